Source: an optimization exercise on an open RTL-to-GDS flow (aim: small area). Production flows keep margins and buffers that such runs may drop. RTL that was checked went through simulation tests only; none was proved equivalent to the original. Order is by start time. A run may have started before the one above it ended, and the first run may already hold edits. The series may have gaps, and a smaller design here may also do less where the tests do not look. The RTL of runs 1 and 2 was laid out without a check of its function. Power figures rest on the tool's default switching activity, not on a simulated workload.

==> flow/design.v <==
`timescale 1ns/10ps
`default_nettype none
package rvPkg;
	localparam int Xlen = 32;
	typedef logic [4:0] RegAddr_t;
	typedef struct packed {
		logic [6:0] funct7;
		RegAddr_t rs2;
		RegAddr_t rs1;
		logic [2:0] funct3;
		RegAddr_t rd;
		logic [6:0] opcode;
	} RvRtype_t;
	typedef struct packed {
		logic [11:0] imm;
		RegAddr_t rs1;
		logic [2:0] funct3;
		RegAddr_t rd;
		logic [6:0] opcode;
	} RvItype_t;
	typedef struct packed {
		logic [6:0] immHi;
		RegAddr_t rs2;
		RegAddr_t rs1;
		logic [2:0] funct3;
		logic [4:0] immLo;
		logic [6:0] opcode;
	} RvStype_t;
	typedef struct packed {
		logic sign;
		logic [5:0] immHi;
		RegAddr_t rs2;
		RegAddr_t rs1;
		logic [2:0] funct3;
		logic [3:0] immLo;
		logic imm11;
		logic [6:0] opcode;
	} RvBtype_t;
	typedef struct packed {
		logic [19:0] imm;
		RegAddr_t rd;
		logic [6:0] opcode;
	} RvUtype_t;
	typedef struct packed {
		logic sign;
		logic [9:0] immLo;
		logic imm11;
		logic [7:0] immHi;
		RegAddr_t rd;
		logic [6:0] opcode;
	} RvJtype_t;
	typedef union packed {
		RvRtype_t r;
		RvItype_t i;
		RvStype_t s;
		RvBtype_t b;
		RvUtype_t u;
		RvJtype_t j;
	} RvInst_t;
	typedef enum logic [1:0] {RegNone, RegGpr, RegPc, RegImm} RegType_t;
	typedef struct packed {
		RegType_t regType;
		RegAddr_t addr;
	} Operand_t;
	typedef logic [Xlen-1:0] ImmData_t;
	typedef enum logic [1:0] {UnitNop, UnitAlu, UnitMem} ExeUnit_t;
	typedef enum logic [1:0] {AluAdd, AluComp, AluShift, AluLogic} AluOp_t;
	typedef enum logic [1:0] {LogicXor, LogicOr, LogicAnd} LogicSel_t;
	typedef struct packed {
		logic sub;
		logic right;
		logic arith;
		logic isUnsigned;
		logic lessThan;
		logic negate;
		logic branch;
		logic jump;
		LogicSel_t logicSel;
	} AluSubOp_t;
	typedef struct packed {
		AluOp_t op;
		AluSubOp_t subOp;
	} AluCmd_t;
	typedef enum logic {MemLoad, MemStore} MemOp_t;
	typedef enum logic [1:0] {MemByte, MemHalf, MemWord} MemSize_t;
	typedef struct packed {
		MemOp_t op;
		MemSize_t size;
		logic isUnsigned;
	} MemCmd_t;
	typedef struct packed {
		AluCmd_t alu;
		MemCmd_t mem;
	} Command_t;
	typedef struct packed {
		logic [Xlen-1:0] pc;
		Operand_t rs1;
		Operand_t rs2;
		Operand_t rd;
		ImmData_t imm;
		ExeUnit_t unit;
		Command_t command;
		logic invalid;
	} DecEntry_t;
	typedef struct packed {
		logic [Xlen-1:0] pc;
		RegAddr_t rd;
		logic writeRd;
		logic [Xlen-1:0] value;
		logic [Xlen-1:0] target;
		logic taken;
		logic memValid;
		MemCmd_t memCmd;
		logic [Xlen-1:0] memAddr;
		logic [Xlen-1:0] storeData;
		logic invalid;
	} Result_t;
endpackage
`default_nettype wire
`timescale 1ns/10ps
`default_nettype none
module rvCore (
	input logic clk,
	input logic reset_,
	input logic inValid,
	output logic inReady,
	input logic [31:0] inPc,
	input logic [31:0] inInst,
	output logic outValid,
	input logic outReady,
	output logic [172:0] outResult
);
	logic [31:0] pcR;
	logic [31:0] instR;
	logic [31:0] regs [1:31];
	logic [31:1] regValid;
	logic take;
	logic [4:0] rd;
	logic [4:0] rs1;
	logic [4:0] rs2;
	logic [2:0] f3;
	logic [6:0] f7;
	logic [4:0] op;
	logic isLoad, isStore, isBranch, isJalr, isJal, isOpImm, isOp, isAuipc, isLui, isNop;
	logic bad;
	logic invalid;
	logic writeRd;
	logic [31:0] a;
	logic [31:0] b;
	logic [31:0] immI, immS, immB, immJ, immU, imm;
	logic [31:0] opB;
	logic [31:0] x;
	logic [31:0] y;
	logic sub;
	logic [31:0] sum;
	logic lt;
	logic eq;
	logic cond;
	logic [31:0] shIn;
	logic [31:0] shR;
	logic [31:0] shOut;
	logic [31:0] aluOut;
	logic [31:0] pc4;
	logic [31:0] value;
	logic [31:0] target;
	assign inReady = !outValid || outReady;
	assign take = outValid && outReady;
	always_ff @(posedge clk or negedge reset_) begin
		if (!reset_) begin
			outValid <= 1'b0;
		end else if (inValid && inReady) begin
			outValid <= 1'b1;
		end else if (outReady) begin
			outValid <= 1'b0;
		end
	end
	always_ff @(posedge clk) begin
		if (inValid && inReady) begin
			pcR <= inPc;
			instR <= inInst;
		end
	end
	assign op = instR[6:2];
	assign rd = instR[11:7];
	assign f3 = instR[14:12];
	assign rs1 = instR[19:15];
	assign rs2 = instR[24:20];
	assign f7 = instR[31:25];
	always_comb begin
		isLoad = 1'b0; isStore = 1'b0; isBranch = 1'b0; isJalr = 1'b0; isJal = 1'b0;
		isOpImm = 1'b0; isOp = 1'b0; isAuipc = 1'b0; isLui = 1'b0; isNop = 1'b0;
		case (op)
			5'b00000: isLoad = 1'b1;
			5'b01000: isStore = 1'b1;
			5'b11000: isBranch = 1'b1;
			5'b11001: isJalr = 1'b1;
			5'b11011: isJal = 1'b1;
			5'b00100: isOpImm = 1'b1;
			5'b01100: isOp = 1'b1;
			5'b00101: isAuipc = 1'b1;
			5'b01101: isLui = 1'b1;
			5'b00011, 5'b11100, 5'b01011, 5'b00001, 5'b01001,
			5'b10100, 5'b10000, 5'b10001, 5'b10010, 5'b10011: isNop = 1'b1;
			default: ;
		endcase
	end
	always_comb begin
		bad = 1'b0;
		if (isLoad) bad = (f3 == 3'd3) || (f3[2:1] == 2'b11);
		if (isStore) bad = (f3[2] || f3 == 3'd3);
		if (isBranch) bad = (f3[2:1] == 2'b01);
		if (isJalr) bad = (f3 != 3'd0);
		if (isOpImm && f3 == 3'd1) bad = (f7 != 7'h00);
		if (isOpImm && f3 == 3'd5) bad = (f7 != 7'h00) && (f7 != 7'h20);
		if (isOp) begin
			if (f7 == 7'h20) bad = (f3 != 3'd0) && (f3 != 3'd5);
			else bad = (f7 != 7'h00);
		end
		invalid = bad || (instR[1:0] != 2'b11) ||
			!(isLoad || isStore || isBranch || isJalr || isJal || isOpImm || isOp ||
			  isAuipc || isLui || isNop);
	end
	assign writeRd = !invalid && (isOp || isOpImm || isLui || isAuipc || isJal || isJalr) &&
		(rd != 5'd0);
	assign a = (rs1 != 5'd0 && regValid[rs1]) ? regs[rs1] : 32'd0;
	assign b = (rs2 != 5'd0 && regValid[rs2]) ? regs[rs2] : 32'd0;
	always_ff @(posedge clk) begin
		if (take && writeRd) begin
			regs[rd] <= value;
		end
	end
	always_ff @(posedge clk or negedge reset_) begin
		if (!reset_) begin
			regValid <= '0;
		end else if (take && writeRd) begin
			regValid[rd] <= 1'b1;
		end
	end
	assign immI = {{20{instR[31]}}, instR[31:20]};
	assign immS = {{20{instR[31]}}, instR[31:25], instR[11:7]};
	assign immB = {{19{instR[31]}}, instR[31], instR[7], instR[30:25], instR[11:8], 1'b0};
	assign immJ = {{11{instR[31]}}, instR[31], instR[19:12], instR[20], instR[30:21], 1'b0};
	assign immU = {instR[31:12], 12'b0};
	always_comb begin
		if (isStore) imm = immS;
		else if (isBranch) imm = immB;
		else if (isJal) imm = immJ;
		else if (isLui || isAuipc) imm = immU;
		else imm = immI;
	end
	assign opB = (isOp || isBranch) ? b : immI;
	assign sub = isOp && f7[5];
	always_comb begin
		if (isAuipc || isJal || isBranch) x = pcR;
		else if (isLui) x = 32'd0;
		else x = a;
		if (isOp) y = sub ? ~b : b;
		else y = imm;
	end
	assign sum = x + y + {31'd0, sub};
	assign eq = (a == opB);
	always_comb begin
		if ((isBranch && f3[1]) || (!isBranch && f3[0])) lt = a < opB;
		else lt = $signed(a) < $signed(opB);
	end
	assign cond = (f3[2] ? lt : eq) ^ f3[0];
	always_comb begin
		for (int n = 0; n < 32; n++) shIn[n] = f3[2] ? a[n] : a[31-n];
		shR = $signed({f3[2] && f7[5] && a[31], shIn}) >>> opB[4:0];
		for (int n = 0; n < 32; n++) shOut[n] = f3[2] ? shR[n] : shR[31-n];
	end
	always_comb begin
		case (f3)
			3'd0: aluOut = sum;
			3'd1, 3'd5: aluOut = shOut;
			3'd2, 3'd3: aluOut = {31'd0, lt};
			3'd4: aluOut = a ^ opB;
			3'd6: aluOut = a | opB;
			default: aluOut = a & opB;
		endcase
	end
	assign pc4 = pcR + 32'd4;
	always_comb begin
		if (isJal || isJalr) value = pc4;
		else if (isOp || isOpImm) value = aluOut;
		else value = sum;
	end
	assign target = {sum[31:1], sum[0] && !(isJal || isJalr)};
	assign outResult = {pcR, rd, writeRd, value, target,
		!invalid && isBranch && cond,
		!invalid && (isLoad || isStore),
		isStore, f3[1:0], f3[2],
		sum, b, invalid};
endmodule
`default_nettype wire
==> flow/run.sh <==
#!/bin/bash
# synth_recipe.tcl (not shown) runs the flow's synth.tcl, then flattens the netlist and writes it again
# the make line also repeats each setting of config.mk as NAME=value (left out here)
make -C /OpenROAD-flow-scripts/flow DESIGN_CONFIG=/design/flow/config.mk WORK_HOME=/design/flow/orfs CLKGATE_MAP_FILE= SYNTH_SCRIPT=/design/flow/synth_recipe.tcl finish
==> flow/config.mk <==
export PLATFORM = sky130hd
export DESIGN_NAME = rvCore
export DESIGN_NICKNAME = rvCore
export VERILOG_FILES = /design/flow/design.v
export SDC_FILE = /design/flow/constraint.sdc
export NUM_CORES = 4
export LEC_CHECK = 0
export CAP_MARGIN = 20
export CORE_MARGIN = 2
export CORE_UTILIZATION = 40
export SLEW_MARGIN = 20
==> flow/constraint.sdc <==
create_clock -name core_clock -period 10.0 [get_ports {clk}]
set_input_delay 2.0000 -clock core_clock [delete_from_list [all_inputs] [get_ports {clk}]]
set_output_delay 2.0000 -clock core_clock [all_outputs]
set_load 0.01 [all_outputs]
==> summary.txt, run 1 <==
The maximum fanout along the worst path is 24. Counting instances, the worst hold path has a depth of 1. The final count of negative-setup-slack endpoints is 0. The area share of the largest cell type after synthesis came out at 51.4%.

The total of max-cap violations came out at 0. The number of failing hold endpoints at the final stage is 0. The diode insertion count for antenna repair is 0. Summed over all layers, the global routing overflow is 0. The top cell types in the final layout, fill and taps aside, are sky130_fd_sc_hd__edfxtp_1 (1,056), sky130_fd_sc_hd__mux4_2 (436), sky130_fd_sc_hd__mux2i_1 (338). The final cell count without fillers came out at 6,794. The tree built by TritonCTS fans out to 1,108 sinks. The worst pin sits at a relative slew slack of a little under a fifth.

The CTS buffer count came out at 120. After synthesis, flip-flops and latches occupy 53.3% of the total area. The initial utilization of the core area, before any placement, comes to 40.2%.

After floorplanning, the core was sized to cover 0.154 mm². The cell that appears most often on the critical path is sky130_fd_sc_hd__o211ai_1. The floorplan step defined a die boundary enclosing 0.157 mm².

The slew at the pin closest to its max-slew limit is 1.22 ns. In this run the most critical hold path is launched from regValid[8]$_DFFE_PN0P_. The antenna violation net count after detailed routing came out at 0. The highest clock rate is a little over 100 MHz. The path class of the tightest hold or removal check is reg2reg.

The number of design rule violations left after detail routing came out at 0. The total detailed-routing wirelength is 238,000 µm. The via count came out at ~44k. The average vias per placed instance is around 6.5. The synthesized instance count came out at 4,396. The synthesized design spends more area on one cell type than any other, namely sky130_fd_sc_hd__edfxtp_1.

Detailed placement finished with a half-perimeter wire length of 160,000 µm. The final worst clock skew is 0.0597 ns. The number of antenna violations at the first check in global routing came to 7. The shortest clock period the worst path allows after layout came out at 9.80 ns. The final RePlAce weighted congestion is 1.04. The clock-pin slew on the worst setup and hold paths came out at 0.06 ns. The worst-case hold slack came out at roughly 0.5 ns. The clock network latency to the later pin of the worst-skew pair is 0.79 ns. For this run, the number of Yosys warnings is 1. CTS placed an instance of sky130_fd_sc_hd__clkbuf_16 at the clock tree root. The arrival time at the worst endpoint is 7.80 ns. The proportion of layout cells with a drive suffix above 1 is 21.7%. Global routing used 29.8% of the available tracks across all layers. The max-slew violation total from the final report came to 0.

The layout-stage area growth over the synthesis result is 15.4%. The worst setup path is captured at an output pin. The vertical extent of the die is 397 µm.

After synthesis the netlist holds a flip-flop and latch count of 1,108. The worst setup path is launched from a register. The via count of the first global-routing pass was 43.1k. The post-synthesis net count is 4,607. In this run the mean area of a mapped cell was 14.0 µm². The part of the cycle the worst path needs is 98.0%. The data required time at the worst endpoint came out at approximately 8.0 ns. The die boundary width came out at 397 µm. The detailed router finished its first iteration with 6,016 violations. The setup path with the least slack is of type reg2out. The synthesized area is around 0.06 mm². Setup repair after global routing left no endpoint under its margin. The largest individual stage delay along the critical path comes from the cell sky130_fd_sc_hd__nor2b_2. The path with the worst hold slack has its endpoint at regValid[8]$_DFFE_PN0P_. The maximum clock path buffer count is 3. The largest net degree at the start of global routing is 77. The leakage power came out at 24.7 nW. Power comes to 13.5 mW. The placed instance count came out at 6,560. After detailed routing, the average wire length per cell comes to 35.1 µm.

The power density over cell area is 190 mW/mm². By area the synthesized netlist is led by sky130_fd_sc_hd__edfxtp_1 (51%), sky130_fd_sc_hd__mux4_2 (16%), sky130_fd_sc_hd__mux2i_1 (5.5%). The quantity of I/O buffers inserted on ports came out at 242. The largest stage delay on the critical path is 0.85 ns. The number of flops mapped to enable cells by yosys is 1,056. The H-tree level count came out at 3. TritonCTS built the clock tree. The capture instance of the worst register-to-register path is regs[7][30]$_DFFE_PP_. After routing, the total negative slack on setup checks comes to 0 ns. The count of nets after finishing is between 4k and 5k. Counting cells, the worst reg-to-reg path comes to 22. Counting flops with an async set or reset pin after synthesis yields a share of 2.89%. Traced cell by cell, the critical path runs through nor2b_2 -> buf_12 -> nand3_1 -> nand4_1 -> nand2_1 -> o21ai_0 -> ha_1 -> a211o_1 -> o211ai_1 -> a211oi_2 -> o211ai_1 -> a211oi_2 -> o41ai_2 -> o21ai_1 -> a21o_1 -> a21oi_2 -> xnor2_2 -> nand2_1 -> o211ai_1 -> buf_4 -> clkdlybuf4s50_1. The detailed-router iteration count before antenna repair came out at 7. Across the VDD grid, the largest voltage drop is about 170 µV.

The library cell used most frequently in the layout, excluding fill and tap cells, is sky130_fd_sc_hd__edfxtp_1. In this run the core area contains 144 standard-cell rows. The first global-routing pass estimated around 330,000 µm of wire.

The flow ran to the end and the layout has no timing, DRC or antenna violations. For this run, the leading register cell type out of synthesis is sky130_fd_sc_hd__edfxtp_1. The post-synthesis cell type count came out at 100. 243 I/O pins were placed. The reg2reg setup slack came out at around 2.9 ns.
[how the worst max path moves through the flow]
stage | startpoint | endpoint | slack, ns
floorplan | instR[15]$_DFFE_PP_ | outResult[117] | 0.74
global placement | instR[15]$_DFFE_PP_ | outResult[133] | 0.29
detailed placement | instR[15]$_DFFE_PP_ | outResult[133] | 0.24
CTS | register | outResult[133] | 0.04
global route | register | outResult[133] | 0.06
finish | register | outResult[133] | 0.20
[sequential cells by signal, summed over array words and instances (netlist names), 31 cells and up, named ones only]
name / count
regs: 992
instR: 32
pcR: 32
regValid: 31
[layout make-up]
type / count / area (µm²)
fillers: 13500 / 82500
multi-input cells: 2831 / 26900
flip-flops and latches: 1108 / 32900
well taps: 2044 / 2560
clock inverters: 73 / 732
repair buffers: 485 / 4530
clock buffers: 149 / 3110
inverters: 104 / 394
[synthesized netlist by cell type (50+ instances only)]
cell and number:
sky130_fd_sc_hd__edfxtp_1 1056, sky130_fd_sc_hd__mux4_2 436, sky130_fd_sc_hd__mux2i_1 340, sky130_fd_sc_hd__nor2_1 319, sky130_fd_sc_hd__nand2_1 222, sky130_fd_sc_hd__a21oi_1 208, sky130_fd_sc_hd__o21ai_0 178, sky130_fd_sc_hd__ha_1 141
sky130_fd_sc_hd__clkbuf_1 137, sky130_fd_sc_hd__inv_1 101, sky130_fd_sc_hd__a211oi_1 89, sky130_fd_sc_hd__buf_2 86, sky130_fd_sc_hd__buf_4 81, sky130_fd_sc_hd__a21o_1 66, sky130_fd_sc_hd__a22oi_1 65, sky130_fd_sc_hd__xnor2_1 63
sky130_fd_sc_hd__nor3_1 61, sky130_fd_sc_hd__mux2_2 51, sky130_fd_sc_hd__nand3_1 50
[critical path: cells and delay by family (launching register included)]
kind / cells / cell delay, ns
DFF: 1 / 0.81
buffers and inverters: 3 / 1.10
AOI/OAI and AO/OA: 11 / 2.96
xor gates and xnor gates: 1 / 0.17
and+or+nand+nor: 5 / 1.57
adders and majority gates: 1 / 0.37
[report_power, final]
part / leakage (nW) / internal (mW) / switching, mW
sequential: 10.2 / 5.58 / 0.0771
clock: 1.84 / 2.47 / 1.93
combinational: 12.7 / 1.25 / 2.23
total: 24.7 / 9.30 / 4.23
[through the flow]
step / area (µm²) / util, % / setup slack [ns]
after floorplan: 61700 / - / 0.735
after global placement: 67100 / 43.7 / 0.293
after detailed placement: 67100 / 43.7 / 0.237
after CTS: 71100 / 46.3 / 0.0406
after global routing: 71200 / 46.3 / 0.0561
final: 71200 / 46.3 / 0.203
[metal layers]
layer  wire length (µm)  part of all wire [%]  vias up  GRT usage [%]
met5                 52                 0.022        -              0
met4              13600                   5.7        8           15.0
met1              91500                    38    22800           39.4
met3              25300                    11      543           6.41
met2             108000                    45     2773           46.3
li1                   -                     -    18000              -
[repair_timing]
item                       CTS  global route
setup buffers                6             6
setup endpoints to repair    7             5
resized for setup            9            12
pin swaps                    2             7
hold buffers                 0             0
[cells by family after synthesis]
group | Yosys count | share of synthesized area (%)
mux | 830 | 22.4
buf+inv | 457 | 3.70
fa+ha+maj | 143 | 2.92
compound gates | 898 | 9.72
simple gates | 863 | 6.51
xor+xnor | 97 | 1.40
flops | 1108 | 53.3
==> inputs of run 2 (changes only) <==
--- a/flow/design.v
+++ b/flow/design.v
@@ -146,7 +146,10 @@
 	logic invalid;
 	logic writeRd;
+	logic wrEn;
+	logic [31:1] selA;
+	logic [31:1] selB;
 	logic [31:0] a;
 	logic [31:0] b;
-	logic [31:0] immI, immS, immB, immJ, immU, imm;
+	logic [31:0] imm;
 	logic [31:0] opB;
 	logic [31:0] x;
@@ -154,4 +157,5 @@
 	logic sub;
 	logic [31:0] sum;
+	logic [31:0] d;
 	logic lt;
 	logic eq;
@@ -159,7 +163,6 @@
 	logic [31:0] shIn;
 	logic [31:0] shR;
-	logic [31:0] shOut;
-	logic [31:0] aluOut;
 	logic [31:0] pc4;
+	logic selSum, selShr, selShl, selXor, selOr, selAnd, selPc4, selLt;
 	logic [31:0] value;
 	logic [31:0] target;
@@ -187,22 +190,15 @@
 	assign rs2 = instR[24:20];
 	assign f7 = instR[31:25];
-	always_comb begin
-		isLoad = 1'b0; isStore = 1'b0; isBranch = 1'b0; isJalr = 1'b0; isJal = 1'b0;
-		isOpImm = 1'b0; isOp = 1'b0; isAuipc = 1'b0; isLui = 1'b0; isNop = 1'b0;
-		case (op)
-			5'b00000: isLoad = 1'b1;
-			5'b01000: isStore = 1'b1;
-			5'b11000: isBranch = 1'b1;
-			5'b11001: isJalr = 1'b1;
-			5'b11011: isJal = 1'b1;
-			5'b00100: isOpImm = 1'b1;
-			5'b01100: isOp = 1'b1;
-			5'b00101: isAuipc = 1'b1;
-			5'b01101: isLui = 1'b1;
-			5'b00011, 5'b11100, 5'b01011, 5'b00001, 5'b01001,
-			5'b10100, 5'b10000, 5'b10001, 5'b10010, 5'b10011: isNop = 1'b1;
-			default: ;
-		endcase
-	end
+	assign isLoad = op == 5'b00000;
+	assign isStore = op == 5'b01000;
+	assign isBranch = op == 5'b11000;
+	assign isJalr = op == 5'b11001;
+	assign isJal = op == 5'b11011;
+	assign isOpImm = op == 5'b00100;
+	assign isOp = op == 5'b01100;
+	assign isAuipc = op == 5'b00101;
+	assign isLui = op == 5'b01101;
+	assign isNop = op == 5'b00011 || op == 5'b11100 || op == 5'b01011 || op == 5'b00001 ||
+		op == 5'b01001 || op == 5'b10100 || op[4:2] == 3'b100;
 	always_comb begin
 		bad = 1'b0;
@@ -223,9 +219,22 @@
 	assign writeRd = !invalid && (isOp || isOpImm || isLui || isAuipc || isJal || isJalr) &&
 		(rd != 5'd0);
-	assign a = (rs1 != 5'd0 && regValid[rs1]) ? regs[rs1] : 32'd0;
-	assign b = (rs2 != 5'd0 && regValid[rs2]) ? regs[rs2] : 32'd0;
+	assign wrEn = take && writeRd;
+	always_comb begin
+		for (int r = 1; r < 32; r++) begin
+			selA[r] = (rs1 == r) && regValid[r] && !isLui;
+			selB[r] = (rs2 == r) && regValid[r];
+		end
+		a = '0;
+		b = '0;
+		for (int r = 1; r < 32; r++) begin
+			a = a | (regs[r] & {32{selA[r]}});
+			b = b | (regs[r] & {32{selB[r]}});
+		end
+	end
 	always_ff @(posedge clk) begin
-		if (take && writeRd) begin
-			regs[rd] <= value;
+		for (int r = 1; r < 32; r++) begin
+			if (wrEn && rd == r) begin
+				regs[r] <= value;
+			end
 		end
 	end
@@ -233,34 +242,39 @@
 		if (!reset_) begin
 			regValid <= '0;
-		end else if (take && writeRd) begin
-			regValid[rd] <= 1'b1;
+		end else begin
+			for (int r = 1; r < 32; r++) begin
+				if (wrEn && rd == r) begin
+					regValid[r] <= 1'b1;
+				end
+			end
 		end
 	end
-	assign immI = {{20{instR[31]}}, instR[31:20]};
-	assign immS = {{20{instR[31]}}, instR[31:25], instR[11:7]};
-	assign immB = {{19{instR[31]}}, instR[31], instR[7], instR[30:25], instR[11:8], 1'b0};
-	assign immJ = {{11{instR[31]}}, instR[31], instR[19:12], instR[20], instR[30:21], 1'b0};
-	assign immU = {instR[31:12], 12'b0};
-	always_comb begin
-		if (isStore) imm = immS;
-		else if (isBranch) imm = immB;
-		else if (isJal) imm = immJ;
-		else if (isLui || isAuipc) imm = immU;
-		else imm = immI;
-	end
-	assign opB = (isOp || isBranch) ? b : immI;
-	assign sub = isOp && f7[5];
 	always_comb begin
-		if (isAuipc || isJal || isBranch) x = pcR;
-		else if (isLui) x = 32'd0;
-		else x = a;
-		if (isOp) y = sub ? ~b : b;
-		else y = imm;
+		imm[31] = instR[31];
+		imm[30:20] = (isLui || isAuipc) ? instR[30:20] : {11{instR[31]}};
+		imm[19:12] = (isLui || isAuipc || isJal) ? instR[19:12] : {8{instR[31]}};
+		if (isLui || isAuipc) imm[11] = 1'b0;
+		else if (isBranch) imm[11] = instR[7];
+		else if (isJal) imm[11] = instR[20];
+		else imm[11] = instR[31];
+		imm[10:5] = (isLui || isAuipc) ? 6'd0 : instR[30:25];
+		if (isLui || isAuipc) imm[4:1] = 4'd0;
+		else if (isStore || isBranch) imm[4:1] = instR[11:8];
+		else imm[4:1] = instR[24:21];
+		if (isStore) imm[0] = instR[7];
+		else if (isLui || isAuipc || isBranch || isJal) imm[0] = 1'b0;
+		else imm[0] = instR[20];
 	end
+	assign opB = (isOp || isBranch) ? b : {{20{instR[31]}}, instR[31:20]};
+	assign sub = isOp && f7[5];
+	assign x = (isAuipc || isJal || isBranch) ? pcR : a;
+	assign y = isOp ? (b ^ {32{sub}}) : imm;
 	assign sum = x + y + {31'd0, sub};
-	assign eq = (a == opB);
+	assign d = a ^ opB;
+	assign eq = ~|d;
 	always_comb begin
-		if ((isBranch && f3[1]) || (!isBranch && f3[0])) lt = a < opB;
-		else lt = $signed(a) < $signed(opB);
+		lt = 1'b0;
+		for (int n = 0; n < 31; n++) lt = d[n] ? opB[n] : lt;
+		if (d[31]) lt = ((isBranch && f3[1]) || (!isBranch && f3[0])) ? opB[31] : a[31];
 	end
 	assign cond = (f3[2] ? lt : eq) ^ f3[0];
@@ -268,21 +282,21 @@
 		for (int n = 0; n < 32; n++) shIn[n] = f3[2] ? a[n] : a[31-n];
 		shR = $signed({f3[2] && f7[5] && a[31], shIn}) >>> opB[4:0];
-		for (int n = 0; n < 32; n++) shOut[n] = f3[2] ? shR[n] : shR[31-n];
-	end
-	always_comb begin
-		case (f3)
-			3'd0: aluOut = sum;
-			3'd1, 3'd5: aluOut = shOut;
-			3'd2, 3'd3: aluOut = {31'd0, lt};
-			3'd4: aluOut = a ^ opB;
-			3'd6: aluOut = a | opB;
-			default: aluOut = a & opB;
-		endcase
 	end
 	assign pc4 = pcR + 32'd4;
 	always_comb begin
-		if (isJal || isJalr) value = pc4;
-		else if (isOp || isOpImm) value = aluOut;
-		else value = sum;
+		selPc4 = isJal || isJalr;
+		selSum = !(isOp || isOpImm) || f3 == 3'd0;
+		selShl = (isOp || isOpImm) && f3 == 3'd1;
+		selShr = (isOp || isOpImm) && f3 == 3'd5;
+		selLt = (isOp || isOpImm) && f3[2:1] == 2'b01;
+		selXor = (isOp || isOpImm) && f3 == 3'd4;
+		selOr = (isOp || isOpImm) && f3 == 3'd6;
+		selAnd = (isOp || isOpImm) && f3 == 3'd7;
+		for (int n = 0; n < 32; n++) begin
+			value[n] = selPc4 ? pc4[n] :
+				((sum[n] & selSum) | (shR[n] & selShr) | (shR[31-n] & selShl) |
+				 (d[n] & (selXor | selOr)) | (a[n] & opB[n] & (selOr | selAnd)));
+		end
+		value[0] = value[0] | (lt & selLt & !selPc4);
 	end
 	assign target = {sum[31:1], sum[0] && !(isJal || isJalr)};
==> flow/flow/run.sh (new file) <==
#!/bin/bash
# Standard layout, with synthesis's ABC mapping run for area instead of speed.
# Synthesis is synth_recipe.tcl unchanged apart from the ABC script, so the registers
# (names, count, cell types) are those of the standard synthesis.
set -uo pipefail
W=$(pwd)
F=$W/flow
cat > "$W/area_synth.tcl" <<TCL
proc abc {args} {
  set i [lsearch -exact \$args -script]
  if {\$i >= 0} { lset args [expr {\$i + 1}] $F/area.abc }
  yosys abc {*}\$args
}
source $W/synth_recipe.tcl
TCL
bash "$W/standard.sh" "SYNTH_SCRIPT=$W/area_synth.tcl" finish > "$W/flow_make.log" 2>&1
status=$?
exit $status
==> flow/flow/area.abc (new file) <==
strash
&get -n
&st
&b
&dch
&nf -R 1000
&put
topo
==> flow/standard.sh (new file) <==
#!/bin/bash
# synth_recipe.tcl (not shown) runs the flow's synth.tcl, then flattens the netlist and writes it again
# the make line also repeats each setting of config.mk as NAME=value (left out here)
make -C /OpenROAD-flow-scripts/flow DESIGN_CONFIG=/design/flow/config.mk WORK_HOME=/design/flow/orfs CLKGATE_MAP_FILE= SYNTH_SCRIPT=/design/flow/synth_recipe.tcl "${@:-finish}"
--- a/flow/config.mk
+++ b/flow/config.mk
@@ -8,4 +8,4 @@
 export CAP_MARGIN = 20
 export CORE_MARGIN = 2
-export CORE_UTILIZATION = 40
+export CORE_UTILIZATION = 55
 export SLEW_MARGIN = 20
removed: flow/run.sh
==> run 2 against run 1 <==
Effect of this change:
- now fails the layout checks on setup timing
- flip-flop and latch count down 20
- clock power decreased by 4%
- global-route usage up 19 points
- largest cell class unchanged
- sequential power decreased by 8.0%
- highest routed layer unchanged
- critical path depth grew 19
==> summary.txt, run 2 <==
The run finished, with violations left. A clean result was blocked by setup timing. The final worst clock skew is 0.0672 ns (+0.00749 ns).

The power density over cell area came to 168 mW/mm² (-12%). The effective utilization at floorplan came out at 55.7% (+16 points). The synthesized instance count is 3,559 (-19%). The post-synthesis sequential area ratio was 65.7% (+12 points). The worst slew slack as a fraction of its limit came to 27.2% (+9.0 points). Setup repair after global routing could not meet its margin everywhere. The residual overflow from global routing came out at 0 (unchanged). The worst-case reg-to-reg path depth came out at 40 (+82%). The number of antenna violations at the first check in global routing came out at 11 (+4). The average vias per placed instance came out at 7.97 (+23%). The via count is 45.3k (+2.6%). The sequential cell area was 0.0325 mm² (-1.3%).

The count of state elements after synthesis is 1,088 (-1.8%). The via count of the first global-routing pass is 43.5k (+0.92%). The fill cell instance count of the final layout came out at 5,958 (-56%). The tree is rooted in a sky130_fd_sc_hd__clkbuf_16. The total negative setup slack came out at -1.89 ns (-1.89 ns).

The area of combinational cells with multiple inputs was 0.0175 mm² (-35%). The total power consumption of the routed design is 10.5 mW (-23%). The arrival time at the worst endpoint is 8.33 ns (+0.53 ns). The beginning of the worst hold path is regValid[9]$_DFFE_PN0P_.

The shortest clock period the worst path allows after layout is 10.33 ns (+0.531 ns). The part of the cycle the worst path needs came out at 103% (+5.3 points). The dominant register cell in the synthesized netlist is sky130_fd_sc_hd__edfxtp_1. In the layout the commonest cells are sky130_fd_sc_hd__edfxtp_1 (1,056), sky130_fd_sc_hd__buf_4 (529), sky130_fd_sc_hd__a22oi_1 (377).

The leakage power is 21.8 nW (-12%). The maximum fanout along the worst path is 6 (-75%). The number of violations reported at the end of detailed-routing iteration 0 is 11.9k (+97%). The worst register-to-register path begins at instR[3]$_DFFE_PP_. The largest net degree at the start of global routing came out at 65 (-16%).

The synthesized design spends more area on one cell type than any other, namely sky130_fd_sc_hd__edfxtp_1. The antenna violation net count after detailed routing is 0 (unchanged). The worst setup path is launched from a register. The quantity of I/O buffers inserted on ports is 242 (unchanged). The highest clock rate is 96.8 MHz (-5.1%). The maximum resistive drop on vdd came out at 241 µV (+43%). The post-synthesis cell type count came out at 52 (-48%). The total detailed-routing wirelength came out at 231,000 µm (-3.1%). The total of max-cap violations is 0 (unchanged). The TritonCTS clock tree is built. The category of the worst setup path capture point is an output pin. The worst-case hold slack came to 0.501 ns (+0.00521 ns). The count of nets after finishing is 4,565 (-6.1%). The proportion of layout cells with a drive suffix above 1 came to 21.0% (-0.74 points). The cell that appears most often on the critical path is sky130_fd_sc_hd__a21oi_2.

The fraction of registers with async set/reset came to 2.94% (+0.053 points). The met2 wirelength from detailed routing was 93,400 µm (-13%). The critical path is of the reg2out type. The number of design rule violations left after detail routing came to 0 (unchanged).

The number of failing hold endpoints at the final stage came to 0 (unchanged). The vertical extent of the die came to 304 µm (-23%). The die boundary width came out at 304 µm (-23%). The flip-flop count of the largest register after layout is 992 (unchanged).

The final RePlAce weighted congestion came out at 1.09 (+5.1%). The largest registers in the layout are regs: 992 flops, instR: 32 flops, pcR: 32 flops. The minimum setup slack in the final design is -0.328 ns (-0.531 ns). The number of flops mapped to enable cells by yosys is 1,056 (unchanged). The area enclosed by the die boundary is 0.0924 mm² (-41%). The area share of the largest cell type after synthesis came out at 64.1% (+13 points). The clock network latency to the later pin of the worst-skew pair is 0.75 ns (-0.04 ns). The Yosys warning count is 2 (+1). The largest stage delay on the critical path came to 0.52 ns (-0.33 ns).

The capture instance of the worst register-to-register path is regs[7][31]$_DFFE_PP_. sky130_fd_sc_hd__edfxtp_1 is the most common cell in the netlist. The data required time at the worst endpoint is 8.00 ns (about the same). The reg2reg setup slack is 1.95 ns (-0.91 ns).

The number of rows in the core area came to 109 (-24%). The instance count along the most critical hold path is 1 (unchanged). The first-pass GRT wire length is 320,000 µm (-3.4%). The standard cell core area is 0.0888 mm² (-42%). The cell type of the slowest stage on the worst timing path is sky130_fd_sc_hd__a211oi_4. The path with the worst hold slack has its endpoint at regValid[9]$_DFFE_PN0P_.

The slew at the pin closest to its max-slew limit is 1.09 ns (-0.123 ns). The CTS buffer count came out at 108 (-10%). The H-tree level count is 3 (unchanged). The synthesized area per cell came to 13.9 µm² (-0.97%). The average detailed-routed wire length per instance came out at 40.6 µm (+16%). The post-synthesis net count came out at 3,693 (-20%).

The detailed-router iteration count before antenna repair came out at 15 (+8). The total of hold buffers inserted after clock tree synthesis is 0 (unchanged). The layout-stage area growth over the synthesis result came out at 25.8%. The commonest cells after synthesis are sky130_fd_sc_hd__edfxtp_1 (1,056), sky130_fd_sc_hd__a22oi_1 (378), sky130_fd_sc_hd__a222oi_1 (305).

The commonest non-fill, non-tap cell in the layout is sky130_fd_sc_hd__edfxtp_1. The detailed placer's ending HPWL is 155,000 µm (-3.1%). After detailed routing, no signal wire sits above met5.

The type of the tightest min-delay check is reg2reg. After synthesis, the cell types taking the most area are sky130_fd_sc_hd__edfxtp_1 (64%), sky130_fd_sc_hd__a222oi_1 (6.2%), sky130_fd_sc_hd__a22oi_1 (5.7%). The total routing resource utilization after global routing came out at 48.8% (+19 points). The synthesized area is 0.0495 mm² (-20%). The wire length on met3 was 41,900 µm (+66%). The clock-pin slew on the worst setup and hold paths came out at 0.06 ns (about the same).

The met1 wire length is 74,200 µm (-19%). The clock sink count is 1,088 (-1.8%). Counting flops per register, the top entry is regs. The max-slew violation total from the final report came out at 0 (unchanged). The I/O pin count was 243 (unchanged). The final count of negative-setup-slack endpoints came out at 13 (+13). The maximum clock path buffer count came out at 3 (unchanged).
==> run 2: worst max-delay path by stage <==
stage,from,to,depth (start not counted)
floorplan,instR[3]$_DFFE_PP_,outResult[133],39
global placement,instR[3]$_DFFE_PP_,outResult[134],40
detailed placement,instR[3]$_DFFE_PP_,outResult[134],40
CTS,instR[6]$_DFFE_PP_,outResult[70],44
global route,instR[3]$_DFFE_PP_,outResult[134],40
finish,instR[3]$_DFFE_PP_,outResult[134],40
==> run 2: worst max-delay path, delay by kind of cell (launching register included) <==
kind | cells | cell delay (ns)
compound gates | 22 | 4.09
buf+inv | 5 | 0.81
mux | 1 | 0.31
xor+xnor | 1 | 0.17
fa+ha+maj | 1 | 0.22
simple gates | 10 | 1.61
flops | 1 | 0.40
==> run 2: stage by stage <==
stage / cell area [µm²] / util [%] / setup slack [ns] / std cells
finish: 62200 / 70.1 / -0.328 / 5687
global route: 62200 / 70.1 / -0.527 / 5682
CTS: 61800 / 69.6 / -0.0578 / 5664
detailed placement: 57300 / 64.6 / -1.06 / 5417
global placement: 57300 / 64.6 / -1.04 / 5417
floorplan: 49500 / - / -0.249 / 3559
==> run 2: routing by layer <==
metal / global-route usage, % / up-vias
li1: - / 17200
met1: 61.8 / 21600
met2: 68.2 / 5269
met3: 19.7 / 1254
met4: 34.1 / 14
met5: 0.155 / -
==> run 2: report_power, final <==
group | switching [mW] | internal [mW]
clock network | 1.80 | 2.40
registers | 0.0325 | 5.18
logic | 0.686 | 0.374
total | 2.52 | 7.95
==> run 2: cells by family (layout without fill, tap and decap cells) <==
family / after synthesis / after routing / synth area share (%)
mux: 99 / 99 / 2.10
other cells: 0 / 6 / 0
flops: 1088 / 1088 / 65.7
fa+ha+maj: 66 / 66 / 1.70
xor+xnor: 58 / 58 / 1.03
compound gates: 1255 / 1255 / 19.3
simple gates: 912 / 912 / 9.22
buf+inv: 81 / 1038 / 0.933
==> run 2: timing repair <==
action	4_1_cts	5_1_grt
setup buffers	51	24
setup endpoints to repair	47	36
endpoints found under the hold margin	0	0
cloned	2	0
pin swaps	77	59
resized for setup	165	99
==> run 2: layout make-up <==
| class | count | area share [%] |
|---|---|---|
| Clock inverter | 62 | 1.20 |
| Antenna cell | 6 | 0.0241 |
| Inverter | 39 | 0.239 |
| Timing Repair Buffer | 804 | 11.2 |
| Clock buffer | 133 | 4.61 |
| Multi-Input combinational cell | 2390 | 28.2 |
| Sequential cell | 1088 | 52.2 |
| Tap cell | 1165 | 2.34 |
==> inputs of run 3 (changes only) <==
--- a/flow/design.v
+++ b/flow/design.v
@@ -132,5 +132,7 @@
 );
 	logic [31:0] pcR;
-	logic [31:0] instR;
+	logic [31:7] instR;
+	logic [3:0] clsR;
+	logic [3:0] cls;
 	logic [31:0] regs [1:31];
 	logic [31:1] regValid;
@@ -141,7 +143,5 @@
 	logic [2:0] f3;
 	logic [6:0] f7;
-	logic [4:0] op;
-	logic isLoad, isStore, isBranch, isJalr, isJal, isOpImm, isOp, isAuipc, isLui, isNop;
-	logic bad;
+	logic isLoad, isStore, isBranch, isJalr, isJal, isOpImm, isOp, isAuipc, isLui;
 	logic invalid;
 	logic writeRd;
@@ -149,4 +149,6 @@
 	logic [31:1] selA;
 	logic [31:1] selB;
+	logic [10:0] grpA [0:31];
+	logic [10:0] grpB [0:31];
 	logic [31:0] a;
 	logic [31:0] b;
@@ -156,6 +158,6 @@
 	logic [31:0] y;
 	logic sub;
+	logic usePc;
 	logic [31:0] sum;
-	logic [31:0] d;
 	logic lt;
 	logic eq;
@@ -181,8 +183,54 @@
 		if (inValid && inReady) begin
 			pcR <= inPc;
-			instR <= inInst;
+			instR <= inInst[31:7];
+			clsR <= cls;
 		end
 	end
-	assign op = instR[6:2];
+	localparam logic [3:0] ClsNop = 4'b0000, ClsBad = 4'b0001, ClsLoad = 4'b0010,
+		ClsStore = 4'b0011, ClsBranch = 4'b0100, ClsOpImm = 4'b1000, ClsOp = 4'b1001,
+		ClsLui = 4'b1010, ClsAuipc = 4'b1011, ClsJalr = 4'b1100, ClsJal = 4'b1101;
+	logic [4:0] iop;
+	logic [2:0] if3;
+	logic [6:0] if7;
+	logic ibad;
+	assign iop = inInst[6:2];
+	assign if3 = inInst[14:12];
+	assign if7 = inInst[31:25];
+	always_comb begin
+		ibad = 1'b0;
+		cls = ClsBad;
+		if (iop == 5'b00000) begin
+			cls = ClsLoad;
+			ibad = (if3 == 3'd3) || (if3[2:1] == 2'b11);
+		end
+		if (iop == 5'b01000) begin
+			cls = ClsStore;
+			ibad = if3[2] || (if3 == 3'd3);
+		end
+		if (iop == 5'b11000) begin
+			cls = ClsBranch;
+			ibad = (if3[2:1] == 2'b01);
+		end
+		if (iop == 5'b11001) begin
+			cls = ClsJalr;
+			ibad = (if3 != 3'd0);
+		end
+		if (iop == 5'b11011) cls = ClsJal;
+		if (iop == 5'b00100) begin
+			cls = ClsOpImm;
+			if (if3 == 3'd1) ibad = (if7 != 7'h00);
+			if (if3 == 3'd5) ibad = (if7 != 7'h00) && (if7 != 7'h20);
+		end
+		if (iop == 5'b01100) begin
+			cls = ClsOp;
+			if (if7 == 7'h20) ibad = (if3 != 3'd0) && (if3 != 3'd5);
+			else ibad = (if7 != 7'h00);
+		end
+		if (iop == 5'b00101) cls = ClsAuipc;
+		if (iop == 5'b01101) cls = ClsLui;
+		if (iop == 5'b00011 || iop == 5'b11100 || iop == 5'b01011 || iop == 5'b00001 ||
+			iop == 5'b01001 || iop == 5'b10100 || iop[4:2] == 3'b100) cls = ClsNop;
+		if (ibad || inInst[1:0] != 2'b11) cls = ClsBad;
+	end
 	assign rd = instR[11:7];
 	assign f3 = instR[14:12];
@@ -190,44 +238,34 @@
 	assign rs2 = instR[24:20];
 	assign f7 = instR[31:25];
-	assign isLoad = op == 5'b00000;
-	assign isStore = op == 5'b01000;
-	assign isBranch = op == 5'b11000;
-	assign isJalr = op == 5'b11001;
-	assign isJal = op == 5'b11011;
-	assign isOpImm = op == 5'b00100;
-	assign isOp = op == 5'b01100;
-	assign isAuipc = op == 5'b00101;
-	assign isLui = op == 5'b01101;
-	assign isNop = op == 5'b00011 || op == 5'b11100 || op == 5'b01011 || op == 5'b00001 ||
-		op == 5'b01001 || op == 5'b10100 || op[4:2] == 3'b100;
-	always_comb begin
-		bad = 1'b0;
-		if (isLoad) bad = (f3 == 3'd3) || (f3[2:1] == 2'b11);
-		if (isStore) bad = (f3[2] || f3 == 3'd3);
-		if (isBranch) bad = (f3[2:1] == 2'b01);
-		if (isJalr) bad = (f3 != 3'd0);
-		if (isOpImm && f3 == 3'd1) bad = (f7 != 7'h00);
-		if (isOpImm && f3 == 3'd5) bad = (f7 != 7'h00) && (f7 != 7'h20);
-		if (isOp) begin
-			if (f7 == 7'h20) bad = (f3 != 3'd0) && (f3 != 3'd5);
-			else bad = (f7 != 7'h00);
-		end
-		invalid = bad || (instR[1:0] != 2'b11) ||
-			!(isLoad || isStore || isBranch || isJalr || isJal || isOpImm || isOp ||
-			  isAuipc || isLui || isNop);
-	end
-	assign writeRd = !invalid && (isOp || isOpImm || isLui || isAuipc || isJal || isJalr) &&
-		(rd != 5'd0);
+	assign isLoad = clsR == ClsLoad;
+	assign isStore = clsR == ClsStore;
+	assign isBranch = clsR == ClsBranch;
+	assign isJalr = clsR == ClsJalr;
+	assign isJal = clsR == ClsJal;
+	assign isOpImm = clsR == ClsOpImm;
+	assign isOp = clsR == ClsOp;
+	assign isAuipc = clsR == ClsAuipc;
+	assign isLui = clsR == ClsLui;
+	assign invalid = clsR == ClsBad;
+	assign writeRd = clsR[3] && (rd != 5'd0);
 	assign wrEn = take && writeRd;
 	always_comb begin
 		for (int r = 1; r < 32; r++) begin
-			selA[r] = (rs1 == r) && regValid[r] && !isLui;
+			selA[r] = (rs1 == r) && regValid[r];
 			selB[r] = (rs2 == r) && regValid[r];
 		end
-		a = '0;
-		b = '0;
-		for (int r = 1; r < 32; r++) begin
-			a = a | (regs[r] & {32{selA[r]}});
-			b = b | (regs[r] & {32{selB[r]}});
+		for (int k = 0; k < 32; k++) begin
+			for (int g = 0; g < 11; g++) begin
+				grpA[k][g] = 1'b0;
+				grpB[k][g] = 1'b0;
+				for (int j = 0; j < 3; j++) begin
+					if (3 * g + j >= 1 && 3 * g + j < 32) begin
+						grpA[k][g] = grpA[k][g] | (regs[3 * g + j][k] & selA[3 * g + j]);
+						grpB[k][g] = grpB[k][g] | (regs[3 * g + j][k] & selB[3 * g + j]);
+					end
+				end
+			end
+			a[k] = |grpA[k];
+			b[k] = |grpB[k];
 		end
 	end
@@ -268,13 +306,28 @@
 	assign opB = (isOp || isBranch) ? b : {{20{instR[31]}}, instR[31:20]};
 	assign sub = isOp && f7[5];
-	assign x = (isAuipc || isJal || isBranch) ? pcR : a;
+	assign usePc = isAuipc || isJal || isBranch;
+	assign x = (pcR & {32{usePc}}) | (a & {32{!usePc && !isLui}});
 	assign y = isOp ? (b ^ {32{sub}}) : imm;
 	assign sum = x + y + {31'd0, sub};
-	assign d = a ^ opB;
-	assign eq = ~|d;
+	logic [31:0] ltT [0:5];
+	logic [31:0] eqT [0:5];
+	logic signedCmp;
+	assign signedCmp = isBranch ? !f3[1] : !f3[0];
 	always_comb begin
-		lt = 1'b0;
-		for (int n = 0; n < 31; n++) lt = d[n] ? opB[n] : lt;
-		if (d[31]) lt = ((isBranch && f3[1]) || (!isBranch && f3[0])) ? opB[31] : a[31];
+		for (int n = 0; n < 32; n++) begin
+			ltT[0][n] = !a[n] && opB[n];
+			eqT[0][n] = a[n] == opB[n];
+		end
+		if (signedCmp) ltT[0][31] = a[31] && !opB[31];
+		for (int l = 0; l < 5; l++) begin
+			ltT[l+1] = '0;
+			eqT[l+1] = '0;
+			for (int n = 0; n < (16 >> l); n++) begin
+				ltT[l+1][n] = ltT[l][2*n+1] || (eqT[l][2*n+1] && ltT[l][2*n]);
+				eqT[l+1][n] = eqT[l][2*n+1] && eqT[l][2*n];
+			end
+		end
+		lt = ltT[5][0];
+		eq = eqT[5][0];
 	end
 	assign cond = (f3[2] ? lt : eq) ^ f3[0];
@@ -296,5 +349,5 @@
 			value[n] = selPc4 ? pc4[n] :
 				((sum[n] & selSum) | (shR[n] & selShr) | (shR[31-n] & selShl) |
-				 (d[n] & (selXor | selOr)) | (a[n] & opB[n] & (selOr | selAnd)));
+				 ((a[n] ^ opB[n]) & (selXor | selOr)) | (a[n] & opB[n] & (selOr | selAnd)));
 		end
 		value[0] = value[0] | (lt & selLt & !selPc4);
@@ -302,6 +355,6 @@
 	assign target = {sum[31:1], sum[0] && !(isJal || isJalr)};
 	assign outResult = {pcR, rd, writeRd, value, target,
-		!invalid && isBranch && cond,
-		!invalid && (isLoad || isStore),
+		isBranch && cond,
+		isLoad || isStore,
 		isStore, f3[1:0], f3[2],
 		sum, b, invalid};
==> flow/flow/run.sh (replaced) <==
#!/bin/bash
# Standard layout with three changes: synthesis's ABC mapping runs for area instead of
# speed, ports get the smallest buffer, and clock tree synthesis uses larger sink clusters
# without dummy loads. Synthesis is synth_recipe.tcl unchanged apart from the ABC script, so
# the registers (names, count, cell types) are those of the standard synthesis.
set -uo pipefail
W=$(pwd)
F=$W/flow
cat > "$W/area_synth.tcl" <<TCL
proc abc {args} {
  set i [lsearch -exact \$args -script]
  if {\$i >= 0} { lset args [expr {\$i + 1}] $F/area.abc }
  yosys abc {*}\$args
}
source $W/synth_recipe.tcl
TCL
bash "$W/standard.sh" "SYNTH_SCRIPT=$W/area_synth.tcl" \
  "BUFFER_PORTS_ARGS=-buffer_cell sky130_fd_sc_hd__buf_1" \
  "CTS_ARGS=-sink_clustering_enable -repair_clock_nets -dont_use_dummy_load -sink_clustering_size 24 -sink_clustering_max_diameter 70 -buf_list {sky130_fd_sc_hd__clkbuf_8 sky130_fd_sc_hd__clkbuf_16}" \
  finish > "$W/flow_make.log" 2>&1
==> flow/flow/area.abc (replaced) <==
strash
&get -n
&st
&dch
&nf -R 1000
&put
topo
--- a/flow/config.mk
+++ b/flow/config.mk
@@ -6,6 +6,7 @@
 export NUM_CORES = 4
 export LEC_CHECK = 0
-export CAP_MARGIN = 20
+export CAP_MARGIN = 0
 export CORE_MARGIN = 2
-export CORE_UTILIZATION = 55
-export SLEW_MARGIN = 20
+export CORE_UTILIZATION = 45
+export SETUP_SLACK_MARGIN = 0.2
+export SLEW_MARGIN = 0
==> run 3 against run 2 <==
Effect of this change:
- the run now finishes clean
- register-to-register slack improved by 0.43 ns
- total power fell by 6.5%
- setup slack better by 0.55 ns
- combinational power rose by 63%
- synthesized area shrank 0.34%
- synthesized cell count fell by 4.3%
- critical path depth shrank 11
- non-clock buffer count fell by 277
- global-route usage down 14 points
- flip-flop and latch count shrank 3
- critical path type unchanged
- critical endpoint unchanged
- largest cell class unchanged
- largest power group unchanged
==> summary.txt, run 3 <==
The largest net degree at the start of global routing was 54 (-17%). The highest clock rate is 102 MHz (+5.6%). The synthesized area is 0.0493 mm² (-0.34%). The residual overflow from global routing came out at 0 (unchanged). The cell sitting at the root of the clock tree is a sky130_fd_sc_hd__clkbuf_16. The met1 wire length was 77,200 µm (+4.1%). For this run, the leading register cell type out of synthesis is sky130_fd_sc_hd__edfxtp_1. The I/O pin count is 243 (unchanged). The cell type of the slowest stage on the worst timing path is sky130_fd_sc_hd__nor2_1. The first-pass GRT wire length is 282,000 µm (-12%). The proportion of layout cells with a drive suffix above 1 was 13.0% (-8.0 points). The total of hold buffers inserted after clock tree synthesis is 0 (unchanged).

Counting instances in the post-synthesis netlist gives the leading cell types as sky130_fd_sc_hd__edfxtp_1 (1,053), sky130_fd_sc_hd__a222oi_1 (601), sky130_fd_sc_hd__nor2_1 (209). The effective utilization at floorplan is 45.4% (-10 points). The worst slew slack as a fraction of its limit came out at 17.5% (-9.7 points).

The clock network latency to the later pin of the worst-skew pair is 0.70 ns (-0.05 ns). Counting stages on the worst path, the most repeated cell is sky130_fd_sc_hd__a21oi_1. The total negative setup slack came out at 0 ns (+1.89 ns).

The flow ran to the end and the layout has no timing, DRC or antenna violations. The final count of negative-setup-slack endpoints came out at 0 (-13). The type of the tightest min-delay check is reg2reg. The number of failing hold endpoints at the final stage was 0 (unchanged).

The flip-flop count of the largest register after layout is 992 (unchanged). The via count came out at 40.5k (-11%). The maximum resistive drop on vdd is 197 µV (-19%). The largest stage delay on the critical path came to 0.94 ns (+0.42 ns). The maximum fanout along the worst path is 8 (+2).

The fill cell instance count of the final layout is 9,129 (+53%). The detailed-router iteration count before antenna repair is 13 (-2). The antenna violation net count after detailed routing is 0 (unchanged).

The CTS buffer count is 68 (-37%). The worst-case hold slack is 0.508 ns (+0.00696 ns). The total of max-cap violations came to 0 (unchanged).

The detailed router used layers up to and including met5. The quantity of I/O buffers inserted on ports came out at 242 (unchanged). The data required time at the worst endpoint is 8.00 ns (about the same).

The H-tree level count is 3 (unchanged). The part of the cycle the worst path needs was 97.8% (-5.5 points). The via count of the first global-routing pass came out at 36.9k (-15%). The number of violations reported at the end of detailed-routing iteration 0 was 10.5k (-11%). The Yosys warning count is 6 (+4). The library cell used most frequently in the layout, excluding fill and tap cells, is sky130_fd_sc_hd__edfxtp_1. The wire length on met3 came to 26,700 µm (-36%). The count of state elements after synthesis came to 1,085 (-0.28%). The detailed placer's ending HPWL is 141,000 µm (-9.0%).

The number of rows in the core area was 121 (+11%). The final worst clock skew is 0.110 ns (+0.0424 ns). In the final layout, the registers with the most flip-flops are regs: 992 flops, pcR: 32 flops, regValid: 31 flops. The clock-pin slew on the worst setup and hold paths came out at 0.06 ns (about the same). The total routing resource utilization after global routing came out at 35.2% (-14 points).

The register with the most flip-flops is regs. The cell area after placement is 0.0546 mm² (-4.7%). The total detailed-routing wirelength is 204,000 µm (-11%).

The post-synthesis net count is 3,571 (-3.3%). The power density over cell area came out at 172 mW/mm² (+2.4%). The clock sink count came out at 1,085 (-0.28%). The number of flops mapped to enable cells by yosys was 1,053 (-0.28%). The standard cell core area came to 0.109 mm² (+22%). The slew at the pin closest to its max-slew limit came out at 1.23 ns (+0.141 ns).

The vertical extent of the die came to 335 µm (+10%). The number of design rule violations left after detail routing is 0 (unchanged). The most common cell in the synthesized netlist is sky130_fd_sc_hd__edfxtp_1. TritonCTS built the clock tree. The leakage power is 18.0 nW (-17%). The post-synthesis cell type count is 53 (+1.9%). The shortest clock period the worst path allows after layout was 9.78 ns (-0.546 ns). From synthesis to final layout, the design area changed by 15.3%. Setup repair after global routing left no endpoint under its margin. The fraction of registers with async set/reset is 2.95% (+0.0081 points). The synthesized area per cell is 14.5 µm² (+4.2%).

The met2 wirelength from detailed routing is 88,100 µm (-5.6%). The average detailed-routed wire length per instance is 38.0 µm (-6.3%). The minimum setup slack after placement came out at 0.367 ns (+1.43 ns). The area enclosed by the die boundary is 0.112 mm² (+22%).

The area share of the largest cell type after synthesis came out at 64.1% (about the same). The total non-filler cell area in the finished layout is 0.0568 mm² (-8.7%). In the layout the commonest cells are sky130_fd_sc_hd__edfxtp_1 (1,053), sky130_fd_sc_hd__a222oi_1 (601), sky130_fd_sc_hd__buf_4 (281). The minimum setup slack in the final design came out at 0.219 ns (+0.546 ns).

The number of antenna violations at the first check in global routing is 9 (-2). The average vias per placed instance is 7.55 (-5.3%). The arrival time at the worst endpoint came out at 7.78 ns (-0.55 ns). The synthesized instance count came out at 3,405 (-4.3%). Ranked by total cell area, the synthesized netlist is headed by sky130_fd_sc_hd__edfxtp_1 (64%), sky130_fd_sc_hd__a222oi_1 (12%), sky130_fd_sc_hd__nand4_1 (2.5%).

sky130_fd_sc_hd__edfxtp_1 takes more of the synthesized area than any other cell. STA classifies the critical path endpoint as an output pin. The reg2reg setup slack came out at 2.38 ns (+0.43 ns).

The max-slew violation total from the final report was 0 (unchanged). The count of nets after finishing was 4,126 (-9.6%). The post-synthesis sequential area ratio was 65.8% (about the same). The kind of start point of the critical path is a register. The die boundary width is 335 µm (+10%). The maximum clock path buffer count came out at 3 (unchanged). The category of the most critical setup path is reg2out. The final RePlAce weighted congestion came to 1.06 (-3.4%).
run 3: cell count changes after synthesis, moves of 30 or more:
cell	change
sky130_fd_sc_hd__a222oi_1	+296
sky130_fd_sc_hd__a22oi_1	-241
sky130_fd_sc_hd__nand2_1	-90
sky130_fd_sc_hd__a221oi_1	-76
sky130_fd_sc_hd__and3_1	-64
sky130_fd_sc_hd__nand3_1	-57
sky130_fd_sc_hd__a21oi_1	-54
sky130_fd_sc_hd__nand4_1	+52
sky130_fd_sc_hd__ha_1	+32
sky130_fd_sc_hd__nor2_1	+32
sky130_fd_sc_hd__clkinv_1	+30
run 3: metal layers:
layer | up-vias | GRT usage, %
met5 | - | 0
met4 | 14 | 17.4
met3 | 481 | 6.97
met2 | 3404 | 51.7
met1 | 20300 | 50.0
li1 | 16300 | -
run 3: worst paths after layout:
| check | start | cells after the start | to |
|---|---|---|---|
| worst min-delay path | regValid[8]$_DFFE_PN0P_ | 1 | regValid[8]$_DFFE_PN0P_ |
| max in group asynchronous | reset_ | 1 | regValid[28]$_DFFE_PN0P_ |
| min in group asynchronous | reset_ | 1 | outValid$_DFFE_PN0P_ |
| worst max register to register | clsR[1]$_SDFFCE_PP0P_ | 29 | regs[30][31]$_DFFE_PP_ |
| worst min register to register | regValid[8]$_DFFE_PN0P_ | 1 | regValid[8]$_DFFE_PN0P_ |
| worst max-delay path | clsR[1]$_SDFFCE_PP0P_ | 29 | outResult[134] |
run 3: report_power, final:
group	internal, mW	leakage (nW)	switching [mW]
combinational	0.431	7.27	1.30
sequential	5.34	9.90	0.0527
clock	1.21	0.838	1.45
run 3: metrics by stage:
step | cells | util (%) | total power [mW]
floorplan | 3405 | - | 6.36
global placement | 5256 | 50.2 | 7.15
detailed placement | 5256 | 50.2 | 7.16
CTS | 5347 | 52.0 | 9.74
global route | 5372 | 52.3 | 10.0
finish | 5374 | 52.3 | 9.79
run 3: critical path, delay by kind of cell, from the launching register on:
kind                       cells  cell delay, ns
AOI/OAI and AO/OA             15            3.56
and+or+nand+nor               10            1.99
DFF                            1            0.58
buffers and inverters          2            0.39
adders and majority gates      1            0.36
xor gates and xnor gates       1            0.26
run 3: cells by family (layout without fill, tap and decap cells):
logic type	Yosys count	in the layout	synth area share [%]
buffers and inverters	111	664	1.16
muxes	96	96	2.02
AOI/OAI and AO/OA	1159	1159	19.3
other	0	2	0
and+or+nand+nor	781	781	7.93
xor gates and xnor gates	75	75	1.33
adders and majority gates	98	98	2.52
DFF	1085	1085	65.8
run 3: timing repair:
| item | 4_1_cts | 5_1_grt |
|---|---|---|
| resized for setup | 15 | 26 |
| pin swaps | 7 | 25 |
| setup buffers | 23 | 25 |
| setup endpoints to repair | 9 | 10 |
run 3: area by class of cell:
| cell class | instances | area (µm²) | share of cell area (%) |
|---|---|---|---|
| multi-input cells | 2209 | 17600 | 31.0 |
| flip-flops and latches | 1085 | 32400 | 57.0 |
| well taps | 1414 | 1770 | 3.11 |
| clock buffers | 68 | 1700 | 2.99 |
| repair buffers | 527 | 3070 | 5.41 |
| inverters | 69 | 259 | 0.456 |
| diodes | 2 | 5.00 | 0.00881 |
==> inputs of run 4 (changes only) <==
--- a/flow/flow/run.sh
+++ b/flow/flow/run.sh
@@ -17,4 +17,4 @@
 bash "$W/standard.sh" "SYNTH_SCRIPT=$W/area_synth.tcl" \
   "BUFFER_PORTS_ARGS=-buffer_cell sky130_fd_sc_hd__buf_1" \
-  "CTS_ARGS=-sink_clustering_enable -repair_clock_nets -dont_use_dummy_load -sink_clustering_size 24 -sink_clustering_max_diameter 70 -buf_list {sky130_fd_sc_hd__clkbuf_8 sky130_fd_sc_hd__clkbuf_16}" \
+  "CTS_ARGS=-sink_clustering_enable -repair_clock_nets -dont_use_dummy_load -sink_clustering_size 30 -sink_clustering_max_diameter 80 -buf_list {sky130_fd_sc_hd__clkbuf_8 sky130_fd_sc_hd__clkbuf_16}" \
   finish > "$W/flow_make.log" 2>&1
==> run 4 against run 3 <==
Effect of this change:
- core utilization decreased by 0.47 points
- still clean on timing, DRC and antenna
- synthesized area is the same
- final cell count shrank 0.47%
- first-iteration DRC count increased by 0.97%
- total power shrank 4.4%
- sequential share of layout area rose by 0.51 points
- combinational power about the same
- clock power shrank 17%
- die area did not move
- synthesized cell count is the same
- routed wire length down 0.19%
- global-route usage is 0.14 points lower
==> summary.txt, run 4 <==
The number of flops mapped to enable cells by yosys came out at 1,053 (unchanged). Ranked by total cell area, the synthesized netlist is headed by sky130_fd_sc_hd__edfxtp_1 (64%), sky130_fd_sc_hd__a222oi_1 (12%), sky130_fd_sc_hd__nand4_1 (2.5%). The Yosys warning count was 6 (unchanged). The highest clock rate came out at 104 MHz (+1.3%).

The CTS buffer count came out at 48 (-29%). The standard cell core area came out at 0.109 mm² (unchanged). The minimum setup slack in the final design came to 0.341 ns (+0.123 ns). The via count of the first global-routing pass was 36.7k (-0.47%). The I/O pin count is 243 (unchanged). The number of antenna violations at the first check in global routing is 9 (unchanged).

The final RePlAce weighted congestion was 1.06 (unchanged). The dominant register cell in the synthesized netlist is sky130_fd_sc_hd__edfxtp_1. The largest net degree at the start of global routing came out at 54 (unchanged).

The total detailed-routing wirelength is 204,000 µm (-0.19%). The slew at the pin closest to its max-slew limit came out at 1.27 ns (+0.0338 ns). The type of the tightest min-delay check is reg2reg. The count of state elements after synthesis came out at 1,085 (unchanged).

The H-tree level count is 2 (-1). TritonCTS built the clock tree. The final worst clock skew is 0.0879 ns (-0.0217 ns). Leaving out fill and tap cells, the most frequent cell in the layout is sky130_fd_sc_hd__edfxtp_1.

The total of hold buffers inserted after clock tree synthesis is 0 (unchanged). The synthesized area per cell is 14.5 µm² (unchanged). The maximum clock path buffer count came out at 3 (unchanged). Counting instances in the post-synthesis netlist gives the leading cell types as sky130_fd_sc_hd__edfxtp_1 (1,053), sky130_fd_sc_hd__a222oi_1 (601), sky130_fd_sc_hd__nor2_1 (209).

The part of the cycle the worst path needs came out at 96.6% (-1.2 points). The via count came out at 40.5k (-0.15%). The total negative setup slack came out at 0 ns (unchanged). The post-synthesis sequential area ratio came out at 65.8% (unchanged). The synthesized instance count came out at 3,405 (unchanged). The minimum setup slack after placement is 0.367 ns (unchanged).

The layout-stage area growth over the synthesis result came out at 14.3%. The average detailed-routed wire length per instance is 38.1 µm (+0.27%). The post-synthesis cell type count is 53 (unchanged). The detailed-router iteration count before antenna repair was 14 (+1). The total of max-cap violations was 0 (unchanged).

The worst-case hold slack is 0.516 ns (+0.00864 ns). The data required time at the worst endpoint is 8.00 ns (about the same). The dominant cell type by area after synthesis is sky130_fd_sc_hd__edfxtp_1. The number of violations reported at the end of detailed-routing iteration 0 was 10.6k (+0.97%). The shortest clock period the worst path allows after layout came to 9.66 ns (-0.123 ns).

The maximum resistive drop on vdd came out at 145 µV (-26%). The flip-flop count of the largest register after layout is 992 (unchanged). The quantity of I/O buffers inserted on ports came out at 242 (unchanged). The worst setup path is captured at an output pin. The worst slew slack as a fraction of its limit came out at 15.2% (-2.3 points). The effective utilization at floorplan came out at 45.4% (unchanged). The placed instance count came out at 5,256 (unchanged). The setup path with the least slack is of type reg2out. The leakage power is 17.8 nW (-1.4%).

The residual overflow from global routing came to 0 (unchanged). The area share of the largest cell type after synthesis came out at 64.1% (unchanged). The total routing resource utilization after global routing came out at 35.1% (-0.14 points).

The most repeated cell in the gate-level netlist after synthesis is sky130_fd_sc_hd__edfxtp_1. The root cell of the clock tree is sky130_fd_sc_hd__clkbuf_16. The detailed placer's ending HPWL is 141,000 µm (unchanged).

The first-pass GRT wire length is 281,000 µm (-0.19%). The final cell count without fillers came out at 5,349 (-0.47%). The die boundary width came out at 335 µm (unchanged). The final count of negative-setup-slack endpoints was 0 (unchanged).

The clock-pin slew on the worst setup and hold paths is 0.12 ns (+0.06 ns). The vertical extent of the die was 335 µm (unchanged). The number of rows in the core area is 121 (unchanged). STA classifies the critical path startpoint as a register.

The area enclosed by the die boundary was 0.112 mm² (unchanged). The library cells used most frequently in the layout, excluding fill and tap cells, are sky130_fd_sc_hd__edfxtp_1 (1,053), sky130_fd_sc_hd__a222oi_1 (601), sky130_fd_sc_hd__buf_4 (274). In the final layout, the registers with the most flip-flops are regs: 992 flops, pcR: 32 flops, regValid: 31 flops. The fraction of registers with async set/reset came to 2.95% (unchanged). The count of nets after finishing is 4,101 (-0.61%). The clock sink count is 1,085 (unchanged). The run finished with no timing, DRC or antenna violations. The antenna violation net count after detailed routing came out at 0 (unchanged).

The power density over cell area was 166 mW/mm² (-3.6%). Counting flops per register, the top entry is regs. The clock network latency to the later pin of the worst-skew pair was 0.70 ns (about the same).

The arrival time at the worst endpoint came out at 7.66 ns (-0.12 ns). The number of failing hold endpoints at the final stage is 0 (unchanged). The maximum fanout along the worst path came out at 32 (+24). The proportion of layout cells with a drive suffix above 1 is 12.5% (-0.55 points). The post-synthesis net count came out at 3,571 (unchanged). Setup repair after global routing left no endpoint under its margin.

The number of design rule violations left after detail routing came to 0 (unchanged). The max-slew violation total from the final report was 0 (unchanged). The average vias per placed instance came out at 7.57 (+0.32%). The synthesized area is 0.0493 mm² (unchanged).
[run 4: cell families (layout without fill, tap and decap cells)]
family | count (synthesis) | count (layout) | synth area share (%)
AO/OA/AOI/OAI | 1159 | 1159 | 19.3
XOR/XNOR | 75 | 75 | 1.33
adder cells (fa/ha/maj) | 98 | 98 | 2.52
buffers and inverters | 111 | 639 | 1.16
flip-flops | 1085 | 1085 | 65.8
multiplexers | 96 | 96 | 2.02
other | 0 | 2 | 0
AND/OR/NAND/NOR | 781 | 781 | 7.93
[run 4: worst max-delay path: stages (launching register included)]
cell	delay (ns)
sky130_fd_sc_hd__edfxtp_1	0.55
sky130_fd_sc_hd__clkinv_1	0.20
sky130_fd_sc_hd__nand2_4	0.19
sky130_fd_sc_hd__nor4_4	0.07
sky130_fd_sc_hd__buf_4	0.32
sky130_fd_sc_hd__a222oi_1	0.43
sky130_fd_sc_hd__nand4_1	0.16
sky130_fd_sc_hd__nor2_1	0.26
sky130_fd_sc_hd__nand4_1	0.16
sky130_fd_sc_hd__buf_4	0.21
sky130_fd_sc_hd__mux2i_2	0.18
sky130_fd_sc_hd__clkinv_1	0.08
sky130_fd_sc_hd__buf_4	0.25
sky130_fd_sc_hd__ha_1	0.40
sky130_fd_sc_hd__nor3_1	0.09
sky130_fd_sc_hd__a221o_1	0.28
sky130_fd_sc_hd__o21ai_0	0.52
sky130_fd_sc_hd__a21oi_1	0.28
sky130_fd_sc_hd__a2111oi_0	0.92
sky130_fd_sc_hd__nor3_1	0.09
sky130_fd_sc_hd__or4_1	0.50
sky130_fd_sc_hd__nand3_1	0.18
sky130_fd_sc_hd__o211ai_1	0.15
sky130_fd_sc_hd__buf_4	0.28
sky130_fd_sc_hd__buf_1	0.17
[run 4: what timing repair did]
action	CTS	global route
setup buffers	25	18
pin swaps	7	23
gates resized for setup	15	31
endpoints found under the setup margin	9	8
[run 4: final timing paths]
check / startpoint / end / slack, ns / cells past startpoint
max in group asynchronous: reset_ / regValid[14]$_DFFE_PN0P_ / 7.85 / 1
setup reg to reg: instR[22]$_DFFE_PP_ / regs[12][30]$_DFFE_PP_ / 2.59 / 34
min in group asynchronous: reset_ / regValid[7]$_DFFE_PN0P_ / 1.47 / 1
setup / recovery: instR[22]$_DFFE_PP_ / outResult[103] / 0.34 / 24
hold / removal: regValid[4]$_DFFE_PN0P_ / regValid[4]$_DFFE_PN0P_ / 0.52 / 1
hold reg to reg: regValid[4]$_DFFE_PN0P_ / regValid[4]$_DFFE_PN0P_ / 0.52 / 1
[run 4: cell type report]
type / count / area (µm²)
Fill cell: 9189 / 52400
Tap cell: 1414 / 1770
Clock buffer: 48 / 1200
Antenna cell: 2 / 5.00
Inverter: 69 / 259
Multi-Input combinational cell: 2209 / 17600
Timing Repair Buffer: 522 / 3050
Sequential cell: 1085 / 32400
[run 4: report_power, final]
part	total, mW	switching (mW)	internal (mW)	leakage (nW)
Combinational	1.74	1.30	0.435	7.27
Sequential	5.40	0.0533	5.34	9.90
Clock	2.22	1.36	0.861	0.592
[run 4: through the flow]
stage | util [%] | area [µm²] | power, mW
final | 51.8 | 56300 | 9.35
after global routing | 51.8 | 56300 | 9.61
after CTS | 51.6 | 56100 | 9.32
after detailed placement | 50.2 | 54600 | 7.16
after global placement | 50.2 | 54600 | 7.15
after floorplan | - | 49600 | 6.36
[run 4: layer usage]
layer	share of wire (%)	vias to the layer above	global-route usage, %
met5	0.028	-	0
met4	5.7	8	16.9
met3	13	460	5.72
met2	43	3502	51.6
met1	38	20200	50.6
li1	-	16300	-
==> inputs of run 5 (changes only) <==
--- a/flow/config.mk
+++ b/flow/config.mk
@@ -9,4 +9,5 @@
 export CORE_MARGIN = 2
 export CORE_UTILIZATION = 45
+export PLACE_DENSITY = 0.72
 export SETUP_SLACK_MARGIN = 0.2
 export SLEW_MARGIN = 0
==> run 5 against run 4 <==
Effect of this change:
- critical path depth rose by 7
- sequential share of layout area rose by 0.27 points
- final area fell by 0.47%
- largest power group unchanged
- highest routed layer unchanged
==> summary.txt, run 5 <==
The flow ran to the end and the layout has no timing, DRC or antenna violations. Setup repair after global routing could not meet its margin everywhere. The met3 capacity usage during global routing came to 6.66% (+0.93 points). The synthesized area is 0.0493 mm² (unchanged).

The die boundary width is 335 µm (unchanged). The total of hold buffers inserted after clock tree synthesis is 0 (unchanged). The slew at the pin closest to its max-slew limit came out at 1.30 ns (+0.0372 ns). Ranked by total cell area, the synthesized netlist is headed by sky130_fd_sc_hd__edfxtp_1 (64%), sky130_fd_sc_hd__a222oi_1 (12%), sky130_fd_sc_hd__nand4_1 (2.5%).

The total power consumption of the routed design came out at 9.28 mW (-0.81%). The detailed-router iteration count before antenna repair came out at 17 (+3). The maximum resistive drop on vdd came out at 189 µV (+30%).

The total detailed-routing wirelength is 194,000 µm (-4.8%). The TritonCTS clock tree is built. The synthesized area per cell is 14.5 µm² (unchanged). The average vias per placed instance is 7.59 (+0.29%).

Leaving out fill and tap cells, the most frequent cells in the layout are sky130_fd_sc_hd__edfxtp_1 (1,053), sky130_fd_sc_hd__a222oi_1 (601), sky130_fd_sc_hd__buf_4 (251). The count of nets after finishing is 4,076 (-0.61%). The quantity of I/O buffers inserted on ports was 242 (unchanged). For this design, the slowest cell found on the critical path is sky130_fd_sc_hd__edfxtp_1. The highest clock rate came out at 105 MHz (+1.5%).

The minimum setup slack in the final design came out at 0.484 ns (+0.143 ns). The clock-pin slew on the worst setup and hold paths came out at 0.11 ns (about the same). The average detailed-routed wire length per instance is 36.5 µm (-4.4%). The clock network latency to the later pin of the worst-skew pair came out at 0.70 ns (about the same). Relative to the synthesized area, the layout overhead comes to 13.7%. The largest net degree at the start of global routing is 59 (+9.3%).

The number of antenna violations at the first check in global routing is 12 (+3). The largest total area in the synthesized netlist belongs to sky130_fd_sc_hd__edfxtp_1. The via count of the first global-routing pass came out at 37.0k (+0.76%). The proportion of layout cells with a drive suffix above 1 is 11.6% (-0.87 points).

The number of failing hold endpoints at the final stage came out at 0 (unchanged). The met1 track demand over resource in global routing is 46.3% (-4.4 points). In the final layout, the registers with the most flip-flops are regs: 992 flops, pcR: 32 flops, regValid: 31 flops. The via count is 40.4k (-0.16%).

The most used routing layer in global routing is met2. The final RePlAce weighted congestion came out at 1.01 (-4.8%). By instance count, the leading cell after synthesis is sky130_fd_sc_hd__edfxtp_1. The maximum fanout along the worst path is 14 (-56%). The power density over cell area is 166 mW/mm² (-0.34%). The kind of start point of the critical path is a register. The tree is rooted in a sky130_fd_sc_hd__clkbuf_16.

The final worst clock skew was 0.103 ns (+0.0151 ns). The final cell count without fillers is 5,325 (-0.45%). For this run, the leading register cell type out of synthesis is sky130_fd_sc_hd__edfxtp_1. The total negative setup slack is 0 ns (unchanged).

The number of violations reported at the end of detailed-routing iteration 0 was 11.8k (+11%). The commonest non-fill, non-tap cell in the layout is sky130_fd_sc_hd__edfxtp_1. The worst slew slack as a fraction of its limit came out at 12.8% (-2.4 points). The minimum setup slack after placement came out at 0.396 ns (+0.0289 ns). The Yosys warning count came out at 6 (unchanged). The largest stage delay on the critical path came out at 0.46 ns (-0.46 ns). The fraction of registers with async set/reset is 2.95% (unchanged). The number of flops mapped to enable cells by yosys is 1,053 (unchanged). The number of design rule violations left after detail routing is 0 (unchanged). The max-slew violation total from the final report came out at 0 (unchanged). The CTS buffer count is 47 (-2.1%). The clock sink count came to 1,085 (unchanged).

The post-synthesis sequential area ratio is 65.8% (unchanged). The flip-flop count of the largest register after layout was 992 (unchanged). The number of rows in the core area was 121 (unchanged). The shortest clock period the worst path allows after layout came to 9.52 ns (-0.143 ns). The post-synthesis cell type count came to 53 (unchanged). The fill cell instance count of the final layout is 9,040 (-1.6%). The synthesized instance count came out at 3,405 (unchanged). The residual overflow from global routing was 0 (unchanged).

The final count of negative-setup-slack endpoints was 0 (unchanged). The area enclosed by the die boundary is 0.112 mm² (unchanged). The standard cell core area came to 0.109 mm² (unchanged).

More flip-flops sit in one register than any other, and that register is regs. The first-pass GRT wire length is 272,000 µm (-3.2%). The total of max-cap violations came out at 0 (unchanged).

The sequential cell area is 0.0324 mm² (unchanged). The post-synthesis net count is 3,571 (unchanged). The area of combinational cells with multiple inputs came out at 0.0175 mm² (-0.43%).

The data required time at the worst endpoint is 8.00 ns (about the same). The arrival time at the worst endpoint is 7.52 ns (-0.14 ns). The antenna violation net count after detailed routing is 0 (unchanged). The maximum clock path buffer count came out at 3 (unchanged). The count of state elements after synthesis is 1,085 (unchanged).

STA classifies the critical path endpoint as an output pin. The worst hold path belongs to the class reg2reg. The detailed placer's ending HPWL came out at 132,000 µm (-6.9%).

The effective utilization at floorplan was 45.4% (unchanged). The leakage power was 17.6 nW (-0.88%). The part of the cycle the worst path needs is 95.2% (-1.4 points). The area share of the largest cell type after synthesis came out at 64.1% (unchanged).

The vertical extent of the die was 335 µm (unchanged). The fraction of met2 tracks used by global routing is 49.6% (-2.0 points). After synthesis, the most frequently instantiated cells are sky130_fd_sc_hd__edfxtp_1 (1,053), sky130_fd_sc_hd__a222oi_1 (601), sky130_fd_sc_hd__nor2_1 (209). The total routing resource utilization after global routing came out at 33.4% (-1.6 points). The placed instance count came out at 5,225 (-0.59%). The H-tree level count came out at 2 (unchanged). The critical path is of the reg2out type. The I/O pin count is 243 (unchanged).
==> run 5: power breakdown <==
group | leakage [nW] | switching, mW | internal, mW
Sequential | 9.90 | 0.0520 | 5.34
Combinational | 7.12 | 1.28 | 0.429
Clock | 0.579 | 1.33 | 0.843
==> run 5: cell type report <==
cell class,instances,area share (%)
flip-flops and latches,1085,57.8
diodes,3,0.0134
well taps,1414,3.16
inverters,69,0.462
clock buffers,47,2.10
repair buffers,498,5.15
multi-input cells,2209,31.3
==> run 5: per-layer routing <==
metal  vias up  part of all wire, %
met5         -                0.041
met2      3884                   43
met4        12                  6.8
li1      16200                    -
met3       596                   15
met1     19700                   35
==> run 5: cell families after synthesis <==
logic type	share of synthesized area [%]
flops	65.8
simple gates	7.93
mux	2.02
xor+xnor	1.33
buf+inv	1.16
compound gates	19.3
fa+ha+maj	2.52
==> run 5: path summary, 6_finish.rpt <==
path | cells past startpoint | to | from | slack (ns)
worst max-delay path | 31 | outResult[133] | instR[20]$_DFFE_PP_ | 0.48
worst min register to register | 1 | regValid[16]$_DFFE_PN0P_ | regValid[16]$_DFFE_PN0P_ | 0.51
min in group asynchronous | 1 | regValid[10]$_DFFE_PN0P_ | reset_ | 1.51
worst min-delay path | 1 | regValid[16]$_DFFE_PN0P_ | regValid[16]$_DFFE_PN0P_ | 0.51
max in group asynchronous | 1 | regValid[29]$_DFFE_PN0P_ | reset_ | 7.72
worst max register to register | 31 | regs[19][30]$_DFFE_PP_ | instR[20]$_DFFE_PP_ | 2.72
==> run 5: what timing repair did <==
action / 4_1_cts / 5_1_grt
gates resized for setup: 7 / 19
setup buffers: 37 / 13
endpoints found under the hold margin: 0 / 0
pin swaps: 13 / 9
endpoints found under the setup margin: 10 / 17
==> run 5: worst max-delay path: cells and delay by family (launching register included) <==
kind / cells / cell delay [ns]
AO/OA/AOI/OAI: 13 / 2.83
AND/OR/NAND/NOR: 12 / 2.16
buffers and inverters: 4 / 0.84
flip-flops: 1 / 0.46
adder cells (fa/ha/maj): 1 / 0.40
XOR/XNOR: 1 / 0.14
==> run 5: stage by stage <==
stage               hold WS, ns  area, µm²  util, %
CTS                       0.505      55900     51.4
detailed placement        0.486      54400     50.0
floorplan                 0.450      49600        -
finish                    0.510      56100     51.6
global route              0.536      56100     51.6
global placement          0.483      54400     50.0
==> inputs of run 6 (changes only) <==
--- a/flow/config.mk
+++ b/flow/config.mk
@@ -8,6 +8,5 @@
 export CAP_MARGIN = 0
 export CORE_MARGIN = 2
-export CORE_UTILIZATION = 45
-export PLACE_DENSITY = 0.72
+export CORE_UTILIZATION = 50
 export SETUP_SLACK_MARGIN = 0.2
 export SLEW_MARGIN = 0
==> run 6 against run 5 <==
Effect of this change:
- flip-flop and latch count unchanged
- clock skew increased by 0.018 ns
- setup slack got worse by 0.034 ns
- largest power group unchanged
- total power increased by 1.6%
- via count increased by 1.5%
- clock power increased by 2%
==> summary.txt, run 6 <==
The synthesized-area fraction occupied by xor and xnor cells is 1.33% (unchanged). The arrival time at the worst endpoint came to 7.55 ns (+0.03 ns). The Yosys warning count is 6 (unchanged). The clock sink count was 1,085 (unchanged). By instance count, the leading cell after synthesis is sky130_fd_sc_hd__edfxtp_1.

The number of failing hold endpoints at the final stage came out at 0 (unchanged). The vertical extent of the die came out at 318 µm (-5.1%). The fraction of registers with async set/reset is 2.95% (unchanged). The leakage power is 17.6 nW (-0.20%).

The synthesized area came to 0.0493 mm² (unchanged). The largest net degree at the start of global routing was 71 (+20%). The register with the most flip-flops is regs. The count of state elements after synthesis is 1,085 (unchanged). Among all stages on the critical path, the largest delay is contributed by sky130_fd_sc_hd__a222oi_1.

The max-slew violation total from the final report was 0 (unchanged). The minimum setup slack in the final design came to 0.450 ns (-0.0342 ns). The minimum setup slack after placement came out at 0.445 ns (+0.0482 ns). The CTS buffer count is 49 (+4.3%). The proportion of layout cells with a drive suffix above 1 came out at 11.5% (-0.12 points).

The library cells used most frequently in the layout, excluding fill and tap cells, are sky130_fd_sc_hd__edfxtp_1 (1,053), sky130_fd_sc_hd__a222oi_1 (601), sky130_fd_sc_hd__buf_1 (241). The total non-filler cell area in the finished layout came out at 0.0559 mm² (-0.26%). The detailed-router iteration count before antenna repair came out at 13 (-4).

The via count came out at 41.0k (+1.5%). The library cell used most frequently in the layout, excluding fill and tap cells, is sky130_fd_sc_hd__edfxtp_1. The effective utilization at floorplan was 50.3% (+5.0 points).

The total routing resource utilization after global routing came out at 41.1% (+7.6 points). The shortest clock period the worst path allows after layout is 9.55 ns (+0.0342 ns). The area fraction in compound gates after synthesis was 19.3% (unchanged). The largest registers in the layout are regs: 992 flops, pcR: 32 flops, regValid: 31 flops.

The slew at the pin closest to its max-slew limit is 1.38 ns (+0.0780 ns). The number of rows in the core area came out at 115 (-5.0%). The post-synthesis sequential area ratio is 65.8% (unchanged). The clock-pin slew on the worst setup and hold paths came out at 0.07 ns (-0.04 ns).

Among all flip-flop cells after synthesis, the most frequent one is sky130_fd_sc_hd__edfxtp_1. The run finished with no timing, DRC or antenna violations. The post-synthesis net count is 3,571 (unchanged).

The final RePlAce weighted congestion is 1.07 (+6.2%). The total of max-cap violations came out at 0 (unchanged). The power density over cell area came out at 169 mW/mm² (+1.9%). The first-pass GRT wire length is 296,000 µm (+8.8%). The instance count along the most critical hold path was 1 (unchanged). The die boundary width came out at 318 µm (-5.1%).

The category of the most critical setup path is reg2out. The largest stage delay on the critical path is 0.54 ns (+0.08 ns). The total detailed-routing wirelength was 215,000 µm (+11%).

TritonCTS built the clock tree. The average vias per placed instance was 7.91 (+4.2%). The kind of start point of the critical path is a register. The final worst clock skew came to 0.121 ns (+0.0176 ns).

The number of design rule violations left after detail routing came out at 0 (unchanged). The total of hold buffers inserted after clock tree synthesis came to 0 (unchanged). The data required time at the worst endpoint came out at 8.00 ns (about the same). After synthesis, the most frequently instantiated cells are sky130_fd_sc_hd__edfxtp_1 (1,053), sky130_fd_sc_hd__a222oi_1 (601), sky130_fd_sc_hd__nor2_1 (209). The total negative setup slack came out at 0 ns (unchanged). Of all cell types, the one taking the most synthesized area is sky130_fd_sc_hd__edfxtp_1.

Setup repair after global routing left no endpoint under its margin. After synthesis, the cell types taking the most area are sky130_fd_sc_hd__edfxtp_1 (64%), sky130_fd_sc_hd__a222oi_1 (12%), sky130_fd_sc_hd__nand4_1 (2.5%). The worst setup path is captured at an output pin. The share of synthesized cell area in full adder, half adder and majority cells is 2.52% (unchanged). The average detailed-routed wire length per instance came out at 41.4 µm (+14%).

The tree is rooted in a sky130_fd_sc_hd__clkbuf_16. The detailed placer's ending HPWL was 143,000 µm (+8.3%). The dominant cell type by count on the critical path is sky130_fd_sc_hd__nand2_1. The multiplexer fraction of the synthesized cell area came out at 2.02% (unchanged). The worst-case hold slack is 0.528 ns (+0.0185 ns). The synthesized-area fraction occupied by and/or/nand/nor cells was 7.93% (unchanged). After synthesis, the largest family of logic cells by area is compound AO/OA/AOI/OAI gates. The residual overflow from global routing is 0 (unchanged). The antenna violation net count after detailed routing is 0 (unchanged). The cell area after placement is 0.0542 mm² (-0.34%).

The number of antenna violations at the first check in global routing is 1 (-11). The maximum clock path buffer count is 3 (unchanged). The H-tree level count is 2 (unchanged). The worst slew slack as a fraction of its limit is 7.84% (-5.0 points). The number of violations reported at the end of detailed-routing iteration 0 came out at 11.3k (-4.5%). The maximum fanout along the worst path came out at 31 (+17). The post-synthesis cell type count is 53 (unchanged). The maximum resistive drop on vdd came out at 166 µV (-12%).

The count of nets after finishing was 4,065 (-0.27%). The flip-flop count of the largest register after layout came out at 992 (unchanged). The clock network latency to the later pin of the worst-skew pair came out at 0.70 ns (about the same). The part of the cycle the worst path needs was 95.5% (+0.34 points). The via count of the first global-routing pass is 38.6k (+4.4%). The area enclosed by the die boundary came out at 0.101 mm² (-9.9%). The quantity of I/O buffers inserted on ports is 242 (unchanged). The final count of negative-setup-slack endpoints came out at 0 (unchanged). The synthesized area per cell is 14.5 µm² (unchanged). The number of flops mapped to enable cells by yosys was 1,053 (unchanged). The highest clock rate came to 105 MHz (-0.36%). The I/O pin count was 243 (unchanged).

The standard cell core area came to 0.0980 mm² (-9.9%). The worst hold path belongs to the class reg2reg. The synthesized instance count came out at 3,405 (unchanged). The layout-stage area growth over the synthesis result came out at 13.4%. The worst-case reg-to-reg path depth came out at 32 (+3.2%). The area share of the largest cell type after synthesis came out at 64.1% (unchanged).
-- run 6: cell counts after synthesis --
Identical to the previous run, type by type.
-- run 6: logic make-up after synthesis --
family / Yosys count
fa+ha+maj: 98
simple gates: 781
flops: 1085
xor+xnor: 75
buf+inv: 111
compound gates: 1159
mux: 96
-- run 6: layout make-up --
class	instances	area, µm²
timing repair buffer	485	2830
fill	7827	42100
antenna	4	10.0
sequential	1085	32400
clock buffer	49	1230
multi-input combinational	2209	17600
inverter	69	259
tap	1287	1610
-- run 6: routing by layer --
metal / track usage (%) / part of all wire, %
met5: 0 / 0.0061
met4: 22.9 / 6.7
met3: 9.78 / 14
met2: 60.8 / 43
met1: 56.0 / 36
-- run 6: final timing paths --
path,endpoint,slack [ns],startpoint
max,outResult[134],0.45,instR[22]$_DFFE_PP_
min,regValid[26]$_DFFE_PN0P_,0.53,regValid[26]$_DFFE_PN0P_
max reg2reg,regs[6][31]$_DFFE_PP_,2.71,instR[22]$_DFFE_PP_
min reg2reg,regValid[26]$_DFFE_PN0P_,0.53,regValid[26]$_DFFE_PN0P_
max in group asynchronous,regValid[1]$_DFFE_PN0P_,7.89,reset_
min in group asynchronous,regValid[21]$_DFFE_PN0P_,1.43,reset_
-- run 6: timing repair --
item                                    4_1_cts  5_1_grt
endpoints found under the setup margin       16       18
gates resized for setup                      10       29
setup buffers                                 9       40
pin swaps                                     2       19
hold endpoints to repair                      0        0
-- run 6: report_power, final --
part / switching, mW / internal, mW / total (mW)
Clock: 1.35 / 0.876 / 2.22
Combinational: 1.37 / 0.436 / 1.81
Sequential: 0.0560 / 5.34 / 5.40
Total: 2.77 / 6.66 / 9.43
-- run 6: stage by stage --
| step | instances | power, mW | utilization (%) |
|---|---|---|---|
| 6_report | 5188 | 9.43 | 57.1 |
| 5_1_grt | 5184 | 9.64 | 57.1 |
| 4_1_cts | 5144 | 9.36 | 56.7 |
| 3_5_place_dp | 5086 | 7.23 | 55.3 |
| 3_3_place_gp | 5086 | 7.20 | 55.3 |
| 2_1_floorplan | 3405 | 6.36 | - |
-- run 6: worst max-delay path, delay by kind of cell, from the launching register on --
kind | cells | cell delay [ns]
flip-flops | 1 | 0.49
AO/OA/AOI/OAI | 12 | 2.34
adder cells (fa/ha/maj) | 1 | 0.37
AND/OR/NAND/NOR | 14 | 2.44
XOR/XNOR | 1 | 0.29
buffers and inverters | 4 | 0.88
==> inputs of run 7 (changes only) <==
--- a/flow/config.mk
+++ b/flow/config.mk
@@ -8,5 +8,6 @@
 export CAP_MARGIN = 0
 export CORE_MARGIN = 2
-export CORE_UTILIZATION = 50
+export CORE_UTILIZATION = 45
+export PLACE_DENSITY = 0.85
 export SETUP_SLACK_MARGIN = 0.2
 export SLEW_MARGIN = 0
==> run 7 against run 6 <==
Effect of this change:
- still clean
- hold slack better by 0.0075 ns
- sequential share of layout area down 0.32 points
- clock power is essentially flat
- flip-flop and latch count unchanged
- first-iteration DRC count up 16%
==> summary.txt, run 7 <==
The final cell count without fillers is 5,328 (+2.7%). The I/O pin count is 243 (unchanged). Ranked by instance count, the synthesized netlist is headed by sky130_fd_sc_hd__edfxtp_1 (1,053), sky130_fd_sc_hd__a222oi_1 (601), sky130_fd_sc_hd__nor2_1 (209).

The quantity of I/O buffers inserted on ports is 242 (unchanged). The post-synthesis net count came out at 3,571 (unchanged). The detailed-router iteration count before antenna repair is 17 (+4). The largest stage delay on the critical path is 0.59 ns (+0.05 ns). The detailed placer's ending HPWL came out at 132,000 µm (-7.3%). The antenna violation net count after detailed routing was 0 (unchanged). The part of the cycle the worst path needs came out at 95.8% (+0.33 points). Ranked by total cell area, the synthesized netlist is headed by sky130_fd_sc_hd__edfxtp_1 (64%), sky130_fd_sc_hd__a222oi_1 (12%), sky130_fd_sc_hd__nand4_1 (2.5%). The layout-stage area growth over the synthesis result is 14.1%. The shortest clock period the worst path allows after layout is 9.58 ns (+0.0334 ns). The total of max-cap violations is 0 (unchanged). The final core area utilization came to 51.7% (-5.3 points).

The synthesized area per cell came out at 14.5 µm² (unchanged). The standard cell core area came to 0.109 mm² (+11%). The die boundary width came out at 335 µm (+5.3%). The Yosys warning count is 6 (unchanged). The max-slew violation total from the final report is 0 (unchanged). The power density over cell area came out at 167 mW/mm² (-1.2%). The final count of negative-setup-slack endpoints is 0 (unchanged). The number of failing hold endpoints at the final stage is 0 (unchanged).

The H-tree level count is 2 (unchanged). The average vias per placed instance is 7.78 (-1.6%). The commonest non-fill, non-tap cell in the layout is sky130_fd_sc_hd__edfxtp_1.

The number of rows in the core area came to 121 (+5.2%). The via count came to 41.5k (+1.1%). The number of antenna violations at the first check in global routing is 5 (+4). The maximum resistive drop on vdd was 131 µV (-21%).

The proportion of layout cells with a drive suffix above 1 was 11.7% (+0.27 points). The synthesized instance count is 3,405 (unchanged). The fill cell instance count of the final layout came to 8,855 (+13%). The launch point of the worst path is instR[21]$_DFFE_PP_. The flip-flop count of the largest register after layout is 992 (unchanged). More flip-flops sit in one register than any other, and that register is regs.

The CTS buffer count was 49 (unchanged). The clock network latency to the later pin of the worst-skew pair is 0.70 ns (about the same). In this design, the critical path's most frequently occurring cell is sky130_fd_sc_hd__buf_4. The synthesized area came out at 0.0493 mm² (unchanged).

The fraction of registers with async set/reset is 2.95% (unchanged). The area share of the largest cell type after synthesis is 64.1% (unchanged). Among all stages on the critical path, the largest delay is contributed by sky130_fd_sc_hd__o21ai_2. The average detailed-routed wire length per instance is 36.4 µm (-12%). Among all cell types in the netlist, the one instantiated most often is sky130_fd_sc_hd__edfxtp_1.

The residual overflow from global routing came to 0 (unchanged). The final RePlAce weighted congestion is 1.04 (-3.0%). STA classifies the critical path endpoint as an output pin. The arrival time at the worst endpoint came out at 7.58 ns (+0.03 ns). The total of hold buffers inserted after clock tree synthesis came out at 0 (unchanged). The startpoint identified for the worst hold timing path is regValid[25]$_DFFE_PN0P_. The worst reg2reg path startpoint is instR[21]$_DFFE_PP_. The min-delay analysis places its worst path in the category reg2reg. The post-synthesis cell type count was 53 (unchanged). In the layout the commonest cells are sky130_fd_sc_hd__edfxtp_1 (1,053), sky130_fd_sc_hd__a222oi_1 (601), sky130_fd_sc_hd__buf_1 (241), sky130_fd_sc_hd__buf_4 (241), sky130_fd_sc_hd__nand4_1 (198). The placed instance count is 5,243 (+3.1%). The total detailed-routing wirelength is 194,000 µm (-9.8%). The clock sink count came out at 1,085 (unchanged). The vertical extent of the die came out at 335 µm (+5.3%).

The first-pass GRT wire length is 271,000 µm (-8.4%). The effective utilization at floorplan is 45.4% (-5.0 points). The run finished with no timing, DRC or antenna violations. The worst setup path is launched from a register. The sequential cell area is 0.0324 mm² (unchanged). The largest total area in the synthesized netlist belongs to sky130_fd_sc_hd__edfxtp_1. Setup repair after global routing left no endpoint under its margin. The TritonCTS clock tree is built.

The highest clock rate came to 104 MHz (-0.35%). The number of violations reported at the end of detailed-routing iteration 0 is 13.1k (+16%). The via count of the first global-routing pass came out at 38.7k (+0.14%). The slew at the pin closest to its max-slew limit came to 1.27 ns (-0.116 ns). The maximum clock path buffer count is 3 (unchanged). The worst slew slack as a fraction of its limit came out at 15.4% (+7.6 points). The final worst clock skew is 0.131 ns (+0.0103 ns). The count of state elements after synthesis came to 1,085 (unchanged).

The maximum fanout along the worst path came out at 31 (unchanged). The area enclosed by the die boundary is 0.112 mm² (+11%). The total routing resource utilization after global routing is 33.1% (-8.0 points). The clock-pin slew on the worst setup and hold paths was 0.11 ns (+0.04 ns). The count of nets after finishing came to 4,079 (+0.34%).

The number of flops mapped to enable cells by yosys came to 1,053 (unchanged). The root cell of the clock tree is sky130_fd_sc_hd__clkbuf_16. The total negative setup slack came to 0 ns (unchanged). In the final layout, the registers with the most flip-flops are regs: 992 flops, pcR: 32 flops, regValid: 31 flops. The largest net degree at the start of global routing came out at 62 (-13%).

The data required time at the worst endpoint came out at 8.00 ns (about the same). Among all flip-flop cells after synthesis, the most frequent one is sky130_fd_sc_hd__edfxtp_1. The leakage power was 17.7 nW (+0.47%). The area of combinational cells with multiple inputs is 0.0176 mm² (about the same). The post-synthesis sequential area ratio is 65.8% (unchanged). The worst setup path is of the reg2out kind. The number of design rule violations left after detail routing came out at 0 (unchanged).
## run 7: cells by family (layout without fill, tap and decap cells)
| kind of cell | after synthesis | in the layout | synth area share, % |
|---|---|---|---|
| flip-flops | 1085 | 1085 | 65.8 |
| adder cells (fa/ha/maj) | 98 | 98 | 2.52 |
| XOR/XNOR | 75 | 75 | 1.33 |
| AND/OR/NAND/NOR | 781 | 782 | 7.93 |
| other | 0 | 3 | 0 |
| buffers and inverters | 111 | 616 | 1.16 |
| multiplexers | 96 | 96 | 2.02 |
| AO/OA/AOI/OAI | 1159 | 1159 | 19.3 |
## run 7: layer usage
layer | wire, µm | vias up | GRT usage [%]
li1 | - | 16300 | -
met1 | 60900 | 19500 | 41.9
met2 | 83400 | 4725 | 49.8
met3 | 30400 | 960 | 7.41
met4 | 19100 | 4 | 24.8
met5 | 26 | - | 0
## run 7: worst max-delay path, delay by kind of cell, from the launching register on
| family | cells | cell delay [ns] |
|---|---|---|
| AOI/OAI and AO/OA | 12 | 2.76 |
| and+or+nand+nor | 11 | 1.90 |
| buffers and inverters | 5 | 1.09 |
| DFF | 1 | 0.44 |
| xor gates and xnor gates | 1 | 0.37 |
| adders and majority gates | 1 | 0.27 |
## run 7: final timing paths
path	endpoint	slack [ns]	cells past startpoint
worst max-delay path	outResult[127]	0.42	30
worst min-delay path	regValid[25]$_DFFE_PN0P_	0.54	1
worst max register to register	regs[25][24]$_DFFE_PP_	2.62	30
worst min register to register	regValid[25]$_DFFE_PN0P_	0.54	1
max in group asynchronous	outValid$_DFFE_PN0P_	7.88	1
min in group asynchronous	regValid[9]$_DFFE_PN0P_	1.45	1
## run 7: where the power goes
group          total (mW)  switching [mW]  leakage (nW)  internal [mW]
sequential           5.40          0.0556          9.90           5.34
clock                2.21            1.33         0.604          0.876
combinational        1.76            1.31          7.15          0.441
total                9.36            2.70          17.7           6.66
## run 7: final cells by class
cell class | count | share of cell area (%)
antenna | 3 | 0.0134
clock buffer | 49 | 2.18
inverter | 69 | 0.461
multi-input combinational | 2210 | 31.3
sequential | 1085 | 57.7
tap | 1414 | 3.15
timing repair buffer | 498 | 5.29
## run 7: repair_timing
item,in CTS,in global routing
pin swaps,5,13
endpoints found under the setup margin,7,7
gates resized for setup,11,28
gates cloned,1,0
setup buffers,14,18
## run 7: stage by stage
| step | instance area (µm²) | setup WS, ns | hold slack [ns] | power [mW] |
|---|---|---|---|---|
| 2_1_floorplan | 49600 | 0.205 | 0.450 | 6.36 |
| 3_3_place_gp | 54600 | 0.625 | 0.496 | 7.13 |
| 3_5_place_dp | 54600 | 0.366 | 0.498 | 7.15 |
| 4_1_cts | 55900 | 0.193 | 0.519 | 9.25 |
| 5_1_grt | 56200 | 0.193 | 0.558 | 9.55 |
| 6_report | 56200 | 0.417 | 0.536 | 9.36 |
==> inputs of run 8 (changes only) <==
--- a/flow/config.mk
+++ b/flow/config.mk
@@ -9,5 +9,6 @@
 export CORE_MARGIN = 2
 export CORE_UTILIZATION = 45
-export PLACE_DENSITY = 0.85
+export GPL_ROUTABILITY_DRIVEN = 0
+export PLACE_DENSITY = 0.72
 export SETUP_SLACK_MARGIN = 0.2
 export SLEW_MARGIN = 0
==> run 8 against run 7 <==
Effect of this change:
- die area stayed put
- synthesized area stayed put
- routed wire length is 1.1% lower
- non-clock buffer count is 6 lower
- highest routed layer unchanged
- register-to-register slack worse by 0.02 ns
==> summary.txt, run 8 <==
The total detailed-routing wirelength is 192,000 µm (-1.1%). The count of state elements after synthesis is 1,085 (unchanged). The arrival time at the worst endpoint was 7.57 ns (about the same). In the post-synthesis netlist, the cell with the most instances is sky130_fd_sc_hd__edfxtp_1. The part of the cycle the worst path needs was 95.7% (-0.14 points).

The largest registers in the layout are regs: 992 flops, pcR: 32 flops, regValid: 31 flops. The endpoint of the worst hold-timing path is regValid[8]$_DFFE_PN0P_. The die boundary width came out at 335 µm (unchanged). The final cell count without fillers is 5,321 (-0.13%).

The number of flops mapped to enable cells by yosys is 1,053 (unchanged). The TritonCTS clock tree is built. The H-tree level count is 2 (unchanged).

The detailed placer's ending HPWL came out at 132,000 µm (about the same). The area fraction in compound gates after synthesis came out at 19.3% (unchanged). The maximum clock path buffer count was 3 (unchanged).

The type of the tightest min-delay check is reg2reg. The count of nets after finishing came out at 4,072 (-0.17%). The post-synthesis cell type count came out at 53 (unchanged). The total of max-cap violations is 0 (unchanged). The worst reg2reg path startpoint is instR[15]$_DFFE_PP_. The clock network latency to the later pin of the worst-skew pair came out at 0.72 ns (+0.02 ns). The register with the most flip-flops is regs. The dominant register cell in the synthesized netlist is sky130_fd_sc_hd__edfxtp_1. The synthesized-area fraction occupied by and/or/nand/nor cells was 7.93% (unchanged). Yosys attributes the largest share of cell area to sky130_fd_sc_hd__edfxtp_1 (64%), sky130_fd_sc_hd__a222oi_1 (12%), sky130_fd_sc_hd__nand4_1 (2.5%). The startpoint identified for the worst hold timing path is regValid[8]$_DFFE_PN0P_. The area enclosed by the die boundary came to 0.112 mm² (unchanged). The share of synthesized cell area in full adder, half adder and majority cells is 2.52% (unchanged). The layout-stage area growth over the synthesis result came out at 13.6%. The cell sitting at the root of the clock tree is a sky130_fd_sc_hd__clkbuf_16.

Sorting the synthesized cells by how often they occur yields sky130_fd_sc_hd__edfxtp_1 (1,053), sky130_fd_sc_hd__a222oi_1 (601), sky130_fd_sc_hd__nor2_1 (209). The clock-pin slew on the worst setup and hold paths came to 0.11 ns (about the same). The effective utilization at floorplan was 45.4% (unchanged). The synthesized instance count was 3,405 (unchanged). The area share of the largest cell type after synthesis came to 64.1% (unchanged). STA classifies the critical path startpoint as a register.

The first-pass GRT wire length is 267,000 µm (-1.4%). The worst-case reg-to-reg path depth is 27 (-10%). The data required time at the worst endpoint came to 8.00 ns (about the same). The number of design rule violations left after detail routing came out at 0 (unchanged).

The post-synthesis net count came out at 3,571 (unchanged). The synthesized area per cell came out at 14.5 µm² (unchanged). The total negative setup slack came to 0 ns (unchanged). The instance count along the most critical hold path came out at 1 (unchanged). The average vias per placed instance came out at 7.66 (-1.6%).

The category of the most critical setup path is reg2out. The Yosys warning count came out at 6 (unchanged). The I/O pin count came out at 243 (unchanged). The leakage power came to 17.6 nW (-0.37%). The library cell used most frequently in the layout, excluding fill and tap cells, is sky130_fd_sc_hd__edfxtp_1.

In this run the worst setup path begins at instR[15]$_DFFE_PP_. The standard cell core area is 0.109 mm² (unchanged). The final worst clock skew came to 0.134 ns (+0.00345 ns). The total routing resource utilization after global routing was 32.9% (-0.17 points). The multiplexer fraction of the synthesized cell area came out at 2.02% (unchanged). The final core area utilization is 51.5% (-0.19 points).

The post-synthesis sequential area ratio is 65.8% (unchanged). Summed over all instances, the cell type with the most area after synthesis is sky130_fd_sc_hd__edfxtp_1. The number of antenna violations at the first check in global routing came to 7 (+2).

The shortest clock period the worst path allows after layout is 9.57 ns (-0.0136 ns). The average detailed-routed wire length per instance came out at 36.0 µm (-0.99%). The number of failing hold endpoints at the final stage came out at 0 (unchanged). The residual overflow from global routing is 0 (unchanged). After synthesis, the largest family of logic cells by area is compound AO/OA/AOI/OAI gates. The top cell types in the final layout, fill and taps aside, are sky130_fd_sc_hd__edfxtp_1 (1,053), sky130_fd_sc_hd__a222oi_1 (601), sky130_fd_sc_hd__buf_4 (247).

The maximum fanout along the worst path is 13 (-58%). The quantity of I/O buffers inserted on ports is 242 (unchanged). The maximum resistive drop on vdd came out at 117 µV (-10%). The worst setup path is captured at an output pin. The max-slew violation total from the final report is 0 (unchanged). The synthesized-area fraction occupied by xor and xnor cells came out at 1.33% (unchanged). The vertical extent of the die came out at 335 µm (unchanged). The capture instance of the worst register-to-register path is regs[24][26]$_DFFE_PP_. The via count of the first global-routing pass came out at 37.0k (-4.2%).

The number of rows in the core area was 121 (unchanged). The synthesized area is 0.0493 mm² (unchanged). The fraction of registers with async set/reset is 2.95% (unchanged). The slew at the pin closest to its max-slew limit was 1.28 ns (+0.0115 ns).

The CTS buffer count came to 49 (unchanged). The worst slew slack as a fraction of its limit came out at 14.6% (-0.77 points). The flow ran to the end and the layout has no timing, DRC or antenna violations.

The detailed-router iteration count before antenna repair came out at 15 (-2). Setup repair after global routing could not meet its margin everywhere. The power density over cell area is 166 mW/mm² (-0.28%).

The via count was 40.7k (-1.8%). The flip-flop count of the largest register after layout is 992 (unchanged). The largest net degree at the start of global routing came out at 72 (+16%). The highest clock rate is 104 MHz (+0.14%). The proportion of layout cells with a drive suffix above 1 came out at 11.4% (-0.36 points). The number of violations reported at the end of detailed-routing iteration 0 is 12.3k (-6.5%). The placed instance count came out at 5,246 (+0.057%). The reg2reg setup slack came to 2.60 ns (-0.02 ns). The clock sink count was 1,085 (unchanged). The total of hold buffers inserted after clock tree synthesis is 0 (unchanged). The final count of negative-setup-slack endpoints came out at 0 (unchanged). The antenna violation net count after detailed routing came out at 0 (unchanged).
-- run 8: area by class of cell --
cell class | instances | area [µm²]
diodes | 3 | 7.51
clock buffers | 49 | 1230
fillers | 8910 | 52700
inverters | 69 | 259
multi-input cells | 2209 | 17500
flip-flops and latches | 1085 | 32400
well taps | 1414 | 1770
repair buffers | 492 | 2810
-- run 8: metal layers --
metal  share of wire, %  vias to the layer above  track usage [%]
met3                 17                      718             8.54
met1                 33                    19600             43.9
met5              0.029                        -                0
met2                 42                     4231             47.9
met4                8.1                       10             20.9
li1                   -                    16200                -
-- run 8: metrics by stage --
| stage | hold WS (ns) | worst slack [ns] | area (µm²) | total power [mW] |
|---|---|---|---|---|
| floorplan | 0.450 | 0.205 | 49600 | 6.36 |
| global placement | 0.493 | 0.919 | 54500 | 7.10 |
| detailed placement | 0.497 | 0.689 | 54500 | 7.12 |
| CTS | 0.520 | 0.289 | 55900 | 9.23 |
| global route | 0.540 | 0.189 | 56000 | 9.53 |
| finish | 0.517 | 0.430 | 56000 | 9.30 |
-- run 8: cells by family after synthesis --
logic type,count (synthesis)
muxes,96
xor gates and xnor gates,75
adders and majority gates,98
DFF,1085
AOI/OAI and AO/OA,1159
buffers and inverters,111
and+or+nand+nor,781
-- run 8: repair_timing --
action / in CTS / in global routing
setup endpoints to repair: 5 / 9
resized for setup: 6 / 18
endpoints found under the hold margin: 0 / 0
setup buffers: 12 / 11
pin swaps: 0 / 8
-- run 8: power by group --
part	switching, mW	internal (mW)
Combinational	1.28	0.423
Clock	1.33	0.876
Sequential	0.0507	5.34
-- run 8: critical path, cell delays in order, from the launching register on --
cell and delay, ns:
sky130_fd_sc_hd__edfxtp_1 0.35, sky130_fd_sc_hd__buf_4 0.20, sky130_fd_sc_hd__nor2_1 0.12, sky130_fd_sc_hd__nand3_1 0.26, sky130_fd_sc_hd__nor3b_4 0.11, sky130_fd_sc_hd__buf_4 0.21, sky130_fd_sc_hd__buf_4 0.22, sky130_fd_sc_hd__a222oi_1 0.39
sky130_fd_sc_hd__nand4_1 0.38, sky130_fd_sc_hd__nor2_1 0.26, sky130_fd_sc_hd__nand4_1 0.46, sky130_fd_sc_hd__a22o_1 0.41, sky130_fd_sc_hd__ha_1 0.37, sky130_fd_sc_hd__nand2_1 0.09, sky130_fd_sc_hd__nor3_1 0.25, sky130_fd_sc_hd__nor2_2 0.09
sky130_fd_sc_hd__or3_1 0.38, sky130_fd_sc_hd__o211ai_1 0.16, sky130_fd_sc_hd__a21oi_2 0.12, sky130_fd_sc_hd__o31ai_1 0.43, sky130_fd_sc_hd__nand3_1 0.14, sky130_fd_sc_hd__nand2_1 0.16, sky130_fd_sc_hd__xor2_1 0.25, sky130_fd_sc_hd__nand2_1 0.10
sky130_fd_sc_hd__o221ai_1 0.09, sky130_fd_sc_hd__a221oi_1 0.10, sky130_fd_sc_hd__o21ai_2 0.54, sky130_fd_sc_hd__buf_1 0.21
-- run 8: how the worst max path moves through the flow --
stage / end / cells past startpoint
final: outResult[129] / 27
after global routing: outResult[131] / 29
after CTS: outResult[131] / 33
after detailed placement: outResult[131] / 31
after global placement: outResult[131] / 32
after floorplan: outResult[133] / 30
==> inputs of run 9 (changes only) <==
--- a/flow/config.mk
+++ b/flow/config.mk
@@ -8,7 +8,6 @@
 export CAP_MARGIN = 0
 export CORE_MARGIN = 2
-export CORE_UTILIZATION = 45
-export GPL_ROUTABILITY_DRIVEN = 0
+export CORE_UTILIZATION = 50
 export PLACE_DENSITY = 0.72
-export SETUP_SLACK_MARGIN = 0.2
+export SETUP_SLACK_MARGIN = 0.15
 export SLEW_MARGIN = 0
==> run 9 against run 8 <==
Effect of this change:
- still clean
- clock power barely moved
- count of clock-buffer cells in the layout did not move
- die area fell by 9.9%
- total power rose by 0.54%
- critical path depth rose by 4
- via count fell by 0.52%
- combinational power rose by 2%
- critical path type unchanged
- critical endpoint is now outResult[134]
- largest cell class unchanged
==> summary.txt, run 9 <==
The number of buffers and inverters on the critical path is 5 (+1). The power density over cell area came to 168 mW/mm² (+1.1%). The synthesized area per cell is 14.5 µm² (unchanged).

The maximum fanout along the worst path came out at 25 (+12). The leakage power is 17.4 nW (-0.88%). In this run the clock root is driven by a sky130_fd_sc_hd__clkbuf_16. The number of violations reported at the end of detailed-routing iteration 0 was 11.9k (-3.0%). The total detailed-routing wirelength was 196,000 µm (+2.3%). The count of state elements after synthesis came out at 1,085 (unchanged). The number of flops mapped to enable cells by yosys is 1,053 (unchanged).

The vertical extent of the die is 318 µm (-5.1%). The synthesized instance count is 3,405 (unchanged). The antenna violation net count after detailed routing came to 0 (unchanged). The type of the tightest min-delay check is reg2reg. The largest stage delay on the critical path came out at 0.52 ns (-0.02 ns). The total negative setup slack came out at 0 ns (unchanged). The run finished with no timing, DRC or antenna violations.

The data required time at the worst endpoint is 8.00 ns (about the same). The fraction of registers with async set/reset is 2.95% (unchanged). The total power consumption of the routed design came to 9.35 mW (+0.54%). The detailed-router iteration count before antenna repair is 12 (-3). In this run the most critical hold path is launched from regValid[30]$_DFFE_PN0P_.

Counting instances in the post-synthesis netlist gives the leading cell types as sky130_fd_sc_hd__edfxtp_1 (1,053), sky130_fd_sc_hd__a222oi_1 (601), sky130_fd_sc_hd__nor2_1 (209). The kind of start point of the critical path is a register. The synthesized-area fraction occupied by xor and xnor cells came out at 1.33% (unchanged). The number of antenna violations at the first check in global routing is 10 (+3). The final worst clock skew is 0.0742 ns (-0.0602 ns). In the layout the commonest cells are sky130_fd_sc_hd__edfxtp_1 (1,053), sky130_fd_sc_hd__a222oi_1 (601), sky130_fd_sc_hd__buf_1 (241).

The maximum resistive drop on vdd is 138 µV (+18%). The post-synthesis net count is 3,571 (unchanged). The total routing resource utilization after global routing was 37.5% (+4.6 points). The largest registers in the layout are regs: 992 flops, pcR: 32 flops, regValid: 31 flops. The worst-case reg-to-reg path depth came to 31 (+15%). The total of hold buffers inserted after clock tree synthesis is 0 (unchanged). In this run the critical register-to-register path is launched from instR[15]$_DFFE_PP_. The proportion of layout cells with a drive suffix above 1 is 10.9% (-0.52 points). The arrival time at the worst endpoint came out at 7.65 ns (+0.08 ns).

The worst register-to-register path ends at regs[12][31]$_DFFE_PP_. The area share of the largest cell type after synthesis came out at 64.1% (unchanged). The post-synthesis sequential area ratio is 65.8% (unchanged).

The shortest clock period the worst path allows after layout came out at 9.65 ns (+0.0827 ns). The via count was 40.5k (-0.52%). Counting flops per register, the top entry is regs. The standard cell core area is 0.0980 mm² (-9.9%).

Counting stages on the worst path, the most repeated cell is sky130_fd_sc_hd__nand2_1. The number of failing hold endpoints at the final stage was 0 (unchanged). From synthesis to final layout, the design area changed by 13.0%. The library cell used most frequently in the layout, excluding fill and tap cells, is sky130_fd_sc_hd__edfxtp_1.

The detailed placer's ending HPWL came out at 133,000 µm (+0.56%). The highest clock rate came out at 104 MHz (-0.86%). The synthesized area is 0.0493 mm² (unchanged). The reg2reg setup slack came to 2.58 ns (-0.02 ns). After synthesis, the largest family of logic cells by area is compound AO/OA/AOI/OAI gates. The area fraction in compound gates after synthesis is 19.3% (unchanged). The multiplexer fraction of the synthesized cell area is 2.02% (unchanged). The share of synthesized cell area in full adder, half adder and majority cells came out at 2.52% (unchanged). The die boundary width is 318 µm (-5.1%). Among all flip-flop cells after synthesis, the most frequent one is sky130_fd_sc_hd__edfxtp_1.

The synthesized-area fraction occupied by and/or/nand/nor cells is 7.93% (unchanged). The cell type of the slowest stage on the worst timing path is sky130_fd_sc_hd__a222oi_1. The area enclosed by the die boundary is 0.101 mm² (-9.9%). The quantity of I/O buffers inserted on ports is 242 (unchanged). The dominant cell type by area after synthesis is sky130_fd_sc_hd__edfxtp_1.

TritonCTS built the clock tree. The via count of the first global-routing pass is 37.6k (+1.6%). The number of design rule violations left after detail routing is 0 (unchanged). The average detailed-routed wire length per instance came out at 37.9 µm (+5.3%). The final count of negative-setup-slack endpoints came to 0 (unchanged).

The first-pass GRT wire length came out at 276,000 µm (+3.1%). The category of cells accounting for the largest share of critical-path delay is compound AO/OA/AOI/OAI gates. Yosys attributes the largest share of cell area to sky130_fd_sc_hd__edfxtp_1 (64%), sky130_fd_sc_hd__a222oi_1 (12%), sky130_fd_sc_hd__nand4_1 (2.5%). The Yosys warning count is 6 (unchanged). For hold timing, the worst endpoint is regValid[30]$_DFFE_PN0P_. The instance count along the most critical hold path is 1 (unchanged). The number of rows in the core area came out at 115 (-5.0%). The final RePlAce weighted congestion came out at between 1 and 1.5. The max-slew violation total from the final report came to 0 (unchanged). Setup repair after global routing left no endpoint under its margin. Among all cell types in the netlist, the one instantiated most often is sky130_fd_sc_hd__edfxtp_1. The I/O pin count was 243 (unchanged).

The flip-flop count of the largest register after layout is 992 (unchanged). The worst slew slack as a fraction of its limit came out at 14.5% (-0.13 points). The clock network latency to the later pin of the worst-skew pair is 0.70 ns (-0.02 ns). The count of nets after finishing was 4,046 (-0.64%). The residual overflow from global routing is 0 (unchanged). The largest net degree at the start of global routing came out at 72 (unchanged). The clock-pin slew on the worst setup and hold paths came out at 0.10 ns (about the same). The effective utilization at floorplan was 50.3% (+5.0 points). The total of max-cap violations is 0 (unchanged). The maximum clock path buffer count came to 3 (unchanged). The clock sink count came to 1,085 (unchanged). The H-tree level count is 2 (unchanged). The post-synthesis cell type count is 53 (unchanged). The average vias per placed instance came to 7.84 (+2.4%). The CTS buffer count was 49 (unchanged). The category of the worst setup path capture point is an output pin. The slew at the pin closest to its max-slew limit is 1.28 ns (+0.000193 ns). The critical path is of the reg2out type. The part of the cycle the worst path needs is 96.5% (+0.83 points).
## run 9: cell type report
type | count | area (µm²)
Clock buffer | 49 | 1230
Fill cell | 7759 | 42300
Sequential cell | 1085 | 32400
Timing Repair Buffer | 466 | 2670
Inverter | 69 | 259
Tap cell | 1287 | 1610
Multi-Input combinational cell | 2209 | 17500
Antenna cell | 5 | 12.5
## run 9: cell families (layout without fill, tap and decap cells)
family                   count (synthesis)  in the layout
AO/OA/AOI/OAI                         1159           1159
multiplexers                            96             96
flip-flops                            1085           1085
buffers and inverters                  111            584
XOR/XNOR                                75             75
AND/OR/NAND/NOR                        781            781
other                                    0              5
adder cells (fa/ha/maj)                 98             98
## run 9: how the worst max path moves through the flow
stage	from	end	slack (ns)	cells after the start
after floorplan	instR[19]$_DFFE_PP_	outResult[134]	0.15	26
after global placement	instR[24]$_DFFE_PP_	outResult[131]	0.77	33
after detailed placement	instR[23]$_DFFE_PP_	outResult[129]	0.66	31
after CTS	instR[17]$_DFFE_PP_	outResult[131]	0.16	33
after global routing	instR[15]$_DFFE_PP_	outResult[131]	0.11	34
final	instR[15]$_DFFE_PP_	outResult[134]	0.35	31
## run 9: what timing repair did
item | CTS | global route
endpoints found under the setup margin | 4 | 15
setup buffers | 11 | 15
pin swaps | 3 | 6
gates resized for setup | 2 | 20
## run 9: stage by stage
step | utilization [%] | hold WS (ns) | setup WS [ns] | instance area (µm²) | cells
after floorplan | - | 0.450 | 0.151 | 49600 | 3405
after global placement | 55.3 | 0.491 | 0.770 | 54200 | 5090
after detailed placement | 55.3 | 0.493 | 0.655 | 54200 | 5090
after CTS | 56.7 | 0.516 | 0.157 | 55500 | 5150
after global routing | 56.9 | 0.538 | 0.113 | 55700 | 5165
final | 56.9 | 0.522 | 0.348 | 55700 | 5170
## run 9: report_power, final
part / internal [mW] / switching (mW) / leakage [nW]
clock: 0.876 / 1.34 / 0.604
sequential: 5.34 / 0.0500 / 9.90
combinational: 0.441 / 1.30 / 6.92
## run 9: layer usage
metal | vias to the layer above | wire [µm] | GRT usage [%] | share of wire, %
li1 | 16200 | - | - | -
met1 | 19600 | 67600 | 51.3 | 34
met2 | 4056 | 82300 | 54.2 | 42
met3 | 681 | 30600 | 8.81 | 16
met4 | 10 | 15600 | 23.8 | 7.9
met5 | - | 60 | 0 | 0.031
==> inputs of run 10 (changes only) <==
--- a/flow/config.mk
+++ b/flow/config.mk
@@ -8,5 +8,6 @@
 export CAP_MARGIN = 0
 export CORE_MARGIN = 2
-export CORE_UTILIZATION = 50
+export CORE_UTILIZATION = 45
+export GPL_ROUTABILITY_DRIVEN = 0
 export PLACE_DENSITY = 0.72
 export SETUP_SLACK_MARGIN = 0.15
==> run 10 against run 9 <==
Effect of this change:
- still clean on timing, DRC and antenna
- total power is 0.72% lower
- synthesized area stayed put
- final area is 0.13% lower
- core utilization is 5.7 points lower
- first-iteration DRC count is 3.9% higher
- register-to-register slack hardly changed
- non-clock buffer count is 21 lower
- critical path depth is 6 lower
- count of clock-buffer cells in the layout is 1 lower
==> summary.txt, run 10 <==
The post-synthesis net count is 3,571 (unchanged). The via count of the first global-routing pass is 37.9k (+0.74%). The final count of negative-setup-slack endpoints came out at 0 (unchanged). The worst slew slack as a fraction of its limit came out at 4.27% (-10 points). The number of design rule violations left after detail routing was 0 (unchanged). The antenna violation net count after detailed routing came out at 0 (unchanged).

The maximum resistive drop on vdd came out at 104 µV (-24%). The area share of the largest cell type after synthesis came out at 64.1% (unchanged). The launch point of the worst path is instR[22]$_DFFE_PP_.

The slew at the pin closest to its max-slew limit is 1.43 ns (+0.155 ns). The number of antenna violations at the first check in global routing came to 10 (unchanged). Ranked by flip-flop count, first place goes to regs. The total of hold buffers inserted after clock tree synthesis is 0 (unchanged). The count of state elements after synthesis is 1,085 (unchanged). The root cell of the clock tree is sky130_fd_sc_hd__clkbuf_16. The total of max-cap violations came to 0 (unchanged). The type of the tightest min-delay check is reg2reg.

The synthesized area is 0.0493 mm² (unchanged). The residual overflow from global routing came out at 0 (unchanged). The die boundary width came out at 335 µm (+5.3%). The shortest clock period the worst path allows after layout is 9.69 ns (+0.0420 ns).

The data required time at the worst endpoint came out at 8.00 ns (about the same). The layout-stage area growth over the synthesis result came out at 12.9%. In this run the worst setup path terminates at outResult[70]. The clock network latency to the later pin of the worst-skew pair came out at 0.72 ns (+0.02 ns). The Yosys warning count was 6 (unchanged). The total net switching power came to 2.66 mW (-1.2%). The internal portion of total power was 6.62 mW (-0.52%). By area the synthesized netlist is led by sky130_fd_sc_hd__edfxtp_1 (64%), sky130_fd_sc_hd__a222oi_1 (12%), sky130_fd_sc_hd__nand4_1 (2.5%).

The maximum clock path buffer count came out at 3 (unchanged). The register share of total power is 58.1% (+0.4 points). The area enclosed by the die boundary is 0.112 mm² (+11%). The effective utilization at floorplan came out at 45.4% (-5.0 points).

The I/O pin count is 243 (unchanged). The number of violations reported at the end of detailed-routing iteration 0 came out at 12.4k (+3.9%). In this run the most critical hold path is launched from regValid[2]$_DFFE_PN0P_.

The detailed placer's ending HPWL is 126,000 µm (-5.5%). The net switching fraction of the power came out at 28.7% (-0.14 points). The proportion of layout cells with a drive suffix above 1 came out at 10.3% (-0.51 points).

TritonCTS built the clock tree. The power density over cell area came out at 167 mW/mm² (-0.59%). The quantity of I/O buffers inserted on ports came out at 242 (unchanged). The total detailed-routing wirelength came out at 191,000 µm (-2.6%). The clock sink count came out at 1,085 (unchanged). The first-pass GRT wire length came out at 269,000 µm (-2.2%).

The minimum setup slack after placement is 0.670 ns (+0.0146 ns). The synthesized area per cell came out at 14.5 µm² (unchanged). The reg2reg setup slack is 2.58 ns (about the same). The post-synthesis cell type count came out at 53 (unchanged).

Leaving out fill and tap cells, the most frequent cell in the layout is sky130_fd_sc_hd__edfxtp_1. The arrival time at the worst endpoint was 7.69 ns (+0.04 ns). The part of the cycle the worst path needs is 96.9% (+0.42 points). The number of flops mapped to enable cells by yosys is 1,053 (unchanged).

The average detailed-routed wire length per instance came to 36.2 µm (-4.4%). The endpoint identified for the worst register-to-register timing path is regs[11][28]$_DFFE_PP_. In the final layout, the registers with the most flip-flops are regs: 992 flops, pcR: 32 flops, regValid: 31 flops. The proportion of power drawn by combinational gates is 18.2% (-0.4 points). The startpoint identified for the worst register-to-register timing path is instR[18]$_DFFE_PP_. The synthesized design spends more area on one cell type than any other, namely sky130_fd_sc_hd__edfxtp_1. The most used flip-flop cell after synthesis is sky130_fd_sc_hd__edfxtp_1. The final worst clock skew is 0.121 ns (+0.0468 ns). The minimum setup slack in the final design is 0.306 ns (-0.0420 ns). The proportion of power drawn by the clock network is 23.6% (about the same). The CTS buffer count came out at 48 (-2.0%).

The largest net degree at the start of global routing came to 72 (unchanged). The post-synthesis sequential area ratio is 65.8% (unchanged). The worst setup path is captured at an output pin. The synthesized instance count was 3,405 (unchanged). The number of failing hold endpoints at the final stage is 0 (unchanged).

Ranked by instance count, the synthesized netlist is headed by sky130_fd_sc_hd__edfxtp_1 (1,053), sky130_fd_sc_hd__a222oi_1 (601), sky130_fd_sc_hd__nor2_1 (209). The number of rows in the core area is 121 (+5.2%). The detailed-router iteration count before antenna repair was 17 (+5).

The total negative setup slack came out at 0 ns (unchanged). The flow ran to the end and the layout has no timing, DRC or antenna violations. The max-slew violation total from the final report was 0 (unchanged).

The flip-flop count of the largest register after layout is 992 (unchanged). The leakage power is 17.3 nW (-0.68%). The fraction of registers with async set/reset is 2.95% (unchanged).

The kind of start point of the critical path is a register. The maximum fanout along the worst path was 31 (+24%). The standard cell core area is 0.109 mm² (+11%).

The via count was 40.8k (+0.69%). The most repeated cell in the gate-level netlist after synthesis is sky130_fd_sc_hd__edfxtp_1. The top cell types in the final layout, fill and taps aside, are sky130_fd_sc_hd__edfxtp_1 (1,053), sky130_fd_sc_hd__a222oi_1 (601), sky130_fd_sc_hd__buf_1 (241). The average vias per placed instance came out at 7.74 (-1.3%). Setup repair after global routing could not meet its margin everywhere.

The clock-pin slew on the worst setup and hold paths came out at 0.11 ns (about the same). The vertical extent of the die came to 335 µm (+5.3%). The worst-case hold slack came to 0.521 ns (-0.000836 ns).

The highest clock rate was 103 MHz (-0.43%). The count of nets after finishing is 4,024 (-0.54%). The category of the most critical setup path is reg2out.

The worst-case reg-to-reg path depth is 30 (-3.2%). The H-tree level count came out at 2 (unchanged). The total routing resource utilization after global routing is 32.9% (-4.6 points).
[run 10: layer usage]
layer | track usage [%] | part of all wire [%] | vias to the layer above | routed length [µm]
li1 | - | - | 16100 | -
met1 | 43.2 | 32 | 19400 | 61600
met2 | 47.4 | 42 | 4370 | 79600
met3 | 8.30 | 17 | 879 | 31500
met4 | 24.2 | 9.5 | 10 | 18200
met5 | 0 | 0.033 | - | 63
[run 10: power groups by stage]
stage	logic (mW)	clock network (mW)	registers [mW]
3_5_place_dp	1.62	0	5.50
6_report	1.69	2.20	5.40
3_3_place_gp	1.60	0	5.50
5_1_grt	1.77	2.33	5.40
2_1_floorplan	0.859	0	5.50
4_1_cts	1.63	2.19	5.39
[run 10: how the worst min path moves through the flow]
stage | cells past startpoint | slack (ns) | endpoint
floorplan | 1 | 0.45 | regValid[16]$_DFFE_PN0P_
CTS | 1 | 0.52 | regValid[2]$_DFFE_PN0P_
detailed placement | 1 | 0.50 | regValid[2]$_DFFE_PN0P_
global placement | 1 | 0.49 | regValid[30]$_DFFE_PN0P_
global route | 1 | 0.55 | regValid[1]$_DFFE_PN0P_
finish | 1 | 0.52 | regValid[2]$_DFFE_PN0P_
[run 10: metrics by stage]
step / cell area [µm²] / util [%] / power [mW] / instances
3_3_place_gp: 54200 / 49.8 / 7.09 / 5199
6_report: 55600 / 51.2 / 9.29 / 5272
4_1_cts: 55400 / 51.0 / 9.21 / 5252
3_5_place_dp: 54200 / 49.8 / 7.11 / 5199
2_1_floorplan: 49600 / - / 6.36 / 3405
5_1_grt: 55600 / 51.2 / 9.50 / 5271
[run 10: what timing repair did]
item | 4_1_cts | 5_1_grt
gates resized for setup | 6 | 18
cloned | 0 | 0
pin swaps | 1 | 10
endpoints found under the setup margin | 4 | 12
setup buffers | 5 | 18
[run 10: worst max-delay path: stages (launching register included)]
cell                        delay, ns
sky130_fd_sc_hd__edfxtp_1        0.53
sky130_fd_sc_hd__buf_4           0.28
sky130_fd_sc_hd__nor4_1          0.08
sky130_fd_sc_hd__and3_1          0.21
sky130_fd_sc_hd__buf_4           0.31
sky130_fd_sc_hd__a222oi_1        0.50
sky130_fd_sc_hd__nand4_1         0.29
sky130_fd_sc_hd__nor2_1          0.19
sky130_fd_sc_hd__nand4_1         0.09
sky130_fd_sc_hd__buf_4           0.18
sky130_fd_sc_hd__mux2i_2         0.14
sky130_fd_sc_hd__buf_4           0.33
sky130_fd_sc_hd__clkinv_1        0.11
sky130_fd_sc_hd__buf_4           0.24
sky130_fd_sc_hd__ha_1            0.40
sky130_fd_sc_hd__nor3_1          0.10
sky130_fd_sc_hd__a221o_1         0.28
sky130_fd_sc_hd__o21ai_0         0.19
sky130_fd_sc_hd__a21oi_1         0.19
sky130_fd_sc_hd__a2111oi_0       1.01
sky130_fd_sc_hd__nor3_1          0.07
sky130_fd_sc_hd__or4_1           0.50
sky130_fd_sc_hd__nand2_1         0.10
sky130_fd_sc_hd__o21ai_0         0.11
sky130_fd_sc_hd__a21oi_1         0.34
sky130_fd_sc_hd__buf_1           0.19
[run 10: cell type report]
cell class                 instances  area, µm²
fill                            9052      53100
sequential                      1085      32400
multi-input combinational       2209      17500
timing repair buffer             445       2460
tap                             1414       1770
clock buffer                      48       1200
inverter                          69        259
antenna                            2       5.00
[run 10: logic make-up (layout without fill, tap and decap cells)]
logic type	Yosys count	count (layout)	share of synthesized area, %
AO/OA/AOI/OAI	1159	1159	19.3
XOR/XNOR	75	75	1.33
adder cells (fa/ha/maj)	98	98	2.52
buffers and inverters	111	562	1.16
flip-flops	1085	1085	65.8
multiplexers	96	96	2.02
other	0	2	0
AND/OR/NAND/NOR	781	781	7.93
==> inputs of run 11 (changes only) <==
--- a/flow/config.mk
+++ b/flow/config.mk
@@ -8,5 +8,5 @@
 export CAP_MARGIN = 0
 export CORE_MARGIN = 2
-export CORE_UTILIZATION = 45
+export CORE_UTILIZATION = 50
 export GPL_ROUTABILITY_DRIVEN = 0
 export PLACE_DENSITY = 0.72
==> run 11 against run 10 <==
Effect of this change:
- hold slack improved by 0.0039 ns
- global-route usage grew 2.8 points
- total power about the same
- routed wire length is 1.9% lower
- register-to-register slack worse by 0.04 ns
- final area about the same
- largest cell class unchanged
- clock power about the same
- still clean
- critical endpoint is now outResult[131]
- highest routed layer unchanged
- critical path depth up 8
- count of clock-buffer cells in the layout rose by 1
==> summary.txt, run 11 <==
The proportion of layout cells with a drive suffix above 1 is 10.6% (+0.29 points). The total routing resource utilization after global routing is 35.7% (+2.8 points). The vertical extent of the die came out at 318 µm (-5.1%). The critical path depth in cells came out at 33 (+32%). The power density over cell area is 167 mW/mm² (about the same).

The maximum resistive drop on vdd was 172 µV (+64%). The post-synthesis cell type count came to 53 (unchanged). The number of rows in the core area came out at 115 (-5.0%). The cell type of the slowest stage on the worst timing path is sky130_fd_sc_hd__edfxtp_1.

The clock sink count came out at 1,085 (unchanged). The quantity of I/O buffers inserted on ports came out at 242 (unchanged). The post-synthesis net count came out at 3,571 (unchanged). The count of state elements after synthesis is 1,085 (unchanged).

The minimum setup slack in the final design was 0.320 ns (+0.0144 ns). The arrival time at the worst endpoint is 7.68 ns (about the same). The number of design rule violations left after detail routing came out at 0 (unchanged). The maximum clock path buffer count is 3 (unchanged). The residual overflow from global routing came to 0 (unchanged). The number of antenna violations at the first check in global routing was 8 (-2). The detailed-router iteration count before antenna repair is 14 (-3). The worst setup path is captured at an output pin.

The Yosys warning count is 6 (unchanged). The detailed placer's ending HPWL came out at 126,000 µm (about the same). The worst slew slack as a fraction of its limit is 18.5% (+14 points). The leakage power is 17.4 nW (+0.49%). Ranked by instance count, the synthesized netlist is headed by sky130_fd_sc_hd__edfxtp_1 (1,053), sky130_fd_sc_hd__a222oi_1 (601), sky130_fd_sc_hd__nor2_1 (209). The number of violations reported at the end of detailed-routing iteration 0 came out at 11.9k (-3.4%). The worst-case reg-to-reg path depth came out at 33 (+10%).

The placed instance count is 5,081 (-2.3%). The category of the most critical setup path is reg2out. The I/O pin count was 243 (unchanged). The total detailed-routing wirelength came to 187,000 µm (-1.9%).

The dominant cell type by count on the critical path is sky130_fd_sc_hd__buf_4. The area of combinational cells with multiple inputs came out at 0.0175 mm² (-0.11%). The highest clock rate is 103 MHz (+0.15%). The clock-pin slew on the worst setup and hold paths came out at 0.10 ns (about the same). The slew at the pin closest to its max-slew limit was 1.22 ns (-0.213 ns). The max-slew violation total from the final report is 0 (unchanged). Leaving out fill and tap cells, the most frequent cell in the layout is sky130_fd_sc_hd__edfxtp_1. The largest net degree at the start of global routing is 62 (-14%).

The area enclosed by the die boundary came to 0.101 mm² (-9.9%). The library cells used most frequently in the layout, excluding fill and tap cells, are sky130_fd_sc_hd__edfxtp_1 (1,053), sky130_fd_sc_hd__a222oi_1 (601), sky130_fd_sc_hd__buf_1 (241). The worst setup path is launched from a register. The total negative setup slack was 0 ns (unchanged).

The standard cell core area is 0.0980 mm² (-9.9%). The worst-case hold slack is 0.525 ns (+0.00394 ns). The layout-stage area growth over the synthesis result came out at 12.8% (about the same). The clock network latency to the later pin of the worst-skew pair is 0.67 ns (-0.05 ns). The final core area utilization came out at 56.8% (+5.6 points). The number of buffers and inverters on the critical path is 5 (-2). The synthesized area per cell came to 14.5 µm² (unchanged). The number of flops mapped to enable cells by yosys was 1,053 (unchanged). The H-tree level count is 2 (unchanged). Setup repair after global routing could not meet its margin everywhere. The minimum setup slack after placement is 0.669 ns (-0.00118 ns). The total non-filler cell area in the finished layout came to 0.0556 mm² (about the same). The final worst clock skew came to 0.0698 ns (-0.0511 ns). The average detailed-routed wire length per instance was 36.3 µm (+0.22%). The sequential cell area came out at 0.0324 mm² (unchanged). The average vias per placed instance is 7.86 (+1.6%). Yosys attributes the largest share of cell area to sky130_fd_sc_hd__edfxtp_1 (64%), sky130_fd_sc_hd__a222oi_1 (12%), sky130_fd_sc_hd__nand4_1 (2.5%).

The total power consumption of the routed design is 9.29 mW (about the same). Broken down by cell family, the worst path's largest delay share belongs to compound AO/OA/AOI/OAI gates. The TritonCTS clock tree is built. In the synthesized netlist the dominant register cell turns out to be sky130_fd_sc_hd__edfxtp_1. The run finished with no timing, DRC or antenna violations. The worst reg2reg path startpoint is instR[20]$_DFFE_PP_. The final count of negative-setup-slack endpoints is 0 (unchanged). The via count is 40.6k (-0.55%). The fill cell instance count of the final layout was 7,572 (-16%). Tracing the worst setup path back leads to its startpoint at instR[20]$_DFFE_PP_. The most repeated cell in the gate-level netlist after synthesis is sky130_fd_sc_hd__edfxtp_1. The end of the critical path is outResult[131]. The maximum fanout along the worst path is 31 (unchanged).

The via count of the first global-routing pass came out at 37.4k (-1.4%). The part of the cycle the worst path needs was 96.8% (-0.14 points). The total of max-cap violations came out at 0 (unchanged). The synthesized instance count is 3,405 (unchanged). The synthesized area is 0.0493 mm² (unchanged). The final cell count without fillers came to 5,162 (-2.1%). The cell area after placement is 0.0541 mm² (-0.16%). The count of nets after finishing came out at 4,040 (+0.40%).

The worst register-to-register path ends at regs[21][28]$_DFFE_PP_. The data required time at the worst endpoint was 8.00 ns (about the same). The largest registers in the layout are regs: 992 flops, pcR: 32 flops, regValid: 31 flops.

The die boundary width is 318 µm (-5.1%). The effective utilization at floorplan is 50.3% (+5.0 points). The reg2reg setup slack came out at 2.54 ns (-0.04 ns). The root cell of the clock tree is sky130_fd_sc_hd__clkbuf_16. The synthesized design spends more area on one cell type than any other, namely sky130_fd_sc_hd__edfxtp_1.

The fraction of registers with async set/reset is 2.95% (unchanged). The flip-flop count of the largest register after layout was 992 (unchanged). The number of failing hold endpoints at the final stage was 0 (unchanged). The post-synthesis sequential area ratio was 65.8% (unchanged). The largest stage delay on the critical path came out at 0.56 ns (-0.45 ns). The CTS buffer count is 49 (+2.1%).

The first-pass GRT wire length is 264,000 µm (-1.9%). The area share of the largest cell type after synthesis is 64.1% (unchanged). The antenna violation net count after detailed routing is 0 (unchanged).

The type of the tightest min-delay check is reg2reg. The shortest clock period the worst path allows after layout came out at 9.68 ns (-0.0144 ns). The register with the most flip-flops is regs.
==> run 11: timing repair <==
item	4_1_cts	5_1_grt
pin swaps	0	7
hold buffers	0	0
setup endpoints to repair	4	13
setup buffers	2	27
gates resized for setup	5	13
==> run 11: area by class of cell <==
cell class                 instances  share of cell area [%]
clock buffer                      49                    2.20
timing repair buffer             460                    4.65
multi-input combinational       2209                    31.5
tap                             1287                    2.90
sequential                      1085                    58.3
inverter                          69                   0.466
antenna                            3                  0.0135
==> run 11: layer usage <==
layer  wire length (µm)  track usage (%)  share of wire [%]  up-vias
met2              77600             50.8                 41     4180
met5                 63                0              0.034        -
met3              30400             9.14                 16      810
met1              62000             47.5                 33    19400
met4              17600             26.6                9.4       10
li1                   -                -                  -    16200
==> run 11: worst reg2reg max path: cells and delay by family (launching register included) <==
kind	cells	cell delay (ns)
compound gates	13	2.95
simple gates	13	2.02
buf+inv	5	1.21
flops	1	0.56
fa+ha+maj	1	0.27
xor+xnor	1	0.12
==> run 11: power breakdown <==
part,switching [mW],leakage (nW),internal [mW]
sequential,0.0524,9.90,5.34
combinational,1.26,6.89,0.430
clock,1.33,0.604,0.877
==> run 11: worst min-delay path by stage <==
stage,startpoint,endpoint,depth (start not counted)
final,regValid[25]$_DFFE_PN0P_,regValid[25]$_DFFE_PN0P_,1
after floorplan,regValid[16]$_DFFE_PN0P_,regValid[16]$_DFFE_PN0P_,1
after global placement,regValid[26]$_DFFE_PN0P_,regValid[26]$_DFFE_PN0P_,1
after global routing,regValid[31]$_DFFE_PN0P_,regValid[31]$_DFFE_PN0P_,1
after CTS,regValid[26]$_DFFE_PN0P_,regValid[26]$_DFFE_PN0P_,1
after detailed placement,regValid[25]$_DFFE_PN0P_,regValid[25]$_DFFE_PN0P_,1
==> run 11: cell families after synthesis <==
group	after synthesis	synth area share, %
AO/OA/AOI/OAI	1159	19.3
XOR/XNOR	75	1.33
adder cells (fa/ha/maj)	98	2.52
buffers and inverters	111	1.16
flip-flops	1085	65.8
multiplexers	96	2.02
AND/OR/NAND/NOR	781	7.93

[port drivers added, routing unchanged]
Ports are ideal in the flow. The routed layouts listed here were re-timed in OpenROAD. Step 1 assumes that a clkbuf_16 drives the clock port and a buf_2 every other input. Step 2, shift: input delay + t, output delay - t, t = (earliest + latest rising clock arrival at the registers) / 2. This alone moves slack from input paths to output paths. Slacks: no drivers / after step 1 / after step 2; pairs: no drivers / after step 1.
run | t, ns | setup WS [ns] | clock arrival spread, ns | worst register clock-pin slew, ns | cell pins on the clock port's net
run 1 | 0.842 | 0.203 / 0.117 / 0.959 | 0.059 / 0.060 | 0.08 / 0.08 | 1
run 2 | 0.791 | -0.328 / -0.407 / 0.384 | 0.067 / 0.068 | 0.07 / 0.07 | 1
run 3 | 0.718 | 0.219 / 0.146 / 0.863 | 0.109 / 0.109 | 0.10 / 0.10 | 1
run 4 | 0.733 | 0.341 / 0.263 / 0.996 | 0.088 / 0.088 | 0.12 / 0.12 | 1
run 5 | 0.721 | 0.484 / 0.410 / 1.130 | 0.103 / 0.103 | 0.12 / 0.12 | 1
run 6 | 0.711 | 0.450 / 0.382 / 1.093 | 0.121 / 0.120 | 0.12 / 0.12 | 1
run 7 | 0.714 | 0.417 / 0.340 / 1.054 | 0.131 / 0.131 | 0.12 / 0.12 | 1
run 8 | 0.717 | 0.430 / 0.363 / 1.080 | 0.134 / 0.134 | 0.12 / 0.12 | 1
run 9 | 0.733 | 0.348 / 0.275 / 1.008 | 0.074 / 0.074 | 0.12 / 0.12 | 1
run 10 | 0.740 | 0.306 / 0.227 / 0.967 | 0.121 / 0.121 | 0.11 / 0.11 | 1
run 11 | 0.705 | 0.320 / 0.252 / 0.957 | 0.070 / 0.070 | 0.12 / 0.12 | 1
